From an optimization exercise on the open Yosys and OpenROAD flow, aimed at a short achievable clock period and few clock cycles per item; shortcuts taken in it are not production practice. Function was checked by simulation only, so behaviour that the tests miss may differ from the original. The runs stand in the order in which they began. Some may have run side by side, so a run need not build on the results above it, and the first need not be the original design. Not every run is shown, and edits may drop behaviour that the tests do not exercise. Power and IR drop assume default switching activity.

--- design.v ---
`default_nettype none
package rhc_pkg;
  localparam logic [14:0] HueFullTurn  = 15'd23040;
  localparam logic [14:0] HueBaseGreen = 15'd7680;
  localparam logic [14:0] HueBaseBlue  = 15'd15360;
endpackage
`default_nettype wire
`default_nettype none
module rhc_rom_h1 (
  input  wire logic [7:0] a_i,
  output logic [27:0] m_o
);
  localparam logic [255:0] T0 = 256'h6d7c1e7d892694b282050602a58f3d44864f5d1aa74c30b022a6843430c86200;
  localparam logic [255:0] T1 = 256'h091e2fcb306a70d0eef61f767bf77e5038204f7ea46c03ca0952be7032ee2a80;
  localparam logic [255:0] T2 = 256'h5b8cdfd47f7c81a8e9930f5ee1261150163905d60a32df6c40bcae282ca46800;
  localparam logic [255:0] T3 = 256'h6df873045593c46e87a853c81359afe6d2fefb02953e925c653e80daa6a00280;
  localparam logic [255:0] T4 = 256'hdb5021df5538b94e135d34a20bea5f46bcd2f4a830d85d3aced0f64e968c2000;
  localparam logic [255:0] T5 = 256'h5eacd904227d818e5e27c1dcac95bf0adc1ff45a5f6018fa6ce0ccf4ac6a6200;
  localparam logic [255:0] T6 = 256'h1bb870209c98b2c2f8dbbbea6508e6b6e2d20f12e39e2770e7ec784ca8ae2880;
  localparam logic [255:0] T7 = 256'h339020bd085a9ed0db8e4e6ad063708454c06448cd58b0a68c34963cbaca0200;
  localparam logic [255:0] T8 = 256'ha38abf960566219e66fbd162776e36b454070c6cd2a8c9c2e8a8bc4226664800;
  localparam logic [255:0] T9 = 256'hc3866ad8032b3fb481ac35988d9be63010763a16add8fa66e32ac09880682a80;
  localparam logic [255:0] T10 = 256'hfc7e19b555b3c07255300cacfcac1332928c1176127435a44e463cca90840800;
  localparam logic [255:0] T11 = 256'hfffe078ccc96aaa499c0039a56cff164ee57f58cf422e254425e4e72aa684200;
  localparam logic [255:0] T12 = 256'h5554aad696db3338e1ffff86325aa5b8fe32a6025814ebdaaff2e08e8eac0880;
  localparam logic [255:0] T13 = 256'h3332664db249696a54aaaad4a49339c0fe0e6d549ff24c34e420c69c3c822200;
  localparam logic [255:0] T14 = 256'h0f0e1e3c71c718e6339999b26db694aa54ab4998e00e2558e2be7ca6a0a66000;
  localparam logic [255:0] T15 = 256'h00fe01fc0fc0f81e0f87878e1c718c663266db4a5554b660e194823c86e20280;
  localparam logic [255:0] T16 = 256'hfffe0003ffc007fe007f807e03f07c1e0e1e38c633326d2a4ad8fe6896062800;
  localparam logic [255:0] T17 = 256'hfffe0000003ffffe00007ffe000ffc01fe01f83e0f0e1ce6264a54b08ce86200;
  localparam logic [255:0] T18 = 256'hfffe000000000001fffffffe000003fffe0007fe00fe03e1e1c6326a28e42880;
  localparam logic [255:0] T19 = 256'hfffe00000000000000000001fffffffffe000001fffe001fe03e0e199a480a00;
  localparam logic [255:0] T20 = 256'h0001fffffffffffffffffffffffffffffe0000000001ffffe001fe0786254800;
  localparam logic [255:0] T21 = 256'h0000000000000000000000000000000001ffffffffffffffe00001ff81e32380;
  localparam logic [255:0] T22 = 256'h0000000000000000000000000000000000000000000000001fffffff801f1910;
  localparam logic [255:0] T23 = 256'h000000000000000000000000000000000000000000000000000000007fff0754;
  localparam logic [255:0] T24 = 256'h000000000000000000000000000000000000000000000000000000000000ff3e;
  localparam logic [255:0] T25 = 256'h00000000000000000000000000000000000000000000000000000000000000f6;
  localparam logic [255:0] T26 = 256'h000000000000000000000000000000000000000000000000000000000000000e;
  localparam logic [255:0] T27 = 256'h0000000000000000000000000000000000000000000000000000000000000002;
  assign m_o[0] = T0[a_i];
  assign m_o[1] = T1[a_i];
  assign m_o[2] = T2[a_i];
  assign m_o[3] = T3[a_i];
  assign m_o[4] = T4[a_i];
  assign m_o[5] = T5[a_i];
  assign m_o[6] = T6[a_i];
  assign m_o[7] = T7[a_i];
  assign m_o[8] = T8[a_i];
  assign m_o[9] = T9[a_i];
  assign m_o[10] = T10[a_i];
  assign m_o[11] = T11[a_i];
  assign m_o[12] = T12[a_i];
  assign m_o[13] = T13[a_i];
  assign m_o[14] = T14[a_i];
  assign m_o[15] = T15[a_i];
  assign m_o[16] = T16[a_i];
  assign m_o[17] = T17[a_i];
  assign m_o[18] = T18[a_i];
  assign m_o[19] = T19[a_i];
  assign m_o[20] = T20[a_i];
  assign m_o[21] = T21[a_i];
  assign m_o[22] = T22[a_i];
  assign m_o[23] = T23[a_i];
  assign m_o[24] = T24[a_i];
  assign m_o[25] = T25[a_i];
  assign m_o[26] = T26[a_i];
  assign m_o[27] = T27[a_i];
endmodule
module rhc_rom_h3 (
  input  wire logic [7:0] a_i,
  output logic [27:0] m_o
);
  localparam logic [255:0] T0 = 256'h6d7c1e7d892694b282050602a58f3d44864f5d1aa74c30b022a6843430c86200;
  localparam logic [255:0] T1 = 256'h646231b6b94ce4626cf31974de784314be6f12640320337a2bf43a4402264880;
  localparam logic [255:0] T2 = 256'h5b8efe564f34e1e88561162abb5653402e1907b20a12dc2649ec94682e826080;
  localparam logic [255:0] T3 = 256'h3f68a3191a85555684ad53c093d882e6d4e7b38a3b604ef8259080c2bae84080;
  localparam logic [255:0] T4 = 256'hff340d1f75d1fd887f6768347994cdf07c1442fc21d85c2aebd0d8ac14880880;
  localparam logic [255:0] T5 = 256'hcc248b1f227fb8aecee2e2b4a414df0af237fdf0fb86d69ce60e9ce09c426000;
  localparam logic [255:0] T6 = 256'h1eccd8e0ebddb202b5e16ffcc27666faa2170f42a88626f0c7fc52e6a2686880;
  localparam logic [255:0] T7 = 256'h7390219980faaddc794a644a98e229346ac89f4079be8eac0738022cbeca0880;
  localparam logic [255:0] T8 = 256'h8ba2ef0f11242d8c67ea04e2c204b0b6d4150c3ed8a848168878d62234026800;
  localparam logic [255:0] T9 = 256'h5394e5fa0a178cf83dc83f908f9ea60010b35232b8288246e726c0860ce06080;
  localparam logic [255:0] T10 = 256'h9c7249f953f2cc501623e85e045c83b6d6bc072c7874362045c4400ab2822880;
  localparam logic [255:0] T11 = 256'he00e24ad9c0e59600d4c1a9e57c894666c9ddcac618e2e16e632ce60ba804000;
  localparam logic [255:0] T12 = 256'h5554b6ce1ffe3b2aa98ff9b4983a27ec822362d83a46f86aa7e29226a4a84080;
  localparam logic [255:0] T13 = 256'h9998c70fe001f8e664a552d8e0066d48fe6a7e5013d6443a018c4ac838422080;
  localparam logic [255:0] T14 = 256'h4b4a52a5555552b4b6c99ce0fffe1cda54b381caa3cc82b8e8ec5ea412884800;
  localparam logic [255:0] T15 = 256'h38c6319cccccc9926da4b5aa5554a96c98c3ffc66968fe6ce5181a048ae24080;
  localparam logic [255:0] T16 = 256'hf83e0f83c3c3c78e1c638c66333264da4a56aa94b270fe1a49fa98eab4420880;
  localparam logic [255:0] T17 = 256'h07fe007fc03fc07e03e07c1e0f0e1c39c63199b2692a54ac8e064ce49c486800;
  localparam logic [255:0] T18 = 256'hfffe00003fffc001ffe003fe00fe03f83e0f878e18e63265a55490e222aa6880;
  localparam logic [255:0] T19 = 256'hfffe000000003fffffe00001fffe0007fe007f81f81e0e1c63324a4b3e480080;
  localparam logic [255:0] T20 = 256'h0001ffffffffffffffe000000001fffffe00007ff801fe03e0f1c62694896800;
  localparam logic [255:0] T21 = 256'hffffffffffffffffffe000000000000001fffffff80001ffe00fc1e18da26180;
  localparam logic [255:0] T22 = 256'h0000000000000000001ffffffffffffffffffffff80000001fffc01f83993090;
  localparam logic [255:0] T23 = 256'h000000000000000000000000000000000000000007ffffffffffc0007f871544;
  localparam logic [255:0] T24 = 256'h00000000000000000000000000000000000000000000000000003fffff80f37a;
  localparam logic [255:0] T25 = 256'h00000000000000000000000000000000000000000000000000000000007ff0dc;
  localparam logic [255:0] T26 = 256'h0000000000000000000000000000000000000000000000000000000000000fce;
  localparam logic [255:0] T27 = 256'h000000000000000000000000000000000000000000000000000000000000003a;
  assign m_o[0] = T0[a_i];
  assign m_o[1] = T1[a_i];
  assign m_o[2] = T2[a_i];
  assign m_o[3] = T3[a_i];
  assign m_o[4] = T4[a_i];
  assign m_o[5] = T5[a_i];
  assign m_o[6] = T6[a_i];
  assign m_o[7] = T7[a_i];
  assign m_o[8] = T8[a_i];
  assign m_o[9] = T9[a_i];
  assign m_o[10] = T10[a_i];
  assign m_o[11] = T11[a_i];
  assign m_o[12] = T12[a_i];
  assign m_o[13] = T13[a_i];
  assign m_o[14] = T14[a_i];
  assign m_o[15] = T15[a_i];
  assign m_o[16] = T16[a_i];
  assign m_o[17] = T17[a_i];
  assign m_o[18] = T18[a_i];
  assign m_o[19] = T19[a_i];
  assign m_o[20] = T20[a_i];
  assign m_o[21] = T21[a_i];
  assign m_o[22] = T22[a_i];
  assign m_o[23] = T23[a_i];
  assign m_o[24] = T24[a_i];
  assign m_o[25] = T25[a_i];
  assign m_o[26] = T26[a_i];
  assign m_o[27] = T27[a_i];
endmodule
module rhc_rom_h5 (
  input  wire logic [7:0] a_i,
  output logic [27:0] m_o
);
  localparam logic [255:0] T0 = 256'h6d7c1e7d892694b282050602a58f3d44864f5d1aa74c30b022a6843430c86200;
  localparam logic [255:0] T1 = 256'h091e2fcb306a70d0eef61f767bf77e5038204f7ea46c03ca0952be7032ee2a80;
  localparam logic [255:0] T2 = 256'h36f0c1a9f65a151a6b96095c44a92c14907658ccad7eefdc621a2a1c1c6c0a00;
  localparam logic [255:0] T3 = 256'h2dea429b6cdd341ee95f4abcc9a8c0f6ecd7b16e335281b66cc8ba8ab4ce4800;
  localparam logic [255:0] T4 = 256'hc9c0c14f3b66f8067c6e2cbed99b7156b8c3be6cbec6901e8f5adc1698886a80;
  localparam logic [255:0] T5 = 256'h684895d422d6c4085a1e85569caa0fac18d94acaca66d5ce496aea462c6e4080;
  localparam logic [255:0] T6 = 256'h9f542afb9c998a626c27dc804db706b2883e0ea8c67e60324d880afa98822a80;
  localparam logic [255:0] T7 = 256'h368488bd7f1fae901670bc5c5fbe30c87e0d6500a3a0b7240620ae84b00c4000;
  localparam logic [255:0] T8 = 256'he38abeb29986029245af2962b2272f046207f7246c6ef648e3b0107220224280;
  localparam logic [255:0] T9 = 256'hebae3b610f0910aaa0f9a81838b0600290645204b318433283f2aae8944c0080;
  localparam logic [255:0] T10 = 256'h4c64c6bf50af5e38e8458a244e89d332925931400d0444804ac254941c086a00;
  localparam logic [255:0] T11 = 256'h8fe254c0cacf34c64fd663e82e3a21e0aaa7c3e48b02a1d44d5832a088e66080;
  localparam logic [255:0] T12 = 256'h5ab498ffc65a58fe2567e6b01b3940be38e88b6abe982418039a101ebc400a80;
  localparam logic [255:0] T13 = 256'h39924a556b6c60fe1cd2b4c006927f94c64facce3ba455864818642414466800;
  localparam logic [255:0] T14 = 256'had249366738f80fe03ce6daaab238072548f9a8e6c6824f6ab2a52f284a26a80;
  localparam logic [255:0] T15 = 256'h6492492d295aaa54aa94b6cccc3c000e325ad30e1ab0110ce342a82e10cc2080;
  localparam logic [255:0] T16 = 256'he38e38e318c66632664d925a5a955554a4931c0e066aa6024cd2445298024a00;
  localparam logic [255:0] T17 = 256'he07e07e0f83e1e0e1e3c71c6398ccccd92494aa4ab4cc7fe25622820acac4080;
  localparam logic [255:0] T18 = 256'h1ffe001ff801fe01fe03f03e0783c3c38e38c66266da52ab49821abe38002280;
  localparam logic [255:0] T19 = 256'hfffe000007fffe0001fff001ff803fc07e07c1e1e1c6319924a8acc190464000;
  localparam logic [255:0] T20 = 256'h0001fffffffffe0000000fffff80003ffe003fe01fc1f078e3999a5520294a80;
  localparam logic [255:0] T21 = 256'h00000000000001ffffffffffff80000001ffffe0003ff007e07879cc954f0180;
  localparam logic [255:0] T22 = 256'hffffffffffffffffffffffffff8000000000001ffffff0001ff807c38cda7b10;
  localparam logic [255:0] T23 = 256'h000000000000000000000000007ffffffffffffffffff0000007ffc07c392cd4;
  localparam logic [255:0] T24 = 256'h000000000000000000000000000000000000000000000fffffffffc003f8e52e;
  localparam logic [255:0] T25 = 256'h0000000000000000000000000000000000000000000000000000003ffff81cb2;
  localparam logic [255:0] T26 = 256'h000000000000000000000000000000000000000000000000000000000007fc64;
  localparam logic [255:0] T27 = 256'h00000000000000000000000000000000000000000000000000000000000003ea;
  assign m_o[0] = T0[a_i];
  assign m_o[1] = T1[a_i];
  assign m_o[2] = T2[a_i];
  assign m_o[3] = T3[a_i];
  assign m_o[4] = T4[a_i];
  assign m_o[5] = T5[a_i];
  assign m_o[6] = T6[a_i];
  assign m_o[7] = T7[a_i];
  assign m_o[8] = T8[a_i];
  assign m_o[9] = T9[a_i];
  assign m_o[10] = T10[a_i];
  assign m_o[11] = T11[a_i];
  assign m_o[12] = T12[a_i];
  assign m_o[13] = T13[a_i];
  assign m_o[14] = T14[a_i];
  assign m_o[15] = T15[a_i];
  assign m_o[16] = T16[a_i];
  assign m_o[17] = T17[a_i];
  assign m_o[18] = T18[a_i];
  assign m_o[19] = T19[a_i];
  assign m_o[20] = T20[a_i];
  assign m_o[21] = T21[a_i];
  assign m_o[22] = T22[a_i];
  assign m_o[23] = T23[a_i];
  assign m_o[24] = T24[a_i];
  assign m_o[25] = T25[a_i];
  assign m_o[26] = T26[a_i];
  assign m_o[27] = T27[a_i];
endmodule
module rhc_rom_h7 (
  input  wire logic [7:0] a_i,
  output logic [27:0] m_o
);
  localparam logic [255:0] T0 = 256'h6d7c1e7d892694b282050602a58f3d44864f5d1aa74c30b022a6843430c86200;
  localparam logic [255:0] T1 = 256'h646231b6b94ce4626cf31974de784314be6f12640320337a2bf43a4402264880;
  localparam logic [255:0] T2 = 256'h36f2e02bc612755a076410281ed96e04a8565aa8ad5eec966b4a105c1e4a0280;
  localparam logic [255:0] T3 = 256'h7f7a928623cba526ea5a4ab44929edf6eacef9e69d0c5d122c66ba92a8860a00;
  localparam logic [255:0] T4 = 256'hadb4fd9212892cf0125170282b64cee07e0c4030098a81aeaafcf2e40ac40000;
  localparam logic [255:0] T5 = 256'hfad0f7460a98ad48a4edbe2a46db61bc34f8012c4cc81aa8c2a090120e4a0a00;
  localparam logic [255:0] T6 = 256'h88b0f222cb92dbe2691e188a7888a6feccf204382b68ad966c32284080442800;
  localparam logic [255:0] T7 = 256'h7270f140d7fa9c5cb08cc262b701c97c04c094d89648c02eac041836a4080a00;
  localparam logic [255:0] T8 = 256'hcf9696b2adc13ec0c052dad42ffa6902ccd8fc6e4280719e286c688222462000;
  localparam logic [255:0] T9 = 256'h7bacac4a1271b3a699ad54109ff96032b66439688cce3c90acea80d60a800a00;
  localparam logic [255:0] T10 = 256'h2c6897d25e8a61160f1216d6b3340386d2284d5253e47d846a582a64280e0000;
  localparam logic [255:0] T11 = 256'hb01a27c89e53ea0cfa0bc66c9e1dc4e2287ce096346e5612c0bcdaf28c0a0200;
  localparam logic [255:0] T12 = 256'h6aacc7c64b63e6a8f953cc82215c82ea44386d82c1aa67a80e866ae486cc2000;
  localparam logic [255:0] T13 = 256'hb330f83e39294b30f8c968fe6a63ab1882ba99a0dda01e08a4b090b0228a2a00;
  localparam logic [255:0] T14 = 256'hc3c0fffe0718d96a529270fe192acc0654c65194c98e89140450f06024440000;
  localparam logic [255:0] T15 = 256'h56aa5554aa52924c9ce380fe0719a55498fe34d8c4ce50a2ead692162cc82a00;
  localparam logic [255:0] T16 = 256'hce66333266c9b6da4a56aa54aa52c998e0fe0c4a690e353e4e6caac08e462800;
  localparam logic [255:0] T17 = 256'h3e1e0f0e1e3871c639ce663266c9a4b5aa54a96c8e0e0c948e289276aa082a00;
  localparam logic [255:0] T18 = 256'h01fe00fe01f80fc1f83e1e0e1e38638c663264da5aa4a9270e1a2226204e0000;
  localparam logic [255:0] T19 = 256'hfffe0001fff8003ff801fe01fe07e07c1e0e1c39c6626492a4acc21324020a00;
  localparam logic [255:0] T20 = 256'h0001fffffff8000007fffe0001ffe003fe01fc07c1e1e38e6265a8a422852000;
  localparam logic [255:0] T21 = 256'hfffffffffff80000000001ffffffe00001fffc003fe01f81e1e399928b020300;
  localparam logic [255:0] T22 = 256'hfffffffffff800000000000000001ffffffffc00001fff801fe0787199541010;
  localparam logic [255:0] T23 = 256'h000000000007fffffffffffffffffffffffffc000000007fffe007f078cd5e44;
  localparam logic [255:0] T24 = 256'h00000000000000000000000000000000000003ffffffffffffe0000ff83ccbea;
  localparam logic [255:0] T25 = 256'h000000000000000000000000000000000000000000000000001ffffff803c698;
  localparam logic [255:0] T26 = 256'h0000000000000000000000000000000000000000000000000000000007ffc1a4;
  localparam logic [255:0] T27 = 256'h0000000000000000000000000000000000000000000000000000000000003f92;
  assign m_o[0] = T0[a_i];
  assign m_o[1] = T1[a_i];
  assign m_o[2] = T2[a_i];
  assign m_o[3] = T3[a_i];
  assign m_o[4] = T4[a_i];
  assign m_o[5] = T5[a_i];
  assign m_o[6] = T6[a_i];
  assign m_o[7] = T7[a_i];
  assign m_o[8] = T8[a_i];
  assign m_o[9] = T9[a_i];
  assign m_o[10] = T10[a_i];
  assign m_o[11] = T11[a_i];
  assign m_o[12] = T12[a_i];
  assign m_o[13] = T13[a_i];
  assign m_o[14] = T14[a_i];
  assign m_o[15] = T15[a_i];
  assign m_o[16] = T16[a_i];
  assign m_o[17] = T17[a_i];
  assign m_o[18] = T18[a_i];
  assign m_o[19] = T19[a_i];
  assign m_o[20] = T20[a_i];
  assign m_o[21] = T21[a_i];
  assign m_o[22] = T22[a_i];
  assign m_o[23] = T23[a_i];
  assign m_o[24] = T24[a_i];
  assign m_o[25] = T25[a_i];
  assign m_o[26] = T26[a_i];
  assign m_o[27] = T27[a_i];
endmodule
module rhc_rom_s1 (
  input  wire logic [7:0] a_i,
  output logic [23:0] m_o
);
  localparam logic [255:0] T0 = 256'h7cbc10b2b3bbe3ec41d35174d23aa0c8c4fa62389894f96a8db2308aa4ac0080;
  localparam logic [255:0] T1 = 256'h65f06d07782803e6227c0bac5fa130c822be37a2054a3d622136765290ec2280;
  localparam logic [255:0] T2 = 256'h3e489249ce54cf2e7244429c347b0cb2bc09e23a0e12c82a0742087a96404a80;
  localparam logic [255:0] T3 = 256'h17d05e85d17784a69ff5f01a6b2074d668418c92ca86650660862482b80c6800;
  localparam logic [255:0] T4 = 256'h0d6034fc9f27a8765e8e210e91fb60287ce3df227fc490ec892682b002204280;
  localparam logic [255:0] T5 = 256'h032aa703b5b8654634fd40ae5f466844386e730ee2125d80e9f2fa4a12040080;
  localparam logic [255:0] T6 = 256'h00e66d55263fe32ca7032ace35813028103174ba6f82fa8a4ad084f09cc84200;
  localparam logic [255:0] T7 = 256'h001e1ccc92954a48c7ff19a4a600eab00abf2792310a714045e4b0c08c2c6880;
  localparam logic [255:0] T8 = 256'h5554a96924d98c70f800f8626d554cc0066a4788bf522084073450d8ba482280;
  localparam logic [255:0] T9 = 256'h333264db6db4a52a555552b4b66670fffe192d2cc0c8bfa828b07c0236cc4800;
  localparam logic [255:0] T10 = 256'h0f0e1c38e38c6319ccccc9926d2d2a5554adb630ffc66acfe532887004e06a80;
  localparam logic [255:0] T11 = 256'h00fe03f81f83e0f83c3c3871e31ce63332649295aa94b30fe364fa8bb40c2880;
  localparam logic [255:0] T12 = 256'h0001fff8007fe007fc03f80fe0fc1e0f0e1c718c664d96a54a4706539ac16200;
  localparam logic [255:0] T13 = 256'h00000007ffffe00003fff8001ffc01ff01fc0f83e1c38e6326d2ab638b2d4980;
  localparam logic [255:0] T14 = 256'h0000000000001ffffffff8000003ffff0003ff801fc07e1f1e3199292c191390;
  localparam logic [255:0] T15 = 256'h0000000000000000000007ffffffffff0000007fffc001ff01f078e765512554;
  localparam logic [255:0] T16 = 256'hffffffffffffffffffffffffffffffff00000000003fffff000ff81f1ccbbd3e;
  localparam logic [255:0] T17 = 256'h00000000000000000000000000000000ffffffffffffffff000007ff03c76976;
  localparam logic [255:0] T18 = 256'h000000000000000000000000000000000000000000000000ffffffff003f1b9e;
  localparam logic [255:0] T19 = 256'h00000000000000000000000000000000000000000000000000000000ffff0756;
  localparam logic [255:0] T20 = 256'h000000000000000000000000000000000000000000000000000000000000ff3e;
  localparam logic [255:0] T21 = 256'h00000000000000000000000000000000000000000000000000000000000000f6;
  localparam logic [255:0] T22 = 256'h000000000000000000000000000000000000000000000000000000000000000e;
  localparam logic [255:0] T23 = 256'h0000000000000000000000000000000000000000000000000000000000000002;
  assign m_o[0] = T0[a_i];
  assign m_o[1] = T1[a_i];
  assign m_o[2] = T2[a_i];
  assign m_o[3] = T3[a_i];
  assign m_o[4] = T4[a_i];
  assign m_o[5] = T5[a_i];
  assign m_o[6] = T6[a_i];
  assign m_o[7] = T7[a_i];
  assign m_o[8] = T8[a_i];
  assign m_o[9] = T9[a_i];
  assign m_o[10] = T10[a_i];
  assign m_o[11] = T11[a_i];
  assign m_o[12] = T12[a_i];
  assign m_o[13] = T13[a_i];
  assign m_o[14] = T14[a_i];
  assign m_o[15] = T15[a_i];
  assign m_o[16] = T16[a_i];
  assign m_o[17] = T17[a_i];
  assign m_o[18] = T18[a_i];
  assign m_o[19] = T19[a_i];
  assign m_o[20] = T20[a_i];
  assign m_o[21] = T21[a_i];
  assign m_o[22] = T22[a_i];
  assign m_o[23] = T23[a_i];
endmodule
module rhc_rom_s3 (
  input  wire logic [7:0] a_i,
  output logic [23:0] m_o
);
  localparam logic [255:0] T0 = 256'h7cbc10b2b3bbe3ec41d35174d23aa0c8c4fa62389894f96a8db2308aa4ac0080;
  localparam logic [255:0] T1 = 256'h194c7db5cb93e00a63af5ad88d9b9000e644559a9ddec408ac8446d834402200;
  localparam logic [255:0] T2 = 256'h3f08ff4c8654cf2c5068481439fa1cb29e0df7b80b58cc2a27464e2a86006880;
  localparam logic [255:0] T3 = 256'h4d68cccf670b486ecfe5b12a097a58acf4f24c8ac096944e66f61caabea02000;
  localparam logic [255:0] T4 = 256'h2c6078789624ab76f32f93888cfa302c3cabf182bb409cc8e8a286602a606000;
  localparam logic [255:0] T5 = 256'h199a857af3e8499674a701bebd9c6cbe2ccc221ed350ac4a61d2586880280880;
  localparam logic [255:0] T6 = 256'h04acfcd30eb0220c8d220a6e39a4382c503cd896e316f6ae2a04dc289cc80000;
  localparam logic [255:0] T7 = 256'h039a569c01954c02562153e4c4c2bad822ed2402300ad24ac6c696e202e06800;
  localparam logic [255:0] T8 = 256'h552c98e0007325549820c948fc54c65014e617a0e1da28440b2040c8aa680880;
  localparam logic [255:0] T9 = 256'h6630e0fffff0e3324a8a9270fc32549ff2480d3e4098eeac6a709c0a10880800;
  localparam logic [255:0] T10 = 256'h2d6a55aaaaa54a5b6ccce380fc0e324aa48ffc94804ce4e7c83684a28c604000;
  localparam logic [255:0] T11 = 256'h1ce63399999326c925a5a955a954a49338f0038daa90e24823e60aab86202880;
  localparam logic [255:0] T12 = 256'h03e1f0787870e1c71c6398cc64cd92496a555529331f1e254c1304881a012000;
  localparam logic [255:0] T13 = 256'h001ff007f80fe03f03e0783c1c3c71c719cccc9b694aab498ff15763a5204100;
  localparam logic [255:0] T14 = 256'h00000ffff8001fff001ff803fc03f03f07c3c38718c666db5aa598193df93090;
  localparam logic [255:0] T15 = 256'h0000000007ffffff000007fffc000fff003fc07f07c1e1c739934aadc3457d44;
  localparam logic [255:0] T16 = 256'hffffffffffffffff0000000003ffffff00003fff003fe03f078f399b55839bfa;
  localparam logic [255:0] T17 = 256'hffffffffffffffff0000000000000000ffffffff00001fff007f07873355f15c;
  localparam logic [255:0] T18 = 256'h0000000000000000ffffffffffffffffffffffff00000000ffff007f0f335fde;
  localparam logic [255:0] T19 = 256'h0000000000000000000000000000000000000000ffffffffffff0000ff0f35fe;
  localparam logic [255:0] T20 = 256'h0000000000000000000000000000000000000000000000000000ffffff00f37e;
  localparam logic [255:0] T21 = 256'h0000000000000000000000000000000000000000000000000000000000fff0de;
  localparam logic [255:0] T22 = 256'h0000000000000000000000000000000000000000000000000000000000000fce;
  localparam logic [255:0] T23 = 256'h000000000000000000000000000000000000000000000000000000000000003a;
  assign m_o[0] = T0[a_i];
  assign m_o[1] = T1[a_i];
  assign m_o[2] = T2[a_i];
  assign m_o[3] = T3[a_i];
  assign m_o[4] = T4[a_i];
  assign m_o[5] = T5[a_i];
  assign m_o[6] = T6[a_i];
  assign m_o[7] = T7[a_i];
  assign m_o[8] = T8[a_i];
  assign m_o[9] = T9[a_i];
  assign m_o[10] = T10[a_i];
  assign m_o[11] = T11[a_i];
  assign m_o[12] = T12[a_i];
  assign m_o[13] = T13[a_i];
  assign m_o[14] = T14[a_i];
  assign m_o[15] = T15[a_i];
  assign m_o[16] = T16[a_i];
  assign m_o[17] = T17[a_i];
  assign m_o[18] = T18[a_i];
  assign m_o[19] = T19[a_i];
  assign m_o[20] = T20[a_i];
  assign m_o[21] = T21[a_i];
  assign m_o[22] = T22[a_i];
  assign m_o[23] = T23[a_i];
endmodule
module rhc_rom_s5 (
  input  wire logic [7:0] a_i,
  output logic [23:0] m_o
);
  localparam logic [255:0] T0 = 256'h7cbc10b2b3bbe3ec41d35174d23aa0c8c4fa62389894f96a8db2308aa4ac0080;
  localparam logic [255:0] T1 = 256'h65f06d07782803e6227c0bac5fa130c822be37a2054a3d622136765290ec2280;
  localparam logic [255:0] T2 = 256'h42f482fb7def2cc2339713e8e641ac7a78f38002968631408af038f032ec4a00;
  localparam logic [255:0] T3 = 256'h4e2823822b4f446cfdc9bba224bb449ecef7d908c7dc904e44b252daace04a00;
  localparam logic [255:0] T4 = 256'h06f8fab08143e4fe2ebe238efea05c5ae0e21baa79d435e4af62aec8046c2880;
  localparam logic [255:0] T5 = 256'h29baedcbbafb6ac6f94cf0a8251d3c326c2619ae2696f0ac8872defa38082a00;
  localparam logic [255:0] T6 = 256'h1ac64fac6c2cce7cef784bdeff1830c4549b4d8ada442764a27026420cec4000;
  localparam logic [255:0] T7 = 256'h06548f9ab01a8e28e5857904e8a5e2dc0ab0a2aebc9af44ae590ca3a0c282a80;
  localparam logic [255:0] T8 = 256'h5498f07995530e1a49fcd2024f9614c82e344420b3d2838e040264e8b4842000;
  localparam logic [255:0] T9 = 256'h324a5552d99c0e0624a963fe2527f26fe4cd7d249ec0b66826a05c1220a86200;
  localparam logic [255:0] T10 = 256'h5b6c999ce1e00e01e39b2954b6380e2548fcd622219e33cbabf2686820e40080;
  localparam logic [255:0] T11 = 256'h36da4b4a54aaa4aab52db267383ffe1cda569821951e64238ee016591c880a00;
  localparam logic [255:0] T12 = 256'h0e39c739cc6662666c9b692d6a9554a96c98e020734b47e6ce4176a1286d6000;
  localparam logic [255:0] T13 = 256'h01f83f07c3e1e1e1e38718e3198ccd9b25b5aa8aa59387e1a480d9baa9e10b80;
  localparam logic [255:0] T14 = 256'h0007ff003fe01fe01f80f81f0783c3871c739999934952b53700353920d41910;
  localparam logic [255:0] T15 = 256'h000000ffffe0001fff8007ff007fc07f03f0787870c731936d5559c770750e54;
  localparam logic [255:0] T16 = 256'hffffffffffe00000007fffff00003fff000ff807f03f0f8f1ccccb55bfdbcf2e;
  localparam logic [255:0] T17 = 256'h00000000001fffffffffffff00000000fffff8000fff007f03c3c7336a9f7db2;
  localparam logic [255:0] T18 = 256'hffffffffffffffffffffffff00000000000007ffffff0000ffc03f0f19b587f4;
  localparam logic [255:0] T19 = 256'h000000000000000000000000ffffffffffffffffffff0000003fff00f873573e;
  localparam logic [255:0] T20 = 256'h00000000000000000000000000000000000000000000ffffffffff0007f0cdf6;
  localparam logic [255:0] T21 = 256'h000000000000000000000000000000000000000000000000000000fffff03cbe;
  localparam logic [255:0] T22 = 256'h00000000000000000000000000000000000000000000000000000000000ffc66;
  localparam logic [255:0] T23 = 256'h00000000000000000000000000000000000000000000000000000000000003ea;
  assign m_o[0] = T0[a_i];
  assign m_o[1] = T1[a_i];
  assign m_o[2] = T2[a_i];
  assign m_o[3] = T3[a_i];
  assign m_o[4] = T4[a_i];
  assign m_o[5] = T5[a_i];
  assign m_o[6] = T6[a_i];
  assign m_o[7] = T7[a_i];
  assign m_o[8] = T8[a_i];
  assign m_o[9] = T9[a_i];
  assign m_o[10] = T10[a_i];
  assign m_o[11] = T11[a_i];
  assign m_o[12] = T12[a_i];
  assign m_o[13] = T13[a_i];
  assign m_o[14] = T14[a_i];
  assign m_o[15] = T15[a_i];
  assign m_o[16] = T16[a_i];
  assign m_o[17] = T17[a_i];
  assign m_o[18] = T18[a_i];
  assign m_o[19] = T19[a_i];
  assign m_o[20] = T20[a_i];
  assign m_o[21] = T21[a_i];
  assign m_o[22] = T22[a_i];
  assign m_o[23] = T23[a_i];
endmodule
module rhc_rom_s7 (
  input  wire logic [7:0] a_i,
  output logic [23:0] m_o
);
  localparam logic [255:0] T0 = 256'h7cbc10b2b3bbe3ec41d35174d23aa0c8c4fa62389894f96a8db2308aa4ac0080;
  localparam logic [255:0] T1 = 256'h194c7db5cb93e00a63af5ad88d9b9000e644559a9ddec408ac8446d834402200;
  localparam logic [255:0] T2 = 256'h43b4effe35ef2cc011bb1960ebc0bc7a5af7958093cc3540aaf47ea022ac6800;
  localparam logic [255:0] T3 = 256'h1490b1c89d3388a4add9fa9246e168e452441910cdcc610642c26af2aa4c0200;
  localparam logic [255:0] T4 = 256'h7f40a6363a782736c30fd038a1bb2c1624187512b540c888cad69a1028800a00;
  localparam logic [255:0] T5 = 256'h222283b6e49b065e9936f228cac608c0f8264c2613c4552624767880ae440000;
  localparam logic [255:0] T6 = 256'h1414946642f343dca5492afe95672cba0016a52e56c0ca08c2a05af20ec02a00;
  localparam logic [255:0] T7 = 256'h0d588d462b0981623c7a1244a23ca2b0666a8d9e390e3b240632e88080cc2800;
  localparam logic [255:0] T8 = 256'h5660832cb3f8aa7e6986a22894178e343c3a11186c4a0604a836525224800a00;
  localparam logic [255:0] T9 = 256'h678080e26952cc7e1b54c21a27f2ce67e8125c0e920067266454a82206cc2000;
  localparam logic [255:0] T10 = 256'h7800801e18c9a52b526702066d5b0e12b0089cae5e843cab84e240b2ae002a00;
  localparam logic [255:0] T11 = 256'h2aaa2aab5292c9b39c780201e336a4a4c0064931cb02bd244062e26128842000;
  localparam logic [255:0] T12 = 256'h199999993649a496b52aa8aab5a4c8c70001c4956c0196228295907288890200;
  localparam logic [255:0] T13 = 256'h078787870e38638e73199999936da5ad555569267000728b01a7a160074c0100;
  localparam logic [255:0] T14 = 256'h007f807f01f81f81f0f8787870e39c6333332492d5555b33ff92c0c113183a10;
  localparam logic [255:0] T15 = 256'h00007fff0007ff800ff807f80fe07c1f0f0f1c71ccccc9695524ffd5f4895444;
  localparam logic [255:0] T16 = 256'hffffffff0000007ffff80007ffe003ff00ff03f03c3c38e7336daa99f2ffe1ea;
  localparam logic [255:0] T17 = 256'hffffffff000000000007ffffffe00000ffff000ffc03f81f0f1c664b5b05cf98;
  localparam logic [255:0] T18 = 256'hffffffff0000000000000000001fffffffff000003fff800ff03e1c736a9d3b4;
  localparam logic [255:0] T19 = 256'h00000000ffffffffffffffffffffffffffff0000000007ffff001fc0f19b61d6;
  localparam logic [255:0] T20 = 256'h000000000000000000000000000000000000ffffffffffffff00003ff078d59e;
  localparam logic [255:0] T21 = 256'h00000000000000000000000000000000000000000000000000fffffff007ccf6;
  localparam logic [255:0] T22 = 256'h000000000000000000000000000000000000000000000000000000000fffc3ae;
  localparam logic [255:0] T23 = 256'h0000000000000000000000000000000000000000000000000000000000003f92;
  assign m_o[0] = T0[a_i];
  assign m_o[1] = T1[a_i];
  assign m_o[2] = T2[a_i];
  assign m_o[3] = T3[a_i];
  assign m_o[4] = T4[a_i];
  assign m_o[5] = T5[a_i];
  assign m_o[6] = T6[a_i];
  assign m_o[7] = T7[a_i];
  assign m_o[8] = T8[a_i];
  assign m_o[9] = T9[a_i];
  assign m_o[10] = T10[a_i];
  assign m_o[11] = T11[a_i];
  assign m_o[12] = T12[a_i];
  assign m_o[13] = T13[a_i];
  assign m_o[14] = T14[a_i];
  assign m_o[15] = T15[a_i];
  assign m_o[16] = T16[a_i];
  assign m_o[17] = T17[a_i];
  assign m_o[18] = T18[a_i];
  assign m_o[19] = T19[a_i];
  assign m_o[20] = T20[a_i];
  assign m_o[21] = T21[a_i];
  assign m_o[22] = T22[a_i];
  assign m_o[23] = T23[a_i];
endmodule
`default_nettype wire
`default_nettype none
module rhc_div_cell #(
  parameter int W = 8
) (
  input  wire logic [W-1:0] a_i,
  input  wire logic [W-1:0] b_i,
  input  wire logic [W-1:0] c_i,
  output logic [W-1:0]      s_o,
  output logic [W-1:0]      c_o
);
  assign s_o = a_i ^ b_i ^ c_i;
  assign c_o = {((a_i[W-2:0] & b_i[W-2:0]) | (a_i[W-2:0] & c_i[W-2:0]) |
                 (b_i[W-2:0] & c_i[W-2:0])), 1'b0};
endmodule
`default_nettype wire
`default_nettype none
module rhc_back (
  input  wire logic [30:0] hrow0_i,
  input  wire logic [30:0] hrow1_i,
  input  wire logic [30:0] hrow2_i,
  input  wire logic [30:0] hk_i,
  input  wire logic [23:0] srow0_i,
  input  wire logic [23:0] srow1_i,
  input  wire logic [23:0] srow2_i,
  output logic [14:0]      hue_o,
  output logic [7:0]       sat_o
);
  logic [30:0] hs1, hc1, hs2, hc2, hsum;
  logic [23:0] ss1, sc1, ssum;
  rhc_div_cell #(.W(31)) u_h1 (.a_i(hrow0_i), .b_i(hrow1_i), .c_i(hrow2_i), .s_o(hs1), .c_o(hc1));
  rhc_div_cell #(.W(31)) u_h2 (.a_i(hs1),     .b_i(hc1),     .c_i(hk_i),    .s_o(hs2), .c_o(hc2));
  assign hsum  = hs2 + hc2;
  assign hue_o = hsum[30:16];
  rhc_div_cell #(.W(24)) u_s1 (.a_i(srow0_i), .b_i(srow1_i), .c_i(srow2_i), .s_o(ss1), .c_o(sc1));
  assign ssum  = ss1 + sc1;
  assign sat_o = ssum[23:16];
endmodule
`default_nettype wire
`default_nettype none
module rgb_to_hsv_converter (
  input  wire logic        clk_i,
  input  wire logic        rst_ni,
  input  wire logic        in_valid_i,
  output logic             in_stall_o,
  input  wire logic [23:0] in_word_i,
  output logic             out_valid_o,
  input  wire logic        out_stall_i,
  output logic [30:0]      out_word_o
);
  logic [7:0] r, g, b;
  logic [7:0] d_rg, d_gr, d_gb, d_bg, d_rb, d_br;
  logic       ge_rg, ge_gb, ge_rb;
  logic       sec_r, sec_g;
  logic [5:0] cs;                   
  logic [7:0] mag, delta, value;
  logic       neg;
  logic [14:0] base;
  logic [27:0] mh1, mh3, mh5, mh7;
  logic [23:0] ms1, ms3, ms5, ms7;
  logic [2:0][27:0] hr;
  logic [2:0][30:0] hrow_d;
  logic [30:0]      hk_d;
  logic [2:0][23:0] srow_d;
  logic [2:0][30:0] hrow_q;
  logic [30:0]      hk_q;
  logic [2:0][23:0] srow_q;
  logic [7:0]       value_q;
  logic             valid_q;
  logic             advance;
  logic [14:0] hue;
  logic [7:0]  sat;
  assign {r, g, b} = in_word_i;
  assign d_rg = r - g;
  assign d_gr = g - r;
  assign d_gb = g - b;
  assign d_bg = b - g;
  assign d_rb = r - b;
  assign d_br = b - r;
  assign ge_rg = (r >= g);
  assign ge_gb = (g >= b);
  assign ge_rb = (r >= b);
  assign sec_r = ge_rg && ge_rb;
  assign sec_g = !ge_rg && ge_gb;
  assign cs[0] = sec_r && ge_gb;
  assign cs[1] = sec_r && !ge_gb;
  assign cs[2] = sec_g && ge_rb;
  assign cs[3] = sec_g && !ge_rb;
  assign cs[4] = !sec_r && !sec_g && ge_rg;
  assign cs[5] = !sec_r && !sec_g && !ge_rg;
  always_comb begin
    delta = ({8{cs[0]}} & d_rb) | ({8{cs[1]}} & d_rg) | ({8{cs[2]}} & d_gb) |
            ({8{cs[3]}} & d_gr) | ({8{cs[4]}} & d_bg) | ({8{cs[5]}} & d_br);
    mag   = ({8{cs[0]}} & d_gb) | ({8{cs[1]}} & d_bg) | ({8{cs[2]}} & d_rb) |
            ({8{cs[3]}} & d_br) | ({8{cs[4]}} & d_rg) | ({8{cs[5]}} & d_gr);
    value = ({8{sec_r}} & r) | ({8{sec_g}} & g) | ({8{!sec_r && !sec_g}} & b);
    neg   = cs[1] || cs[2] || cs[5];
    base  = ({15{cs[1]}} & 15'd23040) | ({15{cs[2] || cs[3]}} & 15'd7680) |
            ({15{cs[4] || cs[5]}} & 15'd15360);
  end
  rhc_rom_h1 u_h1 (.a_i(delta), .m_o(mh1));
  rhc_rom_h3 u_h3 (.a_i(delta), .m_o(mh3));
  rhc_rom_h5 u_h5 (.a_i(delta), .m_o(mh5));
  rhc_rom_h7 u_h7 (.a_i(delta), .m_o(mh7));
  rhc_rom_s1 u_s1 (.a_i(value), .m_o(ms1));
  rhc_rom_s3 u_s3 (.a_i(value), .m_o(ms3));
  rhc_rom_s5 u_s5 (.a_i(value), .m_o(ms5));
  rhc_rom_s7 u_s7 (.a_i(value), .m_o(ms7));
  function automatic logic [27:0] pick8(logic [2:0] dg, logic [27:0] m1, logic [27:0] m3,
                                        logic [27:0] m5, logic [27:0] m7);
    logic [27:0] v;
    unique case (dg)
      3'd0: v = '0;
      3'd1: v = m1;
      3'd2: v = {m1[26:0], 1'b0};
      3'd3: v = m3;
      3'd4: v = {m1[25:0], 2'b0};
      3'd5: v = m5;
      3'd6: v = {m3[26:0], 1'b0};
      default: v = m7;
    endcase
    pick8 = v;
  endfunction
  always_comb begin
    hr[0] = pick8(mag[2:0], mh1, mh3, mh5, mh7);
    hr[1] = pick8(mag[5:3], mh1, mh3, mh5, mh7) << 3;
    hr[2] = pick8({1'b0, mag[7:6]}, mh1, mh3, mh5, mh7) << 6;
    for (int j = 0; j < 3; j++) begin
      hrow_d[j] = {3'b000, hr[j]} ^ {31{neg}};
    end
    hk_d = {base, 16'd0} + (neg ? 31'd65538 : 31'd0);
    srow_d[0] = 24'(pick8(delta[2:0], 28'(ms1), 28'(ms3), 28'(ms5), 28'(ms7)));
    srow_d[1] = 24'(pick8(delta[5:3], 28'(ms1), 28'(ms3), 28'(ms5), 28'(ms7)) << 3);
    srow_d[2] = 24'(pick8({1'b0, delta[7:6]}, 28'(ms1), 28'(ms3), 28'(ms5), 28'(ms7)) << 6);
  end
  assign advance    = !(valid_q && out_stall_i);
  assign in_stall_o = !advance;
  always_ff @(posedge clk_i or negedge rst_ni) begin
    if (!rst_ni) begin
      valid_q <= 1'b0;
    end else if (advance) begin
      valid_q <= in_valid_i;
    end
  end
  always_ff @(posedge clk_i) begin
    if (advance) begin
      hrow_q  <= hrow_d;
      hk_q    <= hk_d;
      srow_q  <= srow_d;
      value_q <= value;
    end
  end
  rhc_back u_back (
    .hrow0_i (hrow_q[0]),
    .hrow1_i (hrow_q[1]),
    .hrow2_i (hrow_q[2]),
    .hk_i    (hk_q),
    .srow0_i (srow_q[0]),
    .srow1_i (srow_q[1]),
    .srow2_i (srow_q[2]),
    .hue_o   (hue),
    .sat_o   (sat)
  );
  assign out_valid_o = valid_q;
  assign out_word_o  = {hue, sat, value_q};
endmodule
`default_nettype wire
--- run.sh ---
#!/bin/bash
# synth_recipe.tcl (not shown) runs the flow's synth.tcl, then flattens the netlist and writes it again
# the make line also repeats each setting of config.mk as NAME=value (left out here)
make -C /OpenROAD-flow-scripts/flow DESIGN_CONFIG=/design/flow/config.mk WORK_HOME=/design/flow/orfs CLKGATE_MAP_FILE= SYNTH_SCRIPT=/design/flow/synth_recipe.tcl finish
--- config.mk ---
export PLATFORM = sky130hd
export DESIGN_NAME = rgb_to_hsv_converter
export DESIGN_NICKNAME = rgb_to_hsv_converter
export VERILOG_FILES = /design/flow/design.v
export SDC_FILE = /design/flow/constraint.sdc
export NUM_CORES = 4
export LEC_CHECK = 0
export CAP_MARGIN = 20
export CORE_MARGIN = 2
export CORE_UTILIZATION = 40
export SETUP_SLACK_MARGIN = 3.5
export SLEW_MARGIN = 20
--- constraint.sdc ---
create_clock -name core_clock -period 7.5 [get_ports {clk_i}]
set_input_delay 1.5000 -clock core_clock [delete_from_list [all_inputs] [get_ports {clk_i}]]
set_output_delay 1.5000 -clock core_clock [all_outputs]
set_load 0.01 [all_outputs]
==> key figures, run 1 <==
Global route
  • Global Route Usage Sum: 93.45%
  • GRT overflow: 10,340
  • Via count of the first global-routing pass: 110,900
  • Pin count of the biggest net entering global routing: 92
  • Wire length of the first global-routing pass: 921.3 mm

Clock tree
  • Clock root cell: clkbuf_16
  • CTS Buffer Depth: 2
  • H-tree level count: 4
  • Sinks on the clock net: 148
  • Total of hold buffers inserted after clock tree synthesis: 0
  • Clock buffers created by TritonCTS: 17

Synthesis
  • Synthesized instance count: 8,099
  • Fraction of synthesized cell area in xor and xnor cells: 2.029%
  • Mux cell area share after synthesis: 1.369%
  • Dominant cell type by area after synthesis: edfxtp_1
  • Fraction of the mapped netlist area in compound gates: 51.86%
  • Number of enable-type register cells in the synthesized netlist: 147
  • Yosys warns: 1
  • Fraction of synthesized cell area taken by the top area cell type: 8.255%
  • Dominant combinational cell family by area after synthesis: compound AO/OA/AOI/OAI gates
  • Ranking of synthesized cells by instance count: 789 x a21oi_1, 726 x o21ai_0, 707 x nand2_1
  • Most frequently used cell type in the post-synthesis netlist: a21oi_1
  • Most frequently used flop master after synthesis: edfxtp_1
  • Share of synthesized flip-flops with an asynchronous set or reset: 0.6757%
  • Share of synthesized cell area in and, or, nand and nor gates: 20.93%
  • Sequential cell area fraction in the yosys report: 8.302%
  • Post-synthesis adder-cell area fraction: 5.611%
  • Post-synthesis sequential element count: 148
  • Count of cell types in the netlist: 122
  • Top cells by area in the synthesized netlist: edfxtp_1 8.3%, a21oi_1 7.4%, o21ai_0 6.8%, nand2_1 5.0%, nor2_1 4.5%
  • Mapped Area: 53,480 sq um
  • Mean Syn Cell Area: 6.603 sq um

Floorplan
  • Die extent in x: 369.6 um
  • Row count: 134
  • Total I/O pin count: 61
  • Die Y-Extent: 369.6 um
  • Initial Util: 40.17%

Outcome
  • Halt Reason: [ERROR GRT-0116] Global routing finished with congestion. Check the congestion regions in the DRC Viewer.
  • Stopping stage: 5_1_grt
  • Result of the run: stopped before the end

Place
  • DPL Wire Length: 400.9 mm
  • # placed instances: 11,570
  • Setup slack after placement: -0.6979 ns
  • Count of input and output buffers: 60
  • Global placer's final weighted congestion: 1.840
  • Placed inst area: 76,610 sq um
[power groups by stage]
stage	Clock, mW	Sequential, mW	Combinational (mW)
after global placement	0	1.75	35.3
after detailed placement	0	1.77	35.7
after CTS	0.921	1.75	38.1
after floorplan	0	1.70	16.3
[routing by layer]
metal / track usage (%) / GRT overflow
met4: 85.16 / 1457
met5: 75.71 / 171
met2: 106.8 / 4672
met3: 85.13 / 1577
met1: 92.32 / 2462
[how the worst max path moves through the flow]
stage / from / end / slack (ns) / cells past startpoint
after global placement: in_word_i[16] / hrow_q[39]$_DFFE_PN_ / -0.62 / 26
after floorplan: in_word_i[3] / srow_q[13]$_DFFE_PN_ / 0.75 / 25
after detailed placement: in_word_i[5] / hrow_q[37]$_DFFE_PN_ / -0.70 / 23
after CTS: hrow_q[91]$_DFFE_PN_ / out_word_o[29] / 0.58 / 19
[through the flow]
stage	power, mW	hold slack, ns
3_5_place_dp	37.48	0.7773
4_1_cts	40.73	0.7920
3_3_place_gp	37.06	0.7593
2_1_floorplan	18.02	1.204
[kinds of logic after synthesis]
family                   after synthesis
AO/OA/AOI/OAI                       3970
XOR/XNOR                             123
adder cells (fa/ha/maj)              208
buffers and inverters               1153
flip-flops                           148
multiplexers                          71
AND/OR/NAND/NOR                     2426
[repair_timing]
item | CTS
resized for setup | 705
setup endpoints to repair | 165
setup buffers | 197
pin swaps | 161
gates cloned | 7
Testbench counts, summed over its fixed seeds: cycles 8,008, pixels 8,000.
==> run 2: changes to the inputs <==
==> design.v (replaced) <==
`default_nettype none
package rhc_pkg;
  localparam logic [14:0] HueFullTurn  = 15'd23040;
  localparam logic [14:0] HueBaseGreen = 15'd7680;
  localparam logic [14:0] HueBaseBlue  = 15'd15360;
endpackage
`default_nettype wire
`default_nettype none
module rhc_rom_h1 (
  input  wire logic [7:0] a_i,
  output logic [28:0] m_o
);
  localparam logic [255:0] T0 = 256'hc8b6ba77bbfba3cce4359270872267aa06a6ee1cc8b08f9a858a78ea34042080;
  localparam logic [255:0] T1 = 256'ha5caa40a32dd377e6630947222ad5aee80e9b3066ffcbf2aa72cfcde04cc4280;
  localparam logic [255:0] T2 = 256'h899c8fc902b3539c8ac68f0679d73cfa3880ed7aecdc8cc08c5ac6ba36ea2a00;
  localparam logic [255:0] T3 = 256'hdb0c5fd47ded82a4e9938f5ee12611fa16b9a5d642a2536cc4b4eea228a46800;
  localparam logic [255:0] T4 = 256'hedf873045512c66a87a8d3c81359af4cd27e5b02d5be925ce13ec058a6a00280;
  localparam logic [255:0] T5 = 256'h5b5021df5538bb4e135db4a20bea5f4ebcd2f4a870585d3a4ed0b64e968c2000;
  localparam logic [255:0] T6 = 256'h5eacd904227d838e5e2741dcac95bf02dc1ff45a1f6018fa6ce0ccf4ac6a6200;
  localparam logic [255:0] T7 = 256'h1bb870209c98b0c2f8dbbbea6508e6b6e2d20f12e39e2770e7ec784ca8ae2880;
  localparam logic [255:0] T8 = 256'h339020bd085a9ed0db8e4e6ad063708454c06448cd58b0a68c34963cbaca0200;
  localparam logic [255:0] T9 = 256'ha38abf960566219e66fbd162776e36b454070c6cd2a8c9c2e8a8bc4226664800;
  localparam logic [255:0] T10 = 256'hc3866ad8032b3fb481ac35988d9be63010763a16add8fa66e32ac09880682a80;
  localparam logic [255:0] T11 = 256'hfc7e19b555b3c07255300cacfcac1332928c1176127435a44e463cca90840800;
  localparam logic [255:0] T12 = 256'hfffe078ccc96aaa499c0039a56cff164ee57f58cf422e254425e4e72aa684200;
  localparam logic [255:0] T13 = 256'h5554aad696db3338e1ffff86325aa5b8fe32a6025814ebdaaff2e08e8eac0880;
  localparam logic [255:0] T14 = 256'h3332664db249696a54aaaad4a49339c0fe0e6d549ff24c34e420c69c3c822200;
  localparam logic [255:0] T15 = 256'h0f0e1e3c71c718e6339999b26db694aa54ab4998e00e2558e2be7ca6a0a66000;
  localparam logic [255:0] T16 = 256'h00fe01fc0fc0f81e0f87878e1c718c663266db4a5554b660e194823c86e20280;
  localparam logic [255:0] T17 = 256'hfffe0003ffc007fe007f807e03f07c1e0e1e38c633326d2a4ad8fe6896062800;
  localparam logic [255:0] T18 = 256'hfffe0000003ffffe00007ffe000ffc01fe01f83e0f0e1ce6264a54b08ce86200;
  localparam logic [255:0] T19 = 256'hfffe000000000001fffffffe000003fffe0007fe00fe03e1e1c6326a28e42880;
  localparam logic [255:0] T20 = 256'hfffe00000000000000000001fffffffffe000001fffe001fe03e0e199a480a00;
  localparam logic [255:0] T21 = 256'h0001fffffffffffffffffffffffffffffe0000000001ffffe001fe0786254800;
  localparam logic [255:0] T22 = 256'h0000000000000000000000000000000001ffffffffffffffe00001ff81e32380;
  localparam logic [255:0] T23 = 256'h0000000000000000000000000000000000000000000000001fffffff801f1910;
  localparam logic [255:0] T24 = 256'h000000000000000000000000000000000000000000000000000000007fff0754;
  localparam logic [255:0] T25 = 256'h000000000000000000000000000000000000000000000000000000000000ff3e;
  localparam logic [255:0] T26 = 256'h00000000000000000000000000000000000000000000000000000000000000f6;
  localparam logic [255:0] T27 = 256'h000000000000000000000000000000000000000000000000000000000000000e;
  localparam logic [255:0] T28 = 256'h0000000000000000000000000000000000000000000000000000000000000002;
  assign m_o[0] = T0[a_i];
  assign m_o[1] = T1[a_i];
  assign m_o[2] = T2[a_i];
  assign m_o[3] = T3[a_i];
  assign m_o[4] = T4[a_i];
  assign m_o[5] = T5[a_i];
  assign m_o[6] = T6[a_i];
  assign m_o[7] = T7[a_i];
  assign m_o[8] = T8[a_i];
  assign m_o[9] = T9[a_i];
  assign m_o[10] = T10[a_i];
  assign m_o[11] = T11[a_i];
  assign m_o[12] = T12[a_i];
  assign m_o[13] = T13[a_i];
  assign m_o[14] = T14[a_i];
  assign m_o[15] = T15[a_i];
  assign m_o[16] = T16[a_i];
  assign m_o[17] = T17[a_i];
  assign m_o[18] = T18[a_i];
  assign m_o[19] = T19[a_i];
  assign m_o[20] = T20[a_i];
  assign m_o[21] = T21[a_i];
  assign m_o[22] = T22[a_i];
  assign m_o[23] = T23[a_i];
  assign m_o[24] = T24[a_i];
  assign m_o[25] = T25[a_i];
  assign m_o[26] = T26[a_i];
  assign m_o[27] = T27[a_i];
  assign m_o[28] = T28[a_i];
endmodule
module rhc_rom_h3 (
  input  wire logic [7:0] a_i,
  output logic [28:0] m_o
);
  localparam logic [255:0] T0 = 256'hc8b6ba77bbfba3cce4359270872267aa06a6ee1cc8b08f9a858a78ea34042080;
  localparam logic [255:0] T1 = 256'h6d7c1e7d892694b282050602a58f3d44864f5d1aa74c30b022a6843430c86200;
  localparam logic [255:0] T2 = 256'hacd48bc102b747ae88c68b04595a24beb8c9fc78cb90bce0ae7e42ae36226800;
  localparam logic [255:0] T3 = 256'hd31a74174d87e2640565942aba5477ea2e99ebaac28250a6cde6d4c21a824080;
  localparam logic [255:0] T4 = 256'hbf78a3181a06575284a9d3c093d8a64cd4675b82fbe04e78a192c040aae84080;
  localparam logic [255:0] T5 = 256'h7f240d1f75d3ff887f67e8347994e9f87c140afce1585c2a6bd298ac14880880;
  localparam logic [255:0] T6 = 256'hcc248b1f227dbaaecee262b4a414ff02f237f5f03b86d69ce60c9ce09c426000;
  localparam logic [255:0] T7 = 256'h1eccd8e0ebddb002b5e16ffcc27646faa2170f42a88626f0c7fc52e6a2686880;
  localparam logic [255:0] T8 = 256'h7390219980faaddc794a644a98e229346ac89f4079be8eac0738022cbeca0880;
  localparam logic [255:0] T9 = 256'h8ba2ef0f11242d8c67ea04e2c204b0b6d4150c3ed8a848168878d62234026800;
  localparam logic [255:0] T10 = 256'h5394e5fa0a178cf83dc83f908f9ea60010b35232b8288246e726c0860ce06080;
  localparam logic [255:0] T11 = 256'h9c7249f953f2cc501623e85e045c83b6d6bc072c7874362045c4400ab2822880;
  localparam logic [255:0] T12 = 256'he00e24ad9c0e59600d4c1a9e57c894666c9ddcac618e2e16e632ce60ba804000;
  localparam logic [255:0] T13 = 256'h5554b6ce1ffe3b2aa98ff9b4983a27ec822362d83a46f86aa7e29226a4a84080;
  localparam logic [255:0] T14 = 256'h9998c70fe001f8e664a552d8e0066d48fe6a7e5013d6443a018c4ac838422080;
  localparam logic [255:0] T15 = 256'h4b4a52a5555552b4b6c99ce0fffe1cda54b381caa3cc82b8e8ec5ea412884800;
  localparam logic [255:0] T16 = 256'h38c6319cccccc9926da4b5aa5554a96c98c3ffc66968fe6ce5181a048ae24080;
  localparam logic [255:0] T17 = 256'hf83e0f83c3c3c78e1c638c66333264da4a56aa94b270fe1a49fa98eab4420880;
  localparam logic [255:0] T18 = 256'h07fe007fc03fc07e03e07c1e0f0e1c39c63199b2692a54ac8e064ce49c486800;
  localparam logic [255:0] T19 = 256'hfffe00003fffc001ffe003fe00fe03f83e0f878e18e63265a55490e222aa6880;
  localparam logic [255:0] T20 = 256'hfffe000000003fffffe00001fffe0007fe007f81f81e0e1c63324a4b3e480080;
  localparam logic [255:0] T21 = 256'h0001ffffffffffffffe000000001fffffe00007ff801fe03e0f1c62694896800;
  localparam logic [255:0] T22 = 256'hffffffffffffffffffe000000000000001fffffff80001ffe00fc1e18da26180;
  localparam logic [255:0] T23 = 256'h0000000000000000001ffffffffffffffffffffff80000001fffc01f83993090;
  localparam logic [255:0] T24 = 256'h000000000000000000000000000000000000000007ffffffffffc0007f871544;
  localparam logic [255:0] T25 = 256'h00000000000000000000000000000000000000000000000000003fffff80f37a;
  localparam logic [255:0] T26 = 256'h00000000000000000000000000000000000000000000000000000000007ff0dc;
  localparam logic [255:0] T27 = 256'h0000000000000000000000000000000000000000000000000000000000000fce;
  localparam logic [255:0] T28 = 256'h000000000000000000000000000000000000000000000000000000000000003a;
  assign m_o[0] = T0[a_i];
  assign m_o[1] = T1[a_i];
  assign m_o[2] = T2[a_i];
  assign m_o[3] = T3[a_i];
  assign m_o[4] = T4[a_i];
  assign m_o[5] = T5[a_i];
  assign m_o[6] = T6[a_i];
  assign m_o[7] = T7[a_i];
  assign m_o[8] = T8[a_i];
  assign m_o[9] = T9[a_i];
  assign m_o[10] = T10[a_i];
  assign m_o[11] = T11[a_i];
  assign m_o[12] = T12[a_i];
  assign m_o[13] = T13[a_i];
  assign m_o[14] = T14[a_i];
  assign m_o[15] = T15[a_i];
  assign m_o[16] = T16[a_i];
  assign m_o[17] = T17[a_i];
  assign m_o[18] = T18[a_i];
  assign m_o[19] = T19[a_i];
  assign m_o[20] = T20[a_i];
  assign m_o[21] = T21[a_i];
  assign m_o[22] = T22[a_i];
  assign m_o[23] = T23[a_i];
  assign m_o[24] = T24[a_i];
  assign m_o[25] = T25[a_i];
  assign m_o[26] = T26[a_i];
  assign m_o[27] = T27[a_i];
  assign m_o[28] = T28[a_i];
endmodule
module rhc_rom_s1 (
  input  wire logic [7:0] a_i,
  output logic [23:0] m_o
);
  localparam logic [255:0] T0 = 256'h7cbc10b2b3bbe3ec41d35174d23aa0c8c4fa62389894f96a8db2308aa4ac0080;
  localparam logic [255:0] T1 = 256'h65f06d07782803e6227c0bac5fa130c822be37a2054a3d622136765290ec2280;
  localparam logic [255:0] T2 = 256'h3e489249ce54cf2e7244429c347b0cb2bc09e23a0e12c82a0742087a96404a80;
  localparam logic [255:0] T3 = 256'h17d05e85d17784a69ff5f01a6b2074d668418c92ca86650660862482b80c6800;
  localparam logic [255:0] T4 = 256'h0d6034fc9f27a8765e8e210e91fb60287ce3df227fc490ec892682b002204280;
  localparam logic [255:0] T5 = 256'h032aa703b5b8654634fd40ae5f466844386e730ee2125d80e9f2fa4a12040080;
  localparam logic [255:0] T6 = 256'h00e66d55263fe32ca7032ace35813028103174ba6f82fa8a4ad084f09cc84200;
  localparam logic [255:0] T7 = 256'h001e1ccc92954a48c7ff19a4a600eab00abf2792310a714045e4b0c08c2c6880;
  localparam logic [255:0] T8 = 256'h5554a96924d98c70f800f8626d554cc0066a4788bf522084073450d8ba482280;
  localparam logic [255:0] T9 = 256'h333264db6db4a52a555552b4b66670fffe192d2cc0c8bfa828b07c0236cc4800;
  localparam logic [255:0] T10 = 256'h0f0e1c38e38c6319ccccc9926d2d2a5554adb630ffc66acfe532887004e06a80;
  localparam logic [255:0] T11 = 256'h00fe03f81f83e0f83c3c3871e31ce63332649295aa94b30fe364fa8bb40c2880;
  localparam logic [255:0] T12 = 256'h0001fff8007fe007fc03f80fe0fc1e0f0e1c718c664d96a54a4706539ac16200;
  localparam logic [255:0] T13 = 256'h00000007ffffe00003fff8001ffc01ff01fc0f83e1c38e6326d2ab638b2d4980;
  localparam logic [255:0] T14 = 256'h0000000000001ffffffff8000003ffff0003ff801fc07e1f1e3199292c191390;
  localparam logic [255:0] T15 = 256'h0000000000000000000007ffffffffff0000007fffc001ff01f078e765512554;
  localparam logic [255:0] T16 = 256'hffffffffffffffffffffffffffffffff00000000003fffff000ff81f1ccbbd3e;
  localparam logic [255:0] T17 = 256'h00000000000000000000000000000000ffffffffffffffff000007ff03c76976;
  localparam logic [255:0] T18 = 256'h000000000000000000000000000000000000000000000000ffffffff003f1b9e;
  localparam logic [255:0] T19 = 256'h00000000000000000000000000000000000000000000000000000000ffff0756;
  localparam logic [255:0] T20 = 256'h000000000000000000000000000000000000000000000000000000000000ff3e;
  localparam logic [255:0] T21 = 256'h00000000000000000000000000000000000000000000000000000000000000f6;
  localparam logic [255:0] T22 = 256'h000000000000000000000000000000000000000000000000000000000000000e;
  localparam logic [255:0] T23 = 256'h0000000000000000000000000000000000000000000000000000000000000002;
  assign m_o[0] = T0[a_i];
  assign m_o[1] = T1[a_i];
  assign m_o[2] = T2[a_i];
  assign m_o[3] = T3[a_i];
  assign m_o[4] = T4[a_i];
  assign m_o[5] = T5[a_i];
  assign m_o[6] = T6[a_i];
  assign m_o[7] = T7[a_i];
  assign m_o[8] = T8[a_i];
  assign m_o[9] = T9[a_i];
  assign m_o[10] = T10[a_i];
  assign m_o[11] = T11[a_i];
  assign m_o[12] = T12[a_i];
  assign m_o[13] = T13[a_i];
  assign m_o[14] = T14[a_i];
  assign m_o[15] = T15[a_i];
  assign m_o[16] = T16[a_i];
  assign m_o[17] = T17[a_i];
  assign m_o[18] = T18[a_i];
  assign m_o[19] = T19[a_i];
  assign m_o[20] = T20[a_i];
  assign m_o[21] = T21[a_i];
  assign m_o[22] = T22[a_i];
  assign m_o[23] = T23[a_i];
endmodule
module rhc_rom_s3 (
  input  wire logic [7:0] a_i,
  output logic [23:0] m_o
);
  localparam logic [255:0] T0 = 256'h7cbc10b2b3bbe3ec41d35174d23aa0c8c4fa62389894f96a8db2308aa4ac0080;
  localparam logic [255:0] T1 = 256'h194c7db5cb93e00a63af5ad88d9b9000e644559a9ddec408ac8446d834402200;
  localparam logic [255:0] T2 = 256'h3f08ff4c8654cf2c5068481439fa1cb29e0df7b80b58cc2a27464e2a86006880;
  localparam logic [255:0] T3 = 256'h4d68cccf670b486ecfe5b12a097a58acf4f24c8ac096944e66f61caabea02000;
  localparam logic [255:0] T4 = 256'h2c6078789624ab76f32f93888cfa302c3cabf182bb409cc8e8a286602a606000;
  localparam logic [255:0] T5 = 256'h199a857af3e8499674a701bebd9c6cbe2ccc221ed350ac4a61d2586880280880;
  localparam logic [255:0] T6 = 256'h04acfcd30eb0220c8d220a6e39a4382c503cd896e316f6ae2a04dc289cc80000;
  localparam logic [255:0] T7 = 256'h039a569c01954c02562153e4c4c2bad822ed2402300ad24ac6c696e202e06800;
  localparam logic [255:0] T8 = 256'h552c98e0007325549820c948fc54c65014e617a0e1da28440b2040c8aa680880;
  localparam logic [255:0] T9 = 256'h6630e0fffff0e3324a8a9270fc32549ff2480d3e4098eeac6a709c0a10880800;
  localparam logic [255:0] T10 = 256'h2d6a55aaaaa54a5b6ccce380fc0e324aa48ffc94804ce4e7c83684a28c604000;
  localparam logic [255:0] T11 = 256'h1ce63399999326c925a5a955a954a49338f0038daa90e24823e60aab86202880;
  localparam logic [255:0] T12 = 256'h03e1f0787870e1c71c6398cc64cd92496a555529331f1e254c1304881a012000;
  localparam logic [255:0] T13 = 256'h001ff007f80fe03f03e0783c1c3c71c719cccc9b694aab498ff15763a5204100;
  localparam logic [255:0] T14 = 256'h00000ffff8001fff001ff803fc03f03f07c3c38718c666db5aa598193df93090;
  localparam logic [255:0] T15 = 256'h0000000007ffffff000007fffc000fff003fc07f07c1e1c739934aadc3457d44;
  localparam logic [255:0] T16 = 256'hffffffffffffffff0000000003ffffff00003fff003fe03f078f399b55839bfa;
  localparam logic [255:0] T17 = 256'hffffffffffffffff0000000000000000ffffffff00001fff007f07873355f15c;
  localparam logic [255:0] T18 = 256'h0000000000000000ffffffffffffffffffffffff00000000ffff007f0f335fde;
  localparam logic [255:0] T19 = 256'h0000000000000000000000000000000000000000ffffffffffff0000ff0f35fe;
  localparam logic [255:0] T20 = 256'h0000000000000000000000000000000000000000000000000000ffffff00f37e;
  localparam logic [255:0] T21 = 256'h0000000000000000000000000000000000000000000000000000000000fff0de;
  localparam logic [255:0] T22 = 256'h0000000000000000000000000000000000000000000000000000000000000fce;
  localparam logic [255:0] T23 = 256'h000000000000000000000000000000000000000000000000000000000000003a;
  assign m_o[0] = T0[a_i];
  assign m_o[1] = T1[a_i];
  assign m_o[2] = T2[a_i];
  assign m_o[3] = T3[a_i];
  assign m_o[4] = T4[a_i];
  assign m_o[5] = T5[a_i];
  assign m_o[6] = T6[a_i];
  assign m_o[7] = T7[a_i];
  assign m_o[8] = T8[a_i];
  assign m_o[9] = T9[a_i];
  assign m_o[10] = T10[a_i];
  assign m_o[11] = T11[a_i];
  assign m_o[12] = T12[a_i];
  assign m_o[13] = T13[a_i];
  assign m_o[14] = T14[a_i];
  assign m_o[15] = T15[a_i];
  assign m_o[16] = T16[a_i];
  assign m_o[17] = T17[a_i];
  assign m_o[18] = T18[a_i];
  assign m_o[19] = T19[a_i];
  assign m_o[20] = T20[a_i];
  assign m_o[21] = T21[a_i];
  assign m_o[22] = T22[a_i];
  assign m_o[23] = T23[a_i];
endmodule
`default_nettype wire
`default_nettype none
module rhc_div_cell #(
  parameter int W = 8
) (
  input  wire logic [W-1:0] a_i,
  input  wire logic [W-1:0] b_i,
  input  wire logic [W-1:0] c_i,
  output logic [W-1:0]      s_o,
  output logic [W-1:0]      c_o
);
  assign s_o = a_i ^ b_i ^ c_i;
  assign c_o = {((a_i[W-2:0] & b_i[W-2:0]) | (a_i[W-2:0] & c_i[W-2:0]) |
                 (b_i[W-2:0] & c_i[W-2:0])), 1'b0};
endmodule
module rhc_add #(
  parameter int W = 8
) (
  input  wire logic [W-1:0] a_i,
  input  wire logic [W-1:0] b_i,
  input  wire logic         ci_i,
  output logic [W-1:0]      s_o,
  output logic              co_o
);
  localparam int LV = (W > 16) ? 5 : (W > 8) ? 4 : (W > 4) ? 3 : (W > 2) ? 2 : 1;
  logic [LV:0][W-1:0] gg;
  logic [LV:0][W-1:0] tt;
  logic [W:0]         cy;
  assign gg[0] = a_i & b_i;
  assign tt[0] = a_i | b_i;
  for (genvar l = 1; l <= LV; l++) begin : g_lvl
    for (genvar i = 0; i < W; i++) begin : g_bit
      if (i >= (1 << (l - 1))) begin : g_comb
        assign gg[l][i] = gg[l-1][i] | (tt[l-1][i] & gg[l-1][i-(1<<(l-1))]);
        assign tt[l][i] = tt[l-1][i] & tt[l-1][i-(1<<(l-1))];
      end else begin : g_pass
        assign gg[l][i] = gg[l-1][i];
        assign tt[l][i] = tt[l-1][i];
      end
    end
  end
  assign cy[0] = ci_i;
  for (genvar i = 0; i < W; i++) begin : g_sum
    assign cy[i+1] = gg[LV][i] | (tt[LV][i] & ci_i);
    assign s_o[i]  = a_i[i] ^ (b_i[i] ^ cy[i]);
  end
  assign co_o = cy[W];
endmodule
`default_nettype wire
`default_nettype none
module rhc_back (
  input  wire logic [3:0][31:0] hrow_i,
  input  wire logic [3:0][23:0] srow_i,
  input  wire logic [14:0]      kb_i,
  output logic [14:0]           hue_o,
  output logic [7:0]            sat_o
);
  logic [31:0] hk;
  logic [31:0] hs1, hc1, hs2, hc2, hs3, hc3, hmaj, hsum;
  logic [23:0] ss1, sc1, ss2, sc2, ssum;
  logic        hco, sco;
  assign hk = {kb_i, 17'd0};
  rhc_div_cell #(.W(32)) u_h1 (.a_i(hrow_i[0]), .b_i(hrow_i[1]), .c_i(hrow_i[2]), .s_o(hs1), .c_o(hc1));
  rhc_div_cell #(.W(32)) u_h2 (.a_i(hs1),       .b_i(hc1),       .c_i(hrow_i[3]), .s_o(hs2), .c_o(hc2));
  assign hmaj = (hs2 & hc2) | (hs2 & hk) | (hc2 & hk);
  assign hs3  = {hs2[31:17] ^ hc2[31:17] ^ hk[31:17], hs2[16:0]};
  assign hc3  = {hmaj[30:17], 1'b0, hc2[16:0]};
  rhc_add #(.W(32)) u_hadd (.a_i(hs3), .b_i(hc3), .ci_i(1'b0), .s_o(hsum), .co_o(hco));
  assign hue_o = hsum[31:17];
  rhc_div_cell #(.W(24)) u_s1 (.a_i(srow_i[0]), .b_i(srow_i[1]), .c_i(srow_i[2]), .s_o(ss1), .c_o(sc1));
  rhc_div_cell #(.W(24)) u_s2 (.a_i(ss1),       .b_i(sc1),       .c_i(srow_i[3]), .s_o(ss2), .c_o(sc2));
  rhc_add #(.W(24)) u_sadd (.a_i(ss2), .b_i(sc2), .ci_i(1'b0), .s_o(ssum), .co_o(sco));
  assign sat_o = ssum[23:16];
endmodule
`default_nettype wire
`default_nettype none
module rgb_to_hsv_converter (
  input  wire logic        clk_i,
  input  wire logic        rst_ni,
  input  wire logic        in_valid_i,
  output logic             in_stall_o,
  input  wire logic [23:0] in_word_i,
  output logic             out_valid_o,
  input  wire logic        out_stall_i,
  output logic [30:0]      out_word_o
);
  logic [7:0] r, g, b;
  logic [7:0] d_rg, d_gr, d_gb, d_bg, d_rb, d_br;
  logic       ge_rg, ge_gb, ge_rb;
  logic       sec_r, sec_g;
  logic [5:0] cs;                   
  logic [7:0] mag, delta, value;
  logic       neg;
  logic [14:0] base;
  logic [28:0] mh1, mh3;
  logic [23:0] ms1, ms3;
  logic [14:0]      kb_d, kb_q;
  logic [3:0][31:0] hrow_d, hrow_q;
  logic [3:0][23:0] srow_d, srow_q;
  logic [7:0]       value_q;
  logic             valid_q;
  logic             advance;
  logic [14:0] hue;
  logic [7:0]  sat;
  assign {r, g, b} = in_word_i;
  logic co_rg, co_gr, co_gb, co_bg, co_rb, co_br;
  rhc_add #(.W(8)) u_rg (.a_i(r), .b_i(~g), .ci_i(1'b1), .s_o(d_rg), .co_o(co_rg));
  rhc_add #(.W(8)) u_gr (.a_i(g), .b_i(~r), .ci_i(1'b1), .s_o(d_gr), .co_o(co_gr));
  rhc_add #(.W(8)) u_gb (.a_i(g), .b_i(~b), .ci_i(1'b1), .s_o(d_gb), .co_o(co_gb));
  rhc_add #(.W(8)) u_bg (.a_i(b), .b_i(~g), .ci_i(1'b1), .s_o(d_bg), .co_o(co_bg));
  rhc_add #(.W(8)) u_rb (.a_i(r), .b_i(~b), .ci_i(1'b1), .s_o(d_rb), .co_o(co_rb));
  rhc_add #(.W(8)) u_br (.a_i(b), .b_i(~r), .ci_i(1'b1), .s_o(d_br), .co_o(co_br));
  assign ge_rg = co_rg;
  assign ge_gb = co_gb;
  assign ge_rb = co_rb;
  assign sec_r = ge_rg && ge_rb;
  assign sec_g = !ge_rg && ge_gb;
  assign cs[0] = sec_r && ge_gb;
  assign cs[1] = sec_r && !ge_gb;
  assign cs[2] = sec_g && ge_rb;
  assign cs[3] = sec_g && !ge_rb;
  assign cs[4] = !sec_r && !sec_g && ge_rg;
  assign cs[5] = !sec_r && !sec_g && !ge_rg;
  always_comb begin
    delta = ({8{cs[0]}} & d_rb) | ({8{cs[1]}} & d_rg) | ({8{cs[2]}} & d_gb) |
            ({8{cs[3]}} & d_gr) | ({8{cs[4]}} & d_bg) | ({8{cs[5]}} & d_br);
    mag   = ({8{cs[0]}} & d_gb) | ({8{cs[1]}} & d_bg) | ({8{cs[2]}} & d_rb) |
            ({8{cs[3]}} & d_br) | ({8{cs[4]}} & d_rg) | ({8{cs[5]}} & d_gr);
    value = ({8{sec_r}} & r) | ({8{sec_g}} & g) | ({8{!sec_r && !sec_g}} & b);
    neg   = cs[1] || cs[2] || cs[5];
    base  = ({15{cs[1]}} & 15'd23040) | ({15{cs[2] || cs[3]}} & 15'd7680) |
            ({15{cs[4] || cs[5]}} & 15'd15360);
  end
  rhc_rom_h1 u_h1 (.a_i(delta), .m_o(mh1));
  rhc_rom_h3 u_h3 (.a_i(delta), .m_o(mh3));
  rhc_rom_s1 u_s1 (.a_i(value), .m_o(ms1));
  rhc_rom_s3 u_s3 (.a_i(value), .m_o(ms3));
  assign kb_d = base | {14'd0, neg};
  function automatic logic [28:0] pick4h(logic [1:0] dg, logic [28:0] m1, logic [28:0] m3);
    logic [28:0] v;
    unique case (dg)
      2'd0: v = '0;
      2'd1: v = m1;
      2'd2: v = {m1[27:0], 1'b0};
      default: v = m3;
    endcase
    pick4h = v;
  endfunction
  function automatic logic [23:0] pick4s(logic [1:0] dg, logic [23:0] m1, logic [23:0] m3);
    logic [23:0] v;
    unique case (dg)
      2'd0: v = '0;
      2'd1: v = m1;
      2'd2: v = {m1[22:0], 1'b0};
      default: v = m3;
    endcase
    pick4s = v;
  endfunction
  always_comb begin
    for (int j = 0; j < 4; j++) begin
      hrow_d[j] = {3'b000, pick4h(mag[2*j +: 2], mh1, mh3)} << (2 * j);
      if (neg) begin
        hrow_d[j] = ~hrow_d[j] & ({32{1'b1}} << (2 * j));
      end
      srow_d[j] = pick4s(delta[2*j +: 2], ms1, ms3) << (2 * j);
    end
  end
  assign advance    = !(valid_q && out_stall_i);
  assign in_stall_o = !advance;
  always_ff @(posedge clk_i or negedge rst_ni) begin
    if (!rst_ni) begin
      valid_q <= 1'b0;
    end else if (advance) begin
      valid_q <= in_valid_i;
    end
  end
  always_ff @(posedge clk_i) begin
    if (advance) begin
      hrow_q  <= hrow_d;
      srow_q  <= srow_d;
      kb_q    <= kb_d;
      value_q <= value;
    end
  end
  rhc_back u_back (
    .hrow_i  (hrow_q),
    .srow_i  (srow_q),
    .kb_i    (kb_q),
    .hue_o   (hue),
    .sat_o   (sat)
  );
  assign out_valid_o = valid_q;
  assign out_word_o  = {hue, sat, value_q};
endmodule
`default_nettype wire
==> flow/run.sh (new file) <==
#!/bin/bash
# Standard ORFS layout. Synthesis is the standard one except that Yosys's
# full/half-adder extraction is skipped (ADDER_MAP_FILE empty), so ABC maps
# the adder logic together with the rest; registers are unchanged.
set -euo pipefail
bash standard.sh synth ADDER_MAP_FILE= > synth.log 2>&1
bash standard.sh > layout.log 2>&1
==> standard.sh (new file) <==
#!/bin/bash
# synth_recipe.tcl (not shown) runs the flow's synth.tcl, then flattens the netlist and writes it again
# the make line also repeats each setting of config.mk as NAME=value (left out here)
make -C /OpenROAD-flow-scripts/flow DESIGN_CONFIG=/design/flow/config.mk WORK_HOME=/design/flow/orfs CLKGATE_MAP_FILE= SYNTH_SCRIPT=/design/flow/synth_recipe.tcl "${@:-finish}"
--- a/config.mk
+++ b/config.mk
@@ -9,4 +9,6 @@
 export CORE_MARGIN = 2
-export CORE_UTILIZATION = 40
+export CORE_UTILIZATION = 25
+export PLACE_DENSITY = 0.45
 export SETUP_SLACK_MARGIN = 3.5
 export SLEW_MARGIN = 20
+export SYNTH_HIERARCHICAL = 1
removed: run.sh
==> run 2 against run 1 <==
Effect of this change:
- area after synthesis decreased by 12%
- now clean on timing, DRC and antenna
- synthesized cell count decreased by 22%
==> key figures, run 2 <==
Critical path
  • Required time of the critical path: 7.86 ns
  • Crit-path max cell delay: 0.45 ns
  • Data arrival at the endpoint of the critical path: 6.58 ns
  • Highest fanout seen on the critical path: 6
  • Critical path class: input pin to flop
  • Kind of end point of the critical path: flop
  • Slowest cell on the critical path: a311oi_4
  • Setup crit start kind: input pin

Global route
  • GRT overflow: 0
  • Wire length of the first global-routing pass: 547.2 mm
  • Via count of the first global-routing pass: 65,990
  • Pin count of the biggest net entering global routing: 121
  • Number of antenna violations at the first check in global routing: 18
  • Global Route Usage Sum: 40.03%

Timing
  • Maximum clock frequency: 160.7 MHz
  • Worst Max-Slew Pin Slew: 0.8586 ns
  • Fin crit share: 82.96%
  • Number of endpoints failing setup at the final stage: 0
  • Count of endpoints failing hold in the final timing report: 0
  • Setup slack after layout: 1.278 ns
  • Setup repair after global routing missed its margin: yes
  • Post-Route Skew: 0.04407 ns
  • Slew headroom: 42.76%
  • Final critical delay including setup and external delays: 6.222 ns
  • Final Slew Violations: 0

Synthesis
  • Yosys warns: 7
  • Synthesized instance count: 6,283
  • Mean Syn Cell Area: 7.465 sq um
  • Mapped Area: 46,900 sq um

Clock tree
  • CTS Buffer Depth: 3
  • H-tree level count: 1
  • Clk latency of the worst-skew pair: 0.62 ns
  • Sinks on the clock net: 212
  • Clock root cell: clkbuf_16
  • Clock-pin slew reported for the worst setup and hold paths after clock tree synthesis: 0.06 ns
  • Clock tree from TritonCTS: done
  • Clock buffers created by TritonCTS: 26
  • Total of hold buffers inserted after clock tree synthesis: 0

Power
  • P_leak: 34.27 nW
  • Power density over the cells: 568.1 nW/um^2
  • Largest vdd supply drop: 1.538 mV
  • Total power consumption of the routed design: 48.71 mW

Route
  • Detailed-route DRC error count: 0
  • Post-route ant nets: 0
  • Number of vias per cell after detailed routing: 6.266
  • First DRT Iteration DRCs: 9,628
  • WL/cell: 36.82 um
  • Detailed Routing Iterations Pass 1: 8
  • Total routed wirelength: 406.4 mm
  • Routed vias: 69,170

Floorplan
  • Die Y-Extent: 437.1 um
  • Row count: 158
  • Floorplan core area: 185,800 sq um
  • Die footprint: 191,100 sq um
  • Die extent in x: 437.1 um
  • Total I/O pin count: 61
  • Initial Util: 25.24%

Final layout
  • Final-layout fill cell count: 18,240
  • Max reg flops: 113
  • Largest registers ranked by flip-flop count: hrow_q (113), srow_q (84), value_q (8)
  • Register ranked first by flip-flop count: hrow_q
  • Layout area overhead: 82.82%
  • Most frequent standard cell in the layout excluding fill and tap cells: buf_4
  • Design area: 85,750 sq um
  • Most used cells in the layout excluding fill and tap cells: 2,053 x buf_4, 552 x a21oi_1, 477 x o21ai_0
  • Nets@finish: 8,558
  • Share of cells above drive strength 1: 53.97%

Place
  • DPL Wire Length: 299.3 mm
  • Setup slack after placement: -0.6134 ns
  • Count of input and output buffers: 60
  • Global placer's final weighted congestion: 1.065
  • Placed inst area: 65,360 sq um

Worst hold path
  • Worst hold path type: flop to flop

Job
  • Number of max-capacitance violations reported: 0

Outcome
  • Result of the run: no timing/DRC/antenna violations
run 2: layout make-up:
cell class / instances / area, sq um / area share [%]
multi-input cells: 5255 / 45430 / 52.99
repair buffers: 2946 / 29270 / 34.13
flip-flops and latches: 212 / 6361 / 7.418
clock buffers: 34 / 700.7 / 0.8171
well taps: 2480 / 3103 / 3.619
inverters: 83 / 591.8 / 0.6902
repair inverters: 6 / 110.1 / 0.1284
clock inverters: 9 / 146.4 / 0.1707
diodes: 13 / 32.53 / 0.03794
run 2: what timing repair did:
action                                  in CTS  in global routing
pin swaps                                  540                440
endpoints found under the setup margin     232                225
setup buffers                              509                229
gates resized for setup                   2162                813
gates cloned                                40                 13
run 2: layer usage:
metal	global-route usage [%]	part of all wire, %
met5	0	0.023
met4	23.97	8.1
met3	11.32	11
met2	58.05	40
met1	52.32	40
run 2: critical path: cells and delay by family:
family / cells / cell delay (ns)
xor gates and xnor gates: 1 / 0.10
adders and majority gates: 1 / 0.40
and+or+nand+nor: 4 / 0.57
muxes: 1 / 0.27
buffers and inverters: 13 / 1.87
AOI/OAI and AO/OA: 9 / 1.76
run 2: final timing paths:
check                      cells past startpoint  slack (ns)                     to           startpoint
max in group asynchronous                      1        6.35    valid_q$_DFFE_PN0N_               rst_ni
setup / recovery                              29        1.28   hrow_q[43]$_DFFE_PN_         in_word_i[4]
min in group asynchronous                      1        1.06    valid_q$_DFFE_PN0N_               rst_ni
setup reg to reg                               4        4.83  hrow_q[102]$_DFFE_PN_  valid_q$_DFFE_PN0N_
hold reg to reg                                3        1.01    valid_q$_DFFE_PN0N_  valid_q$_DFFE_PN0N_
hold / removal                                 3        1.01    valid_q$_DFFE_PN0N_  valid_q$_DFFE_PN0N_
run 2: per-stage QoR:
stage          setup TNS [ns]  hold slack [ns]  cells  utilization (%)
2_1_floorplan               0            1.204   6369                -
3_3_place_gp           -23.86           0.7819  10190            35.17
3_5_place_dp           -15.79           0.8023  10190            35.17
4_1_cts                     0            1.017  10780            42.97
5_1_grt                     0            1.032  11040            46.14
6_report                    0            1.010  11040            46.14
run 2: report_power, final:
| group | switching [mW] | total, mW | internal, mW |
|---|---|---|---|
| sequential | 0.389 | 2.46 | 2.07 |
| combinational | 23.6 | 44.9 | 21.3 |
| clock | 0.556 | 1.32 | 0.760 |
Testbench counts for the RTL of run 2, summed over its fixed seeds: cycles 8,008, pixels 8,000.
==> run 3: changes to the inputs <==
==> run.sh (new file) <==
#!/bin/bash
# synth_recipe.tcl (not shown) runs the flow's synth.tcl, then flattens the netlist and writes it again
# the make line also repeats each setting of config.mk as NAME=value (left out here)
make -C /OpenROAD-flow-scripts/flow DESIGN_CONFIG=/design/flow/config.mk WORK_HOME=/design/flow/orfs CLKGATE_MAP_FILE= SYNTH_SCRIPT=/design/flow/synth_recipe.tcl finish
removed: flow/run.sh
removed: standard.sh
==> run 3 against run 2 <==
Effect of this change:
- still clean
- design area fell by 12%
- die area fell by 5.8%
- synthesized cell count fell by 7.0%
- non-clock buffer count fell by 563
- global-route usage fell by 2.8 points
- total power fell by 0.69%
- area after synthesis fell by 5.8%
- critical path depth rose by 2
- cell count fell by 9.8%
- sequential cell count did not move
- wire length fell by 12%
==> key figures, run 3 <==
Clock tree
  • Clk latency of the worst-skew pair: 0.61 ns
  • Sinks on the clock net: 212
  • Clock buffers created by TritonCTS: 28
  • Clock root cell: clkbuf_16
  • H-tree level count: 1
  • CTS Buffer Depth: 3
  • Clock-pin slew reported for the worst setup and hold paths after clock tree synthesis: 0.07 ns
  • Clock tree from TritonCTS: done

Global route
  • Via count of the first global-routing pass: 58,030
  • Wire length of the first global-routing pass: 478.8 mm
  • Number of antenna violations at the first check in global routing: 26
  • GRT overflow: 0
  • Global Route Usage Sum: 37.24%
  • Pin count of the biggest net entering global routing: 77

Final layout
  • Register ranked first by flip-flop count: hrow_q
  • Share of cells above drive strength 1: 50.18%
  • Most frequent standard cell in the layout excluding fill and tap cells: buf_4
  • Largest registers ranked by flip-flop count: hrow_q (113), srow_q (84), value_q (8)
  • Design area: 75,140 sq um
  • Most used cells in the layout excluding fill and tap cells: 1,783 x buf_4, 370 x a21oi_1, 369 x nand2_1
  • Nets@finish: 7,823
  • Max reg flops: 113
  • Layout area overhead: 70.14%
  • Utilization after layout: 42.71%
  • Final-layout fill cell count: 17,600
  • Layout Cells excl Fill: 9,956

Power
  • P_leak: 29.46 nW
  • Largest vdd supply drop: 0.8707 mV
  • Power density over the cells: 643.8 nW/um^2

Timing
  • Count of endpoints failing hold in the final timing report: 0
  • Worst Hold Margin: 1.063 ns
  • Setup repair after global routing missed its margin: yes
  • Final critical delay including setup and external delays: 6.630 ns
  • Final Slew Violations: 0
  • Maximum clock frequency: 150.8 MHz
  • Post-Route Skew: 0.04171 ns
  • Worst Max-Slew Pin Slew: 1.117 ns
  • Number of endpoints failing setup at the final stage: 0
  • Fin crit share: 88.40%
  • Slew headroom: 25.39%

Critical path
  • Crit-path max cell delay: 0.52 ns
  • R2r startpoint: valid_q$_DFFE_PN0N_
  • Buffering stage count on the worst path with inverters included: 10
  • R2r setup slk: 5.07 ns
  • Critical path class: input pin to flop
  • Depth of the most critical reg-to-reg path: 3
  • Slowest cell on the critical path: mux4_2
  • Data arrival at the endpoint of the critical path: 6.98 ns
  • Setup crit start kind: input pin
  • Highest fanout seen on the critical path: 7
  • Cell family contributing the most delay on the critical path: compound AO/OA/AOI/OAI gates
  • Required time of the critical path: 7.84 ns
  • Kind of end point of the critical path: flop
  • Worst flop-to-flop path endpoint: hrow_q[35]$_DFFE_PN_
  • Cell repeated most along the worst path: buf_6

Job
  • Number of max-capacitance violations reported: 0

Route
  • Met3 wirelength from detailed routing: 37.11 mm
  • Routed vias: 62,320
  • Highest routing layer actually used: met5
  • Detailed-route DRC error count: 0
  • Detailed Routing Iterations Pass 1: 6
  • Number of vias per cell after detailed routing: 6.260
  • Total routed wirelength: 359.5 mm
  • Metal1 wirelength: 148.1 mm
  • Routed length on met2: 147.5 mm
  • WL/cell: 36.11 um
  • Post-route ant nets: 0
  • First DRT Iteration DRCs: 8,844

Place
  • DPL Wire Length: 273.1 mm
  • Global placer's final weighted congestion: 1.050
  • # placed instances: 9,458
  • Count of input and output buffers: 60
  • Placed inst area: 61,440 sq um

Floorplan
  • Floorplan core area: 175,900 sq um
  • Die Y-Extent: 424.3 um
  • Die extent in x: 424.3 um
  • Die footprint: 180,000 sq um
  • Initial Util: 25.11%
  • Row count: 154
  • Total I/O pin count: 61

Synthesis
  • Synthesized instance count: 5,841
  • Mean Syn Cell Area: 7.561 sq um
  • Mapped Area: 44,170 sq um
  • Yosys warns: 7

Outcome
  • Result of the run: no timing/DRC/antenna violations

Worst hold path
  • Worst hold path type: input pin to asynchronous set/reset pin
[run 3: cell type report]
type	count	area, sq um	area share [%]
clock buffers	29	704.4	0.9374
multi-input cells	4843	41720	55.52
clock inverters	23	275.3	0.3663
repair inverters	1	11.26	0.01499
flip-flops and latches	212	6361	8.465
well taps	2340	2928	3.896
repair buffers	2383	22450	29.87
diodes	8	20.02	0.02664
inverters	117	676.9	0.9008
[run 3: power by group]
group,leakage (nW),switching (mW),internal (mW),total [mW]
sequential,2.17,0.344,2.10,2.45
combinational,26.8,24.7,19.8,44.5
clock,0.465,0.610,0.834,1.44
total,29.5,25.7,22.7,48.4
[run 3: worst max path at each step]
stage	startpoint	endpoint	slack (ns)	depth (start not counted)
global route	in_word_i[1]	hrow_q[43]$_DFFE_PN_	0.79	31
detailed placement	in_word_i[1]	hrow_q[49]$_DFFE_PN_	-0.82	28
CTS	hrow_q[19]$_DFFE_PN_	out_word_o[23]	0.86	13
finish	in_word_i[1]	hrow_q[43]$_DFFE_PN_	0.87	31
global placement	in_word_i[9]	hrow_q[83]$_DFFE_PN_	-0.98	28
floorplan	in_word_i[1]	hrow_q[49]$_DFFE_PN_	0.27	33
[run 3: layer usage]
metal	track usage, %	vias to the layer above
met2	54.29	4406
met1	50.61	30900
met3	8.301	1198
met4	20.39	22
li1	-	25790
met5	0	-
[run 3: worst reg2reg max path: stages (launching register included)]
cell     delay [ns]
dfrtp_1        0.61
nand2_8        0.21
buf_4          0.35
buf_4          0.81
[run 3: repair_timing]
| action | 4_1_cts | 5_1_grt |
|---|---|---|
| gates resized for setup | 662 | 1434 |
| pin swaps | 163 | 471 |
| setup buffers | 127 | 281 |
| hold buffers | 0 | 0 |
| setup endpoints to repair | 230 | 228 |
| cloned | 10 | 20 |
| endpoints found under the hold margin | 0 | 0 |
[run 3: metrics by stage]
step                      TNS [ns]  worst slack [ns]  total power [mW]
after detailed placement    -56.48           -0.8191             38.12
after floorplan                  0            0.2666             20.69
after global routing             0            0.7894             50.15
after CTS                        0            0.8631             41.73
final                            0            0.8697             48.38
after global placement      -65.42           -0.9802             38.25
==> run 4: changes to the inputs <==
--- a/design.v
+++ b/design.v
@@ -9,5 +9,13 @@
 module rhc_rom_h1 (
-  input  wire logic [7:0] a_i,
+  input  wire logic [5:0][7:0] cand_i,
+  input  wire logic [5:0]      sel_i,
   output logic [28:0] m_o
 );
+  logic [7:0] a;
+  always_comb begin
+    a = '0;
+    for (int c = 0; c < 6; c++) begin
+      a = a | ({8{sel_i[c]}} & cand_i[c]);
+    end
+  end
   localparam logic [255:0] T0 = 256'hc8b6ba77bbfba3cce4359270872267aa06a6ee1cc8b08f9a858a78ea34042080;
@@ -41,36 +49,44 @@
   localparam logic [255:0] T28 = 256'h0000000000000000000000000000000000000000000000000000000000000002;
-  assign m_o[0] = T0[a_i];
-  assign m_o[1] = T1[a_i];
-  assign m_o[2] = T2[a_i];
-  assign m_o[3] = T3[a_i];
-  assign m_o[4] = T4[a_i];
-  assign m_o[5] = T5[a_i];
-  assign m_o[6] = T6[a_i];
-  assign m_o[7] = T7[a_i];
-  assign m_o[8] = T8[a_i];
-  assign m_o[9] = T9[a_i];
-  assign m_o[10] = T10[a_i];
-  assign m_o[11] = T11[a_i];
-  assign m_o[12] = T12[a_i];
-  assign m_o[13] = T13[a_i];
-  assign m_o[14] = T14[a_i];
-  assign m_o[15] = T15[a_i];
-  assign m_o[16] = T16[a_i];
-  assign m_o[17] = T17[a_i];
-  assign m_o[18] = T18[a_i];
-  assign m_o[19] = T19[a_i];
-  assign m_o[20] = T20[a_i];
-  assign m_o[21] = T21[a_i];
-  assign m_o[22] = T22[a_i];
-  assign m_o[23] = T23[a_i];
-  assign m_o[24] = T24[a_i];
-  assign m_o[25] = T25[a_i];
-  assign m_o[26] = T26[a_i];
-  assign m_o[27] = T27[a_i];
-  assign m_o[28] = T28[a_i];
+  assign m_o[0] = T0[a];
+  assign m_o[1] = T1[a];
+  assign m_o[2] = T2[a];
+  assign m_o[3] = T3[a];
+  assign m_o[4] = T4[a];
+  assign m_o[5] = T5[a];
+  assign m_o[6] = T6[a];
+  assign m_o[7] = T7[a];
+  assign m_o[8] = T8[a];
+  assign m_o[9] = T9[a];
+  assign m_o[10] = T10[a];
+  assign m_o[11] = T11[a];
+  assign m_o[12] = T12[a];
+  assign m_o[13] = T13[a];
+  assign m_o[14] = T14[a];
+  assign m_o[15] = T15[a];
+  assign m_o[16] = T16[a];
+  assign m_o[17] = T17[a];
+  assign m_o[18] = T18[a];
+  assign m_o[19] = T19[a];
+  assign m_o[20] = T20[a];
+  assign m_o[21] = T21[a];
+  assign m_o[22] = T22[a];
+  assign m_o[23] = T23[a];
+  assign m_o[24] = T24[a];
+  assign m_o[25] = T25[a];
+  assign m_o[26] = T26[a];
+  assign m_o[27] = T27[a];
+  assign m_o[28] = T28[a];
 endmodule
 module rhc_rom_h3 (
-  input  wire logic [7:0] a_i,
+  input  wire logic [5:0][7:0] cand_i,
+  input  wire logic [5:0]      sel_i,
   output logic [28:0] m_o
 );
+  logic [7:0] a;
+  always_comb begin
+    a = '0;
+    for (int c = 0; c < 6; c++) begin
+      a = a | ({8{sel_i[c]}} & cand_i[c]);
+    end
+  end
   localparam logic [255:0] T0 = 256'hc8b6ba77bbfba3cce4359270872267aa06a6ee1cc8b08f9a858a78ea34042080;
@@ -104,36 +120,44 @@
   localparam logic [255:0] T28 = 256'h000000000000000000000000000000000000000000000000000000000000003a;
-  assign m_o[0] = T0[a_i];
-  assign m_o[1] = T1[a_i];
-  assign m_o[2] = T2[a_i];
-  assign m_o[3] = T3[a_i];
-  assign m_o[4] = T4[a_i];
-  assign m_o[5] = T5[a_i];
-  assign m_o[6] = T6[a_i];
-  assign m_o[7] = T7[a_i];
-  assign m_o[8] = T8[a_i];
-  assign m_o[9] = T9[a_i];
-  assign m_o[10] = T10[a_i];
-  assign m_o[11] = T11[a_i];
-  assign m_o[12] = T12[a_i];
-  assign m_o[13] = T13[a_i];
-  assign m_o[14] = T14[a_i];
-  assign m_o[15] = T15[a_i];
-  assign m_o[16] = T16[a_i];
-  assign m_o[17] = T17[a_i];
-  assign m_o[18] = T18[a_i];
-  assign m_o[19] = T19[a_i];
-  assign m_o[20] = T20[a_i];
-  assign m_o[21] = T21[a_i];
-  assign m_o[22] = T22[a_i];
-  assign m_o[23] = T23[a_i];
-  assign m_o[24] = T24[a_i];
-  assign m_o[25] = T25[a_i];
-  assign m_o[26] = T26[a_i];
-  assign m_o[27] = T27[a_i];
-  assign m_o[28] = T28[a_i];
+  assign m_o[0] = T0[a];
+  assign m_o[1] = T1[a];
+  assign m_o[2] = T2[a];
+  assign m_o[3] = T3[a];
+  assign m_o[4] = T4[a];
+  assign m_o[5] = T5[a];
+  assign m_o[6] = T6[a];
+  assign m_o[7] = T7[a];
+  assign m_o[8] = T8[a];
+  assign m_o[9] = T9[a];
+  assign m_o[10] = T10[a];
+  assign m_o[11] = T11[a];
+  assign m_o[12] = T12[a];
+  assign m_o[13] = T13[a];
+  assign m_o[14] = T14[a];
+  assign m_o[15] = T15[a];
+  assign m_o[16] = T16[a];
+  assign m_o[17] = T17[a];
+  assign m_o[18] = T18[a];
+  assign m_o[19] = T19[a];
+  assign m_o[20] = T20[a];
+  assign m_o[21] = T21[a];
+  assign m_o[22] = T22[a];
+  assign m_o[23] = T23[a];
+  assign m_o[24] = T24[a];
+  assign m_o[25] = T25[a];
+  assign m_o[26] = T26[a];
+  assign m_o[27] = T27[a];
+  assign m_o[28] = T28[a];
 endmodule
 module rhc_rom_s1 (
-  input  wire logic [7:0] a_i,
+  input  wire logic [2:0][7:0] cand_i,
+  input  wire logic [2:0]      sel_i,
   output logic [23:0] m_o
 );
+  logic [7:0] a;
+  always_comb begin
+    a = '0;
+    for (int c = 0; c < 3; c++) begin
+      a = a | ({8{sel_i[c]}} & cand_i[c]);
+    end
+  end
   localparam logic [255:0] T0 = 256'h7cbc10b2b3bbe3ec41d35174d23aa0c8c4fa62389894f96a8db2308aa4ac0080;
@@ -162,31 +186,39 @@
   localparam logic [255:0] T23 = 256'h0000000000000000000000000000000000000000000000000000000000000002;
-  assign m_o[0] = T0[a_i];
-  assign m_o[1] = T1[a_i];
-  assign m_o[2] = T2[a_i];
-  assign m_o[3] = T3[a_i];
-  assign m_o[4] = T4[a_i];
-  assign m_o[5] = T5[a_i];
-  assign m_o[6] = T6[a_i];
-  assign m_o[7] = T7[a_i];
-  assign m_o[8] = T8[a_i];
-  assign m_o[9] = T9[a_i];
-  assign m_o[10] = T10[a_i];
-  assign m_o[11] = T11[a_i];
-  assign m_o[12] = T12[a_i];
-  assign m_o[13] = T13[a_i];
-  assign m_o[14] = T14[a_i];
-  assign m_o[15] = T15[a_i];
-  assign m_o[16] = T16[a_i];
-  assign m_o[17] = T17[a_i];
-  assign m_o[18] = T18[a_i];
-  assign m_o[19] = T19[a_i];
-  assign m_o[20] = T20[a_i];
-  assign m_o[21] = T21[a_i];
-  assign m_o[22] = T22[a_i];
-  assign m_o[23] = T23[a_i];
+  assign m_o[0] = T0[a];
+  assign m_o[1] = T1[a];
+  assign m_o[2] = T2[a];
+  assign m_o[3] = T3[a];
+  assign m_o[4] = T4[a];
+  assign m_o[5] = T5[a];
+  assign m_o[6] = T6[a];
+  assign m_o[7] = T7[a];
+  assign m_o[8] = T8[a];
+  assign m_o[9] = T9[a];
+  assign m_o[10] = T10[a];
+  assign m_o[11] = T11[a];
+  assign m_o[12] = T12[a];
+  assign m_o[13] = T13[a];
+  assign m_o[14] = T14[a];
+  assign m_o[15] = T15[a];
+  assign m_o[16] = T16[a];
+  assign m_o[17] = T17[a];
+  assign m_o[18] = T18[a];
+  assign m_o[19] = T19[a];
+  assign m_o[20] = T20[a];
+  assign m_o[21] = T21[a];
+  assign m_o[22] = T22[a];
+  assign m_o[23] = T23[a];
 endmodule
 module rhc_rom_s3 (
-  input  wire logic [7:0] a_i,
+  input  wire logic [2:0][7:0] cand_i,
+  input  wire logic [2:0]      sel_i,
   output logic [23:0] m_o
 );
+  logic [7:0] a;
+  always_comb begin
+    a = '0;
+    for (int c = 0; c < 3; c++) begin
+      a = a | ({8{sel_i[c]}} & cand_i[c]);
+    end
+  end
   localparam logic [255:0] T0 = 256'h7cbc10b2b3bbe3ec41d35174d23aa0c8c4fa62389894f96a8db2308aa4ac0080;
@@ -215,26 +247,26 @@
   localparam logic [255:0] T23 = 256'h000000000000000000000000000000000000000000000000000000000000003a;
-  assign m_o[0] = T0[a_i];
-  assign m_o[1] = T1[a_i];
-  assign m_o[2] = T2[a_i];
-  assign m_o[3] = T3[a_i];
-  assign m_o[4] = T4[a_i];
-  assign m_o[5] = T5[a_i];
-  assign m_o[6] = T6[a_i];
-  assign m_o[7] = T7[a_i];
-  assign m_o[8] = T8[a_i];
-  assign m_o[9] = T9[a_i];
-  assign m_o[10] = T10[a_i];
-  assign m_o[11] = T11[a_i];
-  assign m_o[12] = T12[a_i];
-  assign m_o[13] = T13[a_i];
-  assign m_o[14] = T14[a_i];
-  assign m_o[15] = T15[a_i];
-  assign m_o[16] = T16[a_i];
-  assign m_o[17] = T17[a_i];
-  assign m_o[18] = T18[a_i];
-  assign m_o[19] = T19[a_i];
-  assign m_o[20] = T20[a_i];
-  assign m_o[21] = T21[a_i];
-  assign m_o[22] = T22[a_i];
-  assign m_o[23] = T23[a_i];
+  assign m_o[0] = T0[a];
+  assign m_o[1] = T1[a];
+  assign m_o[2] = T2[a];
+  assign m_o[3] = T3[a];
+  assign m_o[4] = T4[a];
+  assign m_o[5] = T5[a];
+  assign m_o[6] = T6[a];
+  assign m_o[7] = T7[a];
+  assign m_o[8] = T8[a];
+  assign m_o[9] = T9[a];
+  assign m_o[10] = T10[a];
+  assign m_o[11] = T11[a];
+  assign m_o[12] = T12[a];
+  assign m_o[13] = T13[a];
+  assign m_o[14] = T14[a];
+  assign m_o[15] = T15[a];
+  assign m_o[16] = T16[a];
+  assign m_o[17] = T17[a];
+  assign m_o[18] = T18[a];
+  assign m_o[19] = T19[a];
+  assign m_o[20] = T20[a];
+  assign m_o[21] = T21[a];
+  assign m_o[22] = T22[a];
+  assign m_o[23] = T23[a];
 endmodule
@@ -332,2 +364,5 @@
   logic [7:0] mag, delta, value;
+  logic [5:0][7:0] dcand;           
+  logic [2:0][7:0] vcand;           
+  logic [2:0]      vsel;            
   logic       neg;
@@ -373,6 +408,9 @@
   end
-  rhc_rom_h1 u_h1 (.a_i(delta), .m_o(mh1));
-  rhc_rom_h3 u_h3 (.a_i(delta), .m_o(mh3));
-  rhc_rom_s1 u_s1 (.a_i(value), .m_o(ms1));
-  rhc_rom_s3 u_s3 (.a_i(value), .m_o(ms3));
+  assign dcand = {d_br, d_bg, d_gr, d_gb, d_rg, d_rb};
+  assign vcand = {b, g, r};
+  assign vsel  = {!sec_r && !sec_g, sec_g, sec_r};
+  rhc_rom_h1 u_h1 (.cand_i(dcand), .sel_i(cs),   .m_o(mh1));
+  rhc_rom_h3 u_h3 (.cand_i(dcand), .sel_i(cs),   .m_o(mh3));
+  rhc_rom_s1 u_s1 (.cand_i(vcand), .sel_i(vsel), .m_o(ms1));
+  rhc_rom_s3 u_s3 (.cand_i(vcand), .sel_i(vsel), .m_o(ms3));
   assign kb_d = base | {14'd0, neg};
==> flow/run.sh (new file) <==
#!/bin/bash
# Standard ORFS layout. Synthesis is the standard one except that Yosys's
# full/half-adder extraction is skipped (ADDER_MAP_FILE empty), so ABC maps
# the adder logic together with the rest; registers are unchanged.
set -euo pipefail
bash standard.sh synth ADDER_MAP_FILE= > synth.log 2>&1
bash standard.sh > layout.log 2>&1
==> standard.sh (new file) <==
#!/bin/bash
# synth_recipe.tcl (not shown) runs the flow's synth.tcl, then flattens the netlist and writes it again
# the make line also repeats each setting of config.mk as NAME=value (left out here)
make -C /OpenROAD-flow-scripts/flow DESIGN_CONFIG=/design/flow/config.mk WORK_HOME=/design/flow/orfs CLKGATE_MAP_FILE= SYNTH_SCRIPT=/design/flow/synth_recipe.tcl "${@:-finish}"
removed: run.sh
==> run 4 against run 3 <==
Effect of this change:
- still clean on timing, DRC and antenna
- worst hold slack got worse by 0.076 ns
- clock skew fell by 0.022 ns
- sequential share of layout area decreased by 1.3 points
- setup slack gained 0.46 ns
- area after synthesis increased by 4.7%
- critical path depth up 1
- design area rose by 19%
- sequential power about the same
- global-route usage increased by 5.8 points
- die area rose by 4.6%
- synthesized cell count increased by 5.5%
- largest power group unchanged
==> key figures, run 4 <==
Final layout
  • Most frequent standard cell in the layout excluding fill and tap cells: buf_4
  • Share of cells above drive strength 1: 56.58%
  • Layout area overhead: 92.84%
  • Most used cells in the layout excluding fill and tap cells: 1,771 x buf_4, 599 x buf_6, 506 x a21oi_1
  • Final-layout fill cell count: 17,640
  • Area occupied by registers: 6362 sq um
  • Area occupied by multi-input gates: 47,200 sq um
  • Max reg flops: 113
  • Nets@finish: 8,482
  • Register ranked first by flip-flop count: hrow_q
  • Largest registers ranked by flip-flop count: hrow_q (113), srow_q (84), value_q (8)
  • Utilization after layout: 48.59%

Critical path
  • Cell family contributing the most delay on the critical path: buffers and inverters
  • Kind of end point of the critical path: flop
  • Buffering stage count on the worst path with inverters included: 14
  • Required time of the critical path: 7.89 ns
  • Depth of the most critical reg-to-reg path: 3
  • Slowest cell on the critical path: a222oi_1
  • Worst flop-to-flop path endpoint: hrow_q[8]$_DFFE_PN_
  • R2r startpoint: valid_q$_DFFE_PN0N_
  • Crit-path max cell delay: 0.46 ns
  • R2r setup slk: 4.98 ns
  • Setup crit start kind: input pin
  • Critical path class: input pin to flop
  • Highest fanout seen on the critical path: 8
  • Data arrival at the endpoint of the critical path: 6.56 ns

Power
  • P_leak: 34.82 nW
  • Power density over the cells: 622.4 nW/um^2
  • Largest vdd supply drop: 1.999 mV

Global route
  • Number of antenna violations at the first check in global routing: 15
  • Global Route Usage Sum: 43.07%
  • Via count of the first global-routing pass: 67,460
  • Pin count of the biggest net entering global routing: 77
  • GRT overflow: 0
  • Wire length of the first global-routing pass: 572.3 mm

Outcome
  • Result of the run: no timing/DRC/antenna violations

Route
  • Total routed wirelength: 427.5 mm
  • Detailed Routing Iterations Pass 1: 10
  • Routed vias: 71,360
  • Detailed-route DRC error count: 0
  • Number of vias per cell after detailed routing: 6.516
  • WL/cell: 39.03 um
  • First DRT Iteration DRCs: 9,799
  • Post-route ant nets: 0

Timing
  • Setup repair after global routing missed its margin: yes
  • Worst Max-Slew Pin Slew: 1.293 ns
  • Count of endpoints failing hold in the final timing report: 0
  • Number of endpoints failing setup at the final stage: 0
  • Slew headroom: 13.65%
  • Final Slew Violations: 0
  • Maximum clock frequency: 162.1 MHz
  • Fin crit share: 82.28%
  • Post-Route Skew: 0.02001 ns
  • Final critical delay including setup and external delays: 6.171 ns
  • Setup slack after layout: 1.329 ns

Floorplan
  • Row count: 157
  • Die footprint: 188,400 sq um
  • Total I/O pin count: 61
  • Die Y-Extent: 434.0 um
  • Initial Util: 25.20%
  • Floorplan core area: 183,500 sq um
  • Die extent in x: 434.0 um

Synthesis
  • Mean Syn Cell Area: 7.503 sq um
  • Yosys warns: 11
  • Mapped Area: 46,230 sq um
  • Synthesized instance count: 6,161

Worst hold path
  • Worst hold path type: input pin to asynchronous set/reset pin

Job
  • Number of max-capacitance violations reported: 0

Clock tree
  • Clk latency of the worst-skew pair: 0.65 ns
  • Clock buffers created by TritonCTS: 28
  • CTS Buffer Depth: 3
  • Clock root cell: clkbuf_16
  • Clock tree from TritonCTS: done
  • Clock-pin slew reported for the worst setup and hold paths after clock tree synthesis: 0.06 ns
  • H-tree level count: 1
  • Total of hold buffers inserted after clock tree synthesis: 0
  • Sinks on the clock net: 212

Place
  • Global placer's final weighted congestion: 1.030
  • Count of input and output buffers: 60
  • DPL Wire Length: 296.2 mm
  • Setup slack after placement: -0.4061 ns
-- run 4: repair_timing --
action / in CTS / in global routing
pin swaps: 883 / 541
resized for setup: 2922 / 722
endpoints found under the setup margin: 227 / 226
setup buffers: 864 / 251
gates cloned: 64 / 7
-- run 4: area by class of cell --
class | instances | share of cell area, %
timing repair buffer | 2939 | 34.86
antenna | 12 | 0.03369
inverter | 89 | 0.4519
tap | 2464 | 3.458
clock buffer | 28 | 0.7860
multi-input combinational | 5184 | 52.94
sequential | 212 | 7.137
clock inverter | 24 | 0.3326
-- run 4: worst max-delay path by stage --
stage / start / end / slack (ns) / cells past startpoint
global placement: in_word_i[20] / hrow_q[46]$_DFFE_PN_ / -0.44 / 25
CTS: hrow_q[72]$_DFFE_PN_ / out_word_o[18] / 1.57 / 13
detailed placement: in_word_i[11] / hrow_q[46]$_DFFE_PN_ / -0.41 / 26
global route: in_word_i[9] / srow_q[34]$_DFFE_PN_ / 1.21 / 31
finish: in_word_i[22] / hrow_q[111]$_DFFE_PN_ / 1.33 / 32
floorplan: in_word_i[12] / srow_q[34]$_DFFE_PN_ / 1.77 / 22
-- run 4: worst reg2reg max path, stage by stage (launching register included) --
cell and delay (ns):
dfrtp_2 0.62, nand2_8 0.14, buf_4 0.39, buf_4 0.88
-- run 4: metal layers --
layer	up-vias	GRT usage [%]	share of wire [%]
met5	-	1.093	0.10
met4	16	23.50	7.2
met3	1541	12.68	12
met2	5562	61.02	40
met1	35440	57.91	41
li1	28810	-	-
-- run 4: through the flow --
| step | hold slack (ns) | setup TNS [ns] | cells | total power, mW | area (sq um) |
|---|---|---|---|---|---|
| final | 0.9870 | 0 | 10950 | 55.48 | 89150 |
| after floorplan | 1.204 | 0 | 6247 | 21.51 | 47250 |
| after global placement | 1.018 | -9.005 | 9702 | 38.45 | 61720 |
| after global routing | 0.9709 | 0 | 10940 | 56.94 | 89130 |
| after CTS | 0.9376 | 0 | 10680 | 49.60 | 83530 |
| after detailed placement | 1.039 | -7.823 | 9702 | 38.25 | 61720 |
-- run 4: where the power goes --
part	internal (mW)	switching (mW)
combinational	23.7	27.8
clock	0.865	0.652
sequential	2.08	0.390
total	26.6	28.9
Testbench counts for the RTL of run 4, summed over its fixed seeds: cycles 8,008, pixels 8,000.
==> run 5: changes to the inputs <==
==> flow/run.sh (replaced) <==
#!/bin/bash
# Standard ORFS layout, with two changes:
#  - synthesis skips Yosys's full/half-adder extraction (ADDER_MAP_FILE
#    empty), so ABC maps the adder logic with the rest; registers unchanged;
#  - the delay cells (clkdlybuf4s*, dlygate4sd*, dlymetal6s*) are added to
#    the don't-use list, so port buffers are plain buffers the resizer can
#    size (with matched footprints a delay cell can only become another
#    delay cell).
# Each make run's output is in its own log here; ORFS's logs are under orfs/.
set -euo pipefail
DLY="sky130_fd_sc_hd__clkdlybuf4s15_1 sky130_fd_sc_hd__clkdlybuf4s15_2"
DLY="$DLY sky130_fd_sc_hd__clkdlybuf4s18_1 sky130_fd_sc_hd__clkdlybuf4s18_2"
DLY="$DLY sky130_fd_sc_hd__clkdlybuf4s25_1 sky130_fd_sc_hd__clkdlybuf4s25_2"
DLY="$DLY sky130_fd_sc_hd__clkdlybuf4s50_1 sky130_fd_sc_hd__clkdlybuf4s50_2"
DLY="$DLY sky130_fd_sc_hd__dlygate4sd1_1 sky130_fd_sc_hd__dlygate4sd2_1 sky130_fd_sc_hd__dlygate4sd3_1"
DLY="$DLY sky130_fd_sc_hd__dlymetal6s2s_1 sky130_fd_sc_hd__dlymetal6s4s_1 sky130_fd_sc_hd__dlymetal6s6s_1"
CFG="$PWD/flow_config.mk"
{
  echo "include $PWD/config.mk"
  echo "export DONT_USE_CELLS += $DLY"
} > "$CFG"
bash standard.sh synth ADDER_MAP_FILE= DESIGN_CONFIG="$CFG" > synth.log 2>&1
bash standard.sh finish DESIGN_CONFIG="$CFG" > layout.log 2>&1
==> run 5 against run 4 <==
Effect of this change:
- global-route usage down 0.25 points
- area after synthesis stayed put
- largest power group unchanged
- die area did not move
- clock power fell by 13%
- total power decreased by 1.4%
- largest cell class unchanged
- combinational power down 1%
- register-to-register slack got worse by 0.30 ns
- critical endpoint is now srow_q[30]$_DFFE_PN_
- clock skew is essentially flat
- sequential share of layout area increased by 0.71 points
- synthesized cell count did not move
==> key figures, run 5 <==
Outcome
  • Result of the run: no timing/DRC/antenna violations

Timing
  • Count of endpoints failing hold in the final timing report: 0
  • Final Slew Violations: 0
  • Setup slack after layout: 1.268 ns
  • Post-Route Skew: 0.02037 ns
  • Setup repair after global routing missed its margin: yes
  • Slew headroom: 17.94%
  • Final critical delay including setup and external delays: 6.232 ns
  • Maximum clock frequency: 160.5 MHz
  • Setup total negative slack: 0 ns
  • Fin crit share: 83.10%
  • Number of endpoints failing setup at the final stage: 0
  • Worst Max-Slew Pin Slew: 1.222 ns

Final layout
  • Layout area overhead: 75.28%
  • Register ranked first by flip-flop count: hrow_q
  • Most frequent standard cell in the layout excluding fill and tap cells: buf_1
  • Utilization after layout: 44.16%
  • Largest registers ranked by flip-flop count: hrow_q (113), srow_q (84), value_q (8)
  • Nets@finish: 8,624
  • Max reg flops: 113
  • Share of cells above drive strength 1: 45.03%
  • Most used cells in the layout excluding fill and tap cells: 934 x buf_1, 665 x buf_2, 623 x buf_6

Global route
  • Via count of the first global-routing pass: 68,160
  • GRT overflow: 0
  • Number of antenna violations at the first check in global routing: 21
  • Wire length of the first global-routing pass: 570.9 mm
  • Global Route Usage Sum: 42.82%
  • Pin count of the biggest net entering global routing: 71

Synthesis
  • Synthesized instance count: 6,161
  • Mapped Area: 46,230 sq um
  • Yosys warns: 11
  • Mean Syn Cell Area: 7.503 sq um

Route
  • Metal1 wirelength: 173.2 mm
  • Detailed Routing Iterations Pass 1: 8
  • Routed vias: 72,370
  • Highest routing layer actually used: met5
  • First DRT Iteration DRCs: 10,680
  • Met3 wirelength from detailed routing: 53.89 mm
  • Number of vias per cell after detailed routing: 6.528
  • Total routed wirelength: 424.3 mm
  • Detailed-route DRC error count: 0
  • Post-route ant nets: 0
  • Routed length on met2: 167.0 mm
  • WL/cell: 38.27 um

Critical path
  • Required time of the critical path: 7.89 ns
  • Cell family contributing the most delay on the critical path: compound AO/OA/AOI/OAI gates
  • R2r startpoint: valid_q$_DFFE_PN0N_
  • Buffering stage count on the worst path with inverters included: 14
  • Crit-path max cell delay: 0.61 ns
  • Slowest cell on the critical path: a222oi_1
  • Highest fanout seen on the critical path: 5
  • Cell repeated most along the worst path: buf_6
  • Kind of end point of the critical path: flop
  • R2r setup slk: 4.68 ns
  • Data arrival at the endpoint of the critical path: 6.62 ns
  • Worst flop-to-flop path endpoint: hrow_q[0]$_DFFE_PN_
  • Depth of the most critical reg-to-reg path: 3
  • Critical path class: input pin to flop
  • Launch point of the worst path: in_word_i[12]
  • Setup crit start kind: input pin

Job
  • Number of max-capacitance violations reported: 0

Place
  • Global placer's final weighted congestion: 1.020
  • Count of input and output buffers: 60
  • DPL Wire Length: 301.5 mm
  • Setup slack after placement: -0.6844 ns

Floorplan
  • Total I/O pin count: 61
  • Die footprint: 188,400 sq um
  • Row count: 157
  • Die Y-Extent: 434.0 um
  • Die extent in x: 434.0 um
  • Initial Util: 25.20%
  • Floorplan core area: 183,500 sq um

Clock tree
  • Clock root cell: clkbuf_16
  • Clock tree from TritonCTS: done
  • Total of hold buffers inserted after clock tree synthesis: 0
  • Clk latency of the worst-skew pair: 0.65 ns
  • CTS Buffer Depth: 3
  • Clock buffers created by TritonCTS: 26
  • H-tree level count: 1
  • Clock-pin slew reported for the worst setup and hold paths after clock tree synthesis: 0.06 ns
  • Sinks on the clock net: 212

Worst hold path
  • Worst hold path type: input pin to asynchronous set/reset pin

Power
  • P_leak: 30.40 nW
  • Power density over the cells: 675.0 nW/um^2
  • Largest vdd supply drop: 2.336 mV
## run 5: metrics by stage
stage	hold slack (ns)	instance area (sq um)	std cells	power [mW]
2_1_floorplan	1.204	47440	6247	21.56
3_3_place_gp	1.050	56630	9677	36.24
3_5_place_dp	1.082	56640	9677	36.00
4_1_cts	0.5796	76530	10760	49.02
5_1_grt	0.5913	81000	11080	55.93
6_report	0.6008	81030	11090	54.69
## run 5: final cells by class
class / instances / area (sq um)
clock inverter: 18 / 183.9
sequential: 212 / 6361
fill: 18630 / 102400
timing repair buffer: 3084 / 24310
timing repair inverter: 1 / 16.27
inverter: 89 / 401.6
multi-input combinational: 5182 / 45990
clock buffer: 28 / 658.1
tap: 2464 / 3083
antenna: 9 / 22.52
## run 5: worst max path at each step
stage,slack [ns],to,cells after the start
2_1_floorplan,1.86,hrow_q[109]$_DFFE_PN_,26
5_1_grt,1.20,srow_q[27]$_DFFE_PN_,32
4_1_cts,1.39,out_word_o[30],14
3_3_place_gp,-0.73,hrow_q[47]$_DFFE_PN_,25
6_report,1.27,srow_q[30]$_DFFE_PN_,27
3_5_place_dp,-0.68,hrow_q[47]$_DFFE_PN_,25
## run 5: power breakdown
group / leakage, nW / internal, mW / total, mW / switching [mW]
sequential: 2.18 / 2.08 / 2.51 / 0.429
combinational: 27.8 / 22.3 / 50.9 / 28.6
clock: 0.400 / 0.710 / 1.33 / 0.615
total: 30.4 / 25.1 / 54.7 / 29.6
## run 5: timing repair
item	CTS	global route
resized for setup	3202	791
setup buffers	994	310
pin swaps	794	435
setup endpoints to repair	230	223
cloned	45	6
## run 5: layer usage
metal	track usage [%]	vias up
li1	-	29050
met1	57.99	35650
met2	59.97	5975
met3	13.26	1675
met4	22.92	24
met5	0.07806	-
==> run 6: changes to the inputs <==
--- a/design.v
+++ b/design.v
@@ -324,2 +324,3 @@
   input  wire logic [3:0][31:0] hrow_i,
+  input  wire logic             neg_i,
   input  wire logic [3:0][23:0] srow_i,
@@ -333,5 +334,14 @@
   logic        hco, sco;
+  logic [3:0][31:0] hr;
   assign hk = {kb_i, 17'd0};
-  rhc_div_cell #(.W(32)) u_h1 (.a_i(hrow_i[0]), .b_i(hrow_i[1]), .c_i(hrow_i[2]), .s_o(hs1), .c_o(hc1));
-  rhc_div_cell #(.W(32)) u_h2 (.a_i(hs1),       .b_i(hc1),       .c_i(hrow_i[3]), .s_o(hs2), .c_o(hc2));
+  always_comb begin
+    for (int j = 0; j < 4; j++) begin
+      hr[j] = hrow_i[j];
+      if (neg_i) begin
+        hr[j] = ~hrow_i[j] & ({32{1'b1}} << (2 * j));
+      end
+    end
+  end
+  rhc_div_cell #(.W(32)) u_h1 (.a_i(hr[0]),     .b_i(hr[1]),     .c_i(hr[2]), .s_o(hs1), .c_o(hc1));
+  rhc_div_cell #(.W(32)) u_h2 (.a_i(hs1),       .b_i(hc1),       .c_i(hr[3]),     .s_o(hs2), .c_o(hc2));
   assign hmaj = (hs2 & hc2) | (hs2 & hk) | (hc2 & hk);
@@ -372,2 +382,3 @@
   logic [14:0]      kb_d, kb_q;
+  logic             neg_q;
   logic [3:0][31:0] hrow_d, hrow_q;
@@ -439,5 +450,2 @@
       hrow_d[j] = {3'b000, pick4h(mag[2*j +: 2], mh1, mh3)} << (2 * j);
-      if (neg) begin
-        hrow_d[j] = ~hrow_d[j] & ({32{1'b1}} << (2 * j));
-      end
       srow_d[j] = pick4s(delta[2*j +: 2], ms1, ms3) << (2 * j);
@@ -459,2 +467,3 @@
       kb_q    <= kb_d;
+      neg_q   <= neg;
       value_q <= value;
@@ -465,2 +474,3 @@
     .srow_i  (srow_q),
+    .neg_i   (neg_q),
     .kb_i    (kb_q),
==> flow/run.sh (replaced) <==
#!/bin/bash
# Standard ORFS layout. Synthesis is the standard one except that Yosys's
# full/half-adder extraction is skipped (ADDER_MAP_FILE empty), so ABC maps
# the adder logic together with the rest; registers are unchanged.
set -euo pipefail
bash standard.sh synth ADDER_MAP_FILE= > synth.log 2>&1
bash standard.sh > layout.log 2>&1
==> run 6 against run 5 <==
Effect of this change:
- still clean
- die area grew 1.2%
- sequential share of layout area fell by 0.58 points
- sequential cell count fell by 1
- global-route usage down 3.6 points
- clock skew up 0.011 ns
- non-clock buffer count decreased by 159
- maximum frequency fell by 7.5%
- setup slack worse by 0.50 ns
- area after synthesis is 1.2% higher
- wire length down 0.78%
- sequential power fell by 5%
- clock power rose by 5%
- largest cell class unchanged
==> key figures, run 6 <==
Outcome
  • Result of the run: no timing/DRC/antenna violations

Clock tree
  • Clock buffers created by TritonCTS: 29
  • CTS Buffer Depth: 3
  • Sinks on the clock net: 211
  • Clock-pin slew reported for the worst setup and hold paths after clock tree synthesis: 0.08 ns
  • Clk latency of the worst-skew pair: 0.64 ns
  • H-tree level count: 1
  • Clock root cell: clkbuf_16
  • Clock tree from TritonCTS: done

Critical path
  • Depth of the most critical reg-to-reg path: 3
  • Kind of end point of the critical path: primary output
  • Setup crit start kind: flop
  • Required time of the critical path: 6.00 ns
  • R2r startpoint: valid_q$_DFFE_PN0N_
  • Highest fanout seen on the critical path: 5
  • Critical path class: flop to primary output
  • Data arrival at the endpoint of the critical path: 5.23 ns
  • Worst flop-to-flop path endpoint: hrow_q[0]$_DFFE_PN_
  • R2r setup slk: 4.73 ns

Timing
  • Count of endpoints failing hold in the final timing report: 0
  • Setup repair after global routing missed its margin: yes
  • Worst Max-Slew Pin Slew: 1.151 ns
  • Post-Route Skew: 0.03110 ns
  • Slew headroom: 22.70%
  • Final critical delay including setup and external delays: 6.734 ns
  • Final Slew Violations: 0
  • Number of endpoints failing setup at the final stage: 0
  • Fin crit share: 89.79%
  • Maximum clock frequency: 148.5 MHz
  • Worst Hold Margin: 1.019 ns
  • Setup total negative slack: 0 ns

Floorplan
  • Die footprint: 190,600 sq um
  • Row count: 158
  • Initial Util: 25.21%
  • Total I/O pin count: 61
  • Die Y-Extent: 436.6 um
  • Floorplan core area: 185,600 sq um
  • Die extent in x: 436.6 um

Final layout
  • Max reg flops: 112
  • Final-layout fill cell count: 17,990
  • Share of cells above drive strength 1: 54.12%
  • Design area: 87,080 sq um
  • Most used cells in the layout excluding fill and tap cells: 1,952 x buf_4, 565 x a21oi_1, 458 x buf_6
  • Register ranked first by flip-flop count: hrow_q
  • Nets@finish: 8,584
  • Most frequent standard cell in the layout excluding fill and tap cells: buf_4
  • Layout area overhead: 86.12%
  • Utilization after layout: 46.91%
  • Largest registers ranked by flip-flop count: hrow_q (112), srow_q (84), value_q (8)

Route
  • First DRT Iteration DRCs: 10,500
  • Detailed-route DRC error count: 0
  • Detailed Routing Iterations Pass 1: 8
  • WL/cell: 37.99 um
  • Total routed wirelength: 421.0 mm
  • Number of vias per cell after detailed routing: 6.502
  • Post-route ant nets: 0
  • Routed vias: 72,060

Power
  • Portion of total power attributed to combinational logic: 93.5%
  • P_leak: 34.17 nW
  • Sequential group share of total power: 4.1%
  • Switch share: 52.18%
  • Power density over the cells: 669.3 nW/um^2
  • Largest vdd supply drop: 1.779 mV
  • Total power consumption of the routed design: 58.29 mW
  • Internal Dissipation: 27.87 mW
  • Power spent charging and discharging nets: 30.42 mW
  • Clock network fraction of total power: 2.4%

Global route
  • Pin count of the biggest net entering global routing: 62
  • GRT overflow: 0
  • Global Route Usage Sum: 39.19%
  • Number of antenna violations at the first check in global routing: 38
  • Via count of the first global-routing pass: 64,620
  • Wire length of the first global-routing pass: 535.7 mm

Synthesis
  • Synthesized instance count: 6,282
  • Mean Syn Cell Area: 7.448 sq um
  • Yosys warns: 12
  • Mapped Area: 46,790 sq um

Place
  • Placed inst area: 63,810 sq um
  • DPL Wire Length: 298.1 mm
  • Global placer's final weighted congestion: 1.089
  • Count of input and output buffers: 60

Job
  • Number of max-capacitance violations reported: 0

Worst hold path
  • Worst hold path type: input pin to asynchronous set/reset pin
-- run 6: final cells by class --
cell class | instances | area, sq um | area share, %
inverter | 72 | 366.6 | 0.4210
clock buffer | 35 | 748.2 | 0.8592
sequential | 211 | 6331 | 7.270
antenna | 24 | 60.06 | 0.06897
tap | 2480 | 3103 | 3.563
multi-input combinational | 5317 | 46610 | 53.52
timing repair buffer | 2925 | 29700 | 34.10
clock inverter | 18 | 163.9 | 0.1882
-- run 6: per-layer routing --
metal	global-route usage [%]	part of all wire, %
met2	61.22	42
met1	47.25	36
met3	8.987	11
met4	28.12	11
met5	0	0.052
-- run 6: worst max-delay path by stage --
stage / endpoint / startpoint / depth (start not counted)
final: out_word_o[30] / kb_q[0]$_DFFE_PN_ / 19
after global routing: out_word_o[30] / kb_q[0]$_DFFE_PN_ / 19
after CTS: out_word_o[30] / kb_q[0]$_DFFE_PN_ / 19
after detailed placement: hrow_q[45]$_DFFE_PN_ / in_word_i[1] / 23
after global placement: hrow_q[45]$_DFFE_PN_ / in_word_i[1] / 23
after floorplan: srow_q[85]$_DFFE_PN_ / in_word_i[12] / 22
-- run 6: power by group through the flow --
stage	sequential [mW]	clock (mW)	combinational, mW
final	2.39	1.40	54.5
after global routing	2.44	1.46	56.1
after CTS	2.37	1.43	43.3
after detailed placement	2.35	0	38.7
after global placement	2.35	0	38.9
after floorplan	2.22	0	20.6
-- run 6: per-stage QoR --
step                instances  setup WS, ns
global placement         9998       -0.8782
floorplan                6360         1.466
global route            11080        0.6075
detailed placement       9998       -0.8154
CTS                     10270        0.8230
finish                  11080        0.7656
-- run 6: repair_timing --
action | 4_1_cts | 5_1_grt
setup buffers | 196 | 731
gates resized for setup | 617 | 2370
pin swaps | 201 | 747
endpoints found under the setup margin | 231 | 224
gates cloned | 23 | 58
hold buffers | 0 | 0
-- run 6: critical path, cell delays in order, from the launching register on --
cell       delay [ns]
edfxtp_1         0.43
buf_4            0.16
buf_6            0.10
buf_8            0.13
clkbuf_16        0.17
xor2_2           0.23
xor3_1           0.39
maj3_2           0.39
a31oi_4          0.22
o31ai_2          0.09
a211oi_2         0.26
o211ai_2         0.17
a31o_4           0.29
maj3_4           0.39
a21oi_4          0.25
a31oi_4          0.15
maj3_2           0.34
xnor2_2          0.17
buf_6            0.15
buf_12           0.14
Testbench counts for the RTL of run 6, summed over its fixed seeds: cycles 8,008, pixels 8,000.

## what the ideal ports hide
How much do the figures lean on ideal ports? The routed layouts below were timed once more, with nothing changed but the port constraints. Step 1, drivers: a clkbuf_16 drives clk_i and a buf_2 each remaining input, both assumed. Step 2, shift: input delay + t, output delay - t, t = (earliest + latest rising clock arrival at the registers) / 2. This alone moves slack from input paths to output paths. a / b / c = ideal / step 1 / step 2; a / b = the first two.
run	t, ns	setup slack, ns	pins driven straight from the clock port
run 2	0.673	1.278 / 1.247 / 0.574	1
run 3	0.637	0.870 / 0.856 / 0.220	1
run 4	0.716	1.329 / 1.373 / 0.657	1
run 5	0.716	1.268 / 1.296 / 0.580	1
run 6	0.691	0.766 / 0.690 / 0.520	1
After both steps setup and hold are still met in every run listed. The setup slack of run 2, which loses most, moves by -0.031 ns with the drivers and by -0.704 ns with both steps.
